Background: an optimization exercise with open tools, aiming at small area. Do not read the settings as production practice.
Where RTL was checked, it was by simulation tests only, not by an equivalence proof against the original.
The runs stand in the order in which they began. Some may have run side by side, so a run need not build on the results above it, and the first need not be the original design.
Some runs may be left out. An edit can pass the tests and still lose a function that they never use.
For runs 1 and 2, only the layout was checked, not whether the RTL still works.
Power and IR drop assume default switching activity.

**run.sh**
```bash
#!/bin/bash
# synth_recipe.tcl (not shown) runs the flow's synth.tcl, then flattens the netlist and writes it again
# the make line also repeats each setting of config.mk as NAME=value (left out here)
make -C /OpenROAD-flow-scripts/flow DESIGN_CONFIG=/design/flow/config.mk WORK_HOME=/design/flow/orfs CLKGATE_MAP_FILE= SYNTH_SCRIPT=/design/flow/synth_recipe.tcl finish
```
**config.mk**
```make
export PLATFORM = sky130hd
export DESIGN_NAME = dmem_responder
export DESIGN_NICKNAME = dmem_responder
export VERILOG_FILES = /design/flow/design.v
export SDC_FILE = /design/flow/constraint.sdc
export NUM_CORES = 4
export LEC_CHECK = 0
export CAP_MARGIN = 20
export CORE_MARGIN = 2
export CORE_UTILIZATION = 40
export SLEW_MARGIN = 20
```
**constraint.sdc**
```tcl
create_clock -name core_clock -period 5.0 [get_ports {clk}]
set_input_delay 1.0000 -clock core_clock [delete_from_list [all_inputs] [get_ports {clk}]]
set_output_delay 1.0000 -clock core_clock [all_outputs]
set_load 0.01 [all_outputs]
```
**design.v**
```verilog
module dmem_responder (
    input  logic        clk,
    input  logic        rst,
    input  logic        MemRead,
    input  logic        MemWrite,
    input  logic [31:0] dir,
    input  logic [31:0] dataIn,
    output logic [31:0] dataOut,
    output logic        ready,
    output logic        stall,
    output logic        misalign
);
    logic [1:0]  st_q;
    logic        misalign_q;
    logic [1:0]  ph_q;
    logic [5:0]  bidx_q;
    logic [31:0] bdata_q;
    logic [31:0] dout_q;
    logic [31:0] ring_q [0:15][0:3];
    logic        req;
    logic        mis_now;
    logic [5:0]  idx;
    logic        capture;
    logic        hit;
    logic [1:0]  wpos;
    logic [15:0] rsel;
    logic [15:0] rwe;
    logic [31:0] head;
    assign req     = MemRead | MemWrite;
    assign mis_now = (dir[1:0] != 2'b00);
    assign idx     = dir[7:2];
    assign capture = (st_q == 2'd2) && !rst && MemWrite && !mis_now;
    assign hit     = (2'(idx[1:0] + ph_q) == 2'd0);
    assign wpos    = 2'(bidx_q[1:0] + ph_q);
    assign stall    = !rst && (((st_q == 2'd0) && req) || (st_q == 2'd1) || (st_q == 2'd2));
    assign ready    = (st_q == 2'd3);
    assign misalign = misalign_q;
    always_ff @(posedge clk) begin
        if (rst) begin
            st_q       <= 2'd0;
            misalign_q <= 1'b0;
        end else begin
            case (st_q)
                2'd0:    if (req) st_q <= 2'd1;
                2'd1:    st_q <= 2'd2;
                2'd2: begin
                    st_q <= 2'd3;
                    if (mis_now) misalign_q <= 1'b1;
                end
                default: st_q <= 2'd0;
            endcase
        end
    end
    always_ff @(posedge clk) begin
        ph_q <= ph_q + 2'd1;
        if (capture) begin
            bidx_q  <= idx;
            bdata_q <= dataIn;
        end
        if (hit) dout_q <= head;
    end
    for (genvar r = 0; r < 16; r++) begin : g_ring
        assign rsel[r] = !mis_now && (idx[5:2] == 4'(r));
        assign rwe[r]  = (bidx_q[5:2] == 4'(r)) && (wpos == 2'd3);
        always_ff @(posedge clk) begin
            ring_q[r][0] <= rwe[r] ? bdata_q : ring_q[r][3];
            ring_q[r][1] <= ring_q[r][0];
            ring_q[r][2] <= ring_q[r][1];
            ring_q[r][3] <= ring_q[r][2];
        end
    end
    always_comb begin
        head = '0;
        for (int r = 0; r < 16; r++)
            if (rsel[r]) head = head | ring_q[r][0];
    end
    assign dataOut = hit ? head : dout_q;
endmodule
```
==> results of run 1 <==
-- registers in the layout (all words and copies together), names as in the netlist --
signal and count:
ring_q 2048, bdata_q 32, dout_q 32, bidx_q 6
ph_q 2, st_q 2, misalign_q 1
-- routing by layer --
layer | track usage, % | part of all wire (%) | vias to the layer above
li1 | - | - | 11920
met1 | 24.14 | 49 | 12480
met2 | 26.67 | 44 | 449
met3 | 3.562 | 4.2 | 195
met4 | 5.879 | 2.5 | 2
met5 | 0 | 0.0059 | -
-- area by class of cell --
class | count | area [sq um]
clock buffers | 280 | 5599
clock inverters | 65 | 729.5
fillers | 11180 | 68590
inverters | 4 | 15.01
multi-input cells | 1047 | 9878
flip-flops and latches | 2123 | 42880
well taps | 1755 | 2196
repair buffers | 200 | 2069
-- worst paths after layout --
path	startpoint	endpoint	slack [ns]	cells after the start
hold reg to reg	ring_q[6][15]	ring_q[7][15]	0.30	0
hold / removal	ring_q[6][15]	ring_q[7][15]	0.30	0
setup / recovery	dir[0]	dataOut[15]	0.15	10
setup reg to reg	ph_q[0]	ring_q[4][3]	2.00	7
-- logic make-up (layout without fill, tap and decap cells) --
kind of cell    count (synthesis)  after routing  synth area share, %
flops                        2123           2123                80.41
mux                           581            581                12.39
compound gates                271            271                3.794
simple gates                  185            185                1.816
buf+inv                       143            549                1.349
fa+ha+maj                       7              7               0.1642
xor+xnor                        3              3              0.07743
-- cells in the final DEF, fill, tap and decap left out, types with 4 or more instances in the layout --
master	netlist	final
dfxtp_1	2085	2085
mux2_2	530	530
clkbuf_16	0	195
a22oi_1	113	113
buf_4	7	95
clkdlybuf4s50_1	0	73
clkbuf_1	56	45
clkbuf_8	0	40
nor2_1	47	39
nand2_1	51	39
mux2i_1	39	38
edfxtp_1	38	38
clkinv_2	0	36
buf_12	0	27
a21oi_1	26	26
o21ai_0	24	24
a22o_1	20	20
nand3_1	19	18
a221oi_1	18	18
a31oi_1	14	13
nand2_2	1	13
nand4_1	12	12
nor2_4	4	11
o22a_1	11	11
bufinv_16	0	11
mux4_2	10	10
nor3_1	11	10
o32a_1	9	9
a222oi_1	8	8
ha_1	7	7
o22ai_1	6	6
inv_6	0	6
and3_1	6	5
inv_1	4	4
nor2b_1	5	4
nor2_2	3	4
o2111a_1	4	4
-- worst reg2reg max path: cells and delay by family, from the launching register on --
family                   cells  cell delay [ns]
AND/OR/NAND/NOR              3             1.23
buffers and inverters        1             0.54
flip-flops                   1             0.35
multiplexers                 1             0.33
adder cells (fa/ha/maj)      1             0.21
XOR/XNOR                     1             0.20
-- power breakdown --
part           switching, mW  internal, mW  total, mW
Clock                   6.16          8.35       14.5
Combinational          0.275         0.238      0.513
Sequential            0.0795          17.2       17.3
-- metrics by stage --
stage | std cells | hold WS [ns] | utilization [%] | setup slack, ns
2_1_floorplan | 3313 | 0.3096 | - | 1.354
3_3_place_gp | 5127 | 0.3096 | 43.17 | -0.01860
3_5_place_dp | 5129 | 0.3121 | 43.21 | 0.005243
4_1_cts | 5474 | 0.2963 | 48.02 | 0.02672
5_1_grt | 5474 | 0.3048 | 48.02 | 0.01769
6_report | 5474 | 0.3026 | 48.02 | 0.1508
-- repair_timing --
action,4_1_cts,5_1_grt
resized for setup,4,3
hold buffers,0,0
setup endpoints to repair,5,5
==> qor.txt, run 1 <==
Outcome -> timing/DRC/antenna clean
Overall die width -> 369.1 um
Synth Cell Area -> 53330 sq um
Pwr dens -> 509.3 nW/um^2
Syn Inst Count -> 3313
CTS Buf Count -> 191
Seq/Total Area, Yosys -> 80.41%
Maximum clock frequency -> 206.2 MHz
Worst-path fanout max -> 20
Worst skew pair latency -> 0.80 ns
Post-synth top flop -> dfxtp_1
Post-synth top area share -> 78.27%
Synthesized flop and latch total -> 2123
Top post-synthesis cells by area -> dfxtp_1 78%, mux2_2 11%, edfxtp_1 2.1%
Maximum vdd drop -> 298.2 uV
Worst Hold Class -> flop to flop
Core ar. -> 132000 sq um
CP max stage delay -> 0.54 ns
Final Setup Violations -> 0
EDFF count, synth -> 38
Ant diodes -> 0
Setup Skew -> 0.03198 ns
Dominant cell type by area after synthesis -> dfxtp_1
Overflow after GRT -> 0
Gpl congestion -> 0.7322
H-tree depth -> 4
Final hold viol count -> 0
Vias -> 25.05k
Finished Cell Area -> 63370 sq um
Total track usage -> 17.29%
Remaining routing DRC violations -> 0
Largest net degree at the start of global routing -> 44
Setup TNS -> 0 ns
RSZ-0062 raised after global routing -> no
Final Max Slew Viols -> 0
Most frequent cell after synthesis -> dfxtp_1
Antenna Nets Post-Route -> 0
Count of input and output buffers -> 78
Clock transition at path regs -> 0.07 ns
Worst-Margin Slew -> 1.074 ns
Cell variety after synth -> 63
CP max stage cell -> clkdlybuf4s50_1
Relative slew slack -> 28.17%
Post-placement cell area -> 57030 sq um
Routed len/inst -> 21.56 um
Share of layout cells above drive strength 1 -> 27.08%
Final #Nets -> 3642
Area growth from synthesis to layout -> 18.83%
First-pass GRT wire length -> 171800 um
Die area -> 136300 sq um
Top cells by count, synth -> 2085 x dfxtp_1, 530 x mux2_2, 113 x a22oi_1
Leak -> 25.62 nW
Setup Buffers After CTS -> 0
CTS tree -> done
Kind of critical path -> input pin to output pin
Syn_nets -> 3388
CP endpoint kind -> output pin
Initial antenna violation count -> 5
CP Buf/Inv Count -> 5
Root Buffer -> clkbuf_16
Warnings from Yosys -> 2
Final wirelength -> 118000 um
Final Cycle Share -> 96.98%
Bufs on Longest Clock Path -> 3
Pre-antenna DRT Iters -> 5
DR iter-0 viols -> 1516
Avg Inst Size Synth -> 16.10 sq um
Period minus WS final -> 4.849 ns
Crit start category -> input pin
CP delay by family, top -> buffers and inverters
Asr flop ratio synth -> 0%
Initial core utilization -> 40.41%
WP data arrival -> 3.85 ns
WP data required -> 4.00 ns
Vias in the first global route -> 25.69k
Pwr Total -> 32.27 mW
Sink Count -> 2123
FP Rows -> 133
Chip height -> 369.1 um
Max-cap violations -> 0
# IOs -> 103
Crit-path cells -> clkdlybuf4s50_1 > or4_1 > buf_4 > nor2_4 > buf_12 > a22oi_1 > and4_1 > a31oi_1 > buf_4 > clkdlybuf4s50_1
HPWL Detailed -> 67960 um
Via-to-Cell Ratio -> 4.577
==> run 2, diff against run 1 <==
--- a/design.v
+++ b/design.v
@@ -26,4 +26,5 @@
     logic [15:0] rsel;
     logic [15:0] rwe;
+    logic [15:0] rhold;
     logic [31:0] head;
     assign req     = MemRead | MemWrite;
@@ -58,11 +59,22 @@
             bdata_q <= dataIn;
         end
-        if (hit) dout_q <= head;
+        dout_q <= head | (dout_q & {32{st_q != 2'd0}});
     end
     for (genvar r = 0; r < 16; r++) begin : g_ring
-        assign rsel[r] = !mis_now && (idx[5:2] == 4'(r));
+        logic [31:0] load;
+        assign rsel[r] = hit && !mis_now && (idx[5:2] == 4'(r));
         assign rwe[r]  = (bidx_q[5:2] == 4'(r)) && (wpos == 2'd3);
+        assign rhold[r] = !rwe[r];
+        for (genvar b = 0; b < 32; b++) begin : g_bit
+            dmem_ring_load u_load (
+                .q   (ring_q[r][3][b]),
+                .hold(rhold[r]),
+                .d   (bdata_q[b]),
+                .load(rwe[r]),
+                .y   (load[b])
+            );
+        end
         always_ff @(posedge clk) begin
-            ring_q[r][0] <= rwe[r] ? bdata_q : ring_q[r][3];
+            ring_q[r][0] <= load;
             ring_q[r][1] <= ring_q[r][0];
             ring_q[r][2] <= ring_q[r][1];
@@ -70,9 +82,31 @@
         end
     end
-    always_comb begin
-        head = '0;
-        for (int r = 0; r < 16; r++)
-            if (rsel[r]) head = head | ring_q[r][0];
+    for (genvar b = 0; b < 32; b++) begin : g_rd
+        logic [15:0] heads;
+        for (genvar r = 0; r < 16; r++) begin : g_r
+            assign heads[r] = ring_q[r][0][b];
+        end
+        dmem_sel16 u_sel (
+            .d  (heads),
+            .sel(rsel),
+            .y  (head[b])
+        );
     end
-    assign dataOut = hit ? head : dout_q;
+    assign dataOut = head | dout_q;
 endmodule
+module dmem_ring_load (
+    input  logic q,
+    input  logic hold,
+    input  logic d,
+    input  logic load,
+    output logic y
+);
+    assign y = (q & hold) | (d & load);
+endmodule
+module dmem_sel16 (
+    input  logic [15:0] d,
+    input  logic [15:0] sel,
+    output logic        y
+);
+    assign y = |(d & sel);
+endmodule
--- a/config.mk
+++ b/config.mk
@@ -8,4 +8,8 @@
 export CAP_MARGIN = 20
 export CORE_MARGIN = 2
-export CORE_UTILIZATION = 40
+export CORE_UTILIZATION = 65
+export CTS_BUF_LIST = sky130_fd_sc_hd__clkbuf_16
+export CTS_CLUSTER_DIAMETER = 60
+export CTS_CLUSTER_SIZE = 22
 export SLEW_MARGIN = 20
+export SYNTH_HIERARCHICAL = 1
==> run 2 against run 1 <==
Against the previous run:
- area after synthesis down 3.1%
- largest power group unchanged
- sequential power hardly changed
- global-route usage grew 13 points
- clock-buffer cell count down 165
- largest cell class unchanged
- still clean
- sequential share of layout area is 4.5 points higher
- worst hold slack better by 0.0086 ns
- synthesized cell count fell by 6.6%
- die area fell by 40%
- critical path type unchanged
- register-to-register slack hardly changed
- routed wire length is 6.1% higher
- core utilization is 27 points higher
- clock power decreased by 34%
==> qor.txt, run 2 <==
Antenna Nets Post-Route -> 0 (unchanged)
Syn Inst Count -> 3094 (was 3313)
Pwr dens -> 456.6 nW/um^2 (was 509.3 nW/um^2)
Seq/Total Area, Yosys -> 82.97% (was 80.41%)
Leak -> 24.28 nW (was 25.62 nW)
Max FFs per register -> 2048 (unchanged)
Top cells by count, synth -> 2085 x dfxtp_1, 640 x a22o_1, 128 x a221oi_2 (was 2085 x dfxtp_1, 530 x mux2_2, 113 x a22oi_1)
Sw Pwr -> 5.450 mW (was 6.510 mW)
Dominant cell type by area after synthesis -> dfxtp_1 (unchanged)
Gate power share -> 1.3% (was 1.6%)
WP data required -> 4.00 ns (about the same)
EDFF count, synth -> 38 (unchanged)
Kind of critical path -> input pin to output pin (unchanged)
FP Rows -> 103 (was 133)
CP endpoint kind -> output pin (unchanged)
Largest net degree at the start of global routing -> 33 (was 44)
Commonest non-fill, non-tap cell in the layout -> dfxtp_1 (unchanged)
Sink Count -> 2123 (unchanged)
Outcome -> timing/DRC/antenna clean (unchanged)
Worst-path fanout max -> 12 (was 20)
Top post-synthesis cells by area -> dfxtp_1 81%, a22o_1 11%, a221oi_2 3.7% (was dfxtp_1 78%, mux2_2 11%, edfxtp_1 2.1%)
CTS Buf Count -> 111 (was 191)
# fillers -> 4826 (was 11.18k)
CTS tree -> done (unchanged)
# IOs -> 103 (unchanged)
Worst Hold Class -> flop to flop (unchanged)
WP data arrival -> 3.89 ns (was 3.85 ns)
Warnings from Yosys -> 9 (was 2)
Sequential share of power -> 63.6% (was 53.5%)
Initial core utilization -> 65.53% (was 40.41%)
Largest registers -> ring_q (2048), bdata_q (32), dout_q (32) (unchanged)
GR peak layer -> met2 (unchanged)
Max-cap violations -> 0 (unchanged)
Vias in the first global route -> 27.85k (was 25.69k)
Maximum vdd drop -> 406.6 uV (was 298.2 uV)
Routed len/inst -> 27.48 um (was 21.56 um)
M1 GR Usage -> 44.58% (was 24.14%)
Clock power share -> 35.0% (was 45.0%)
Post-synth top area share -> 80.76% (was 78.27%)
Utilization after layout -> 75.28% (was 48.02%)
Setup Skew -> 0.02141 ns (was 0.03198 ns)
Met3 usage -> 4.314% (was 3.562%)
Final wirelength -> 125200 um (was 118000 um)
H-tree depth -> 3 (was 4)
Total track usage -> 30.60% (was 17.29%)
Die area -> 81790 sq um (was 136300 sq um)
Maximum clock frequency -> 204.4 MHz (was 206.2 MHz)
Synth Cell Area -> 51680 sq um (was 53330 sq um)
Placed insts -> 4357 (was 5129)
Post-placement cell area -> 55700 sq um (was 57030 sq um)
Remaining routing DRC violations -> 0 (unchanged)
Final hold viol count -> 0 (unchanged)
Overflow after GRT -> 0 (unchanged)
Clock transition at path regs -> 0.09 ns (was 0.07 ns)
Core ar. -> 78870 sq um (was 132000 sq um)
Cell variety after synth -> 32 (was 63)
HPWL Detailed -> 72170 um (was 67960 um)
Vias -> 26.83k (was 25.05k)
Overall die width -> 286.0 um (was 369.1 um)
Bufs on Longest Clock Path -> 3 (unchanged)
Period minus WS final -> 4.893 ns (was 4.849 ns)
Crit start category -> input pin (unchanged)
GR Layer Usage met2 -> 47.56% (was 26.67%)
Chip height -> 286.0 um (was 369.1 um)
Share of layout cells above drive strength 1 -> 15.24% (was 27.08%)
Post-synth top flop -> dfxtp_1 (unchanged)
First-pass GRT wire length -> 184000 um (was 171800 um)
Count of input and output buffers -> 78 (unchanged)
Worst skew pair latency -> 0.69 ns (was 0.80 ns)
Final #Nets -> 3536 (was 3642)
Ant diodes -> 0 (unchanged)
Relative slew slack -> 20.78% (was 28.17%)
RSZ-0062 raised after global routing -> no (unchanged)
Worst-Margin Slew -> 1.185 ns (was 1.074 ns)
Final Max Slew Viols -> 0 (unchanged)
Pre-antenna DRT Iters -> 5 (unchanged)
Initial antenna violation count -> 0 (was 5)
Area growth from synthesis to layout -> 14.88% (was 18.83%)
Finished Cell Area -> 59380 sq um (was 63370 sq um)
Via-to-Cell Ratio -> 5.891 (was 4.577)
Sw Share -> 20.10% (was 20.17%)
Most flop-heavy register -> ring_q (unchanged)
Most frequent cell after synthesis -> dfxtp_1 (unchanged)
Gpl congestion -> 0.7876 (was 0.7322)
Asr flop ratio synth -> 0% (unchanged)
Syn_nets -> 3169 (was 3388)
Avg Inst Size Synth -> 16.70 sq um (was 16.10 sq um)
Root Buffer -> clkbuf_16 (unchanged)
DR iter-0 viols -> 1920 (was 1516)
Pwr Total -> 27.11 mW (was 32.27 mW)
Setup TNS -> 0 ns (unchanged)
Final Cycle Share -> 97.87% (was 96.98%)
Final Setup Violations -> 0 (unchanged)
Post-CTS Hold Fix Bufs -> 0 (unchanged)
Synthesized flop and latch total -> 2123 (unchanged)
Internal -> 21.66 mW (was 25.76 mW)
Fin cells -> 4555 (was 5474)
Most frequent cells in the layout -> 2085 x dfxtp_1, 640 x a22o_1, 135 x buf_4, 123 x a221oi_2, 115 x clkbuf_16 (was 2085 x dfxtp_1, 530 x mux2_2, 195 x clkbuf_16, 113 x a22oi_1, 95 x buf_4)
## run 2: cell types whose count changed after synthesis, sizes merged, moves of 23 or more
cell,previous run,this run
mux2,532,0
a22oi,113,0
a21oi,26,3
mux2i,39,1
buf,81,1
nand2,52,18
nor2,54,17
a21o,0,33
a22o,20,640
clkbuf,58,5
or2,1,32
a221oi,18,128
## run 2: worst paths after layout
path / cells past startpoint / start / slack (ns) / end
setup / recovery: 14 / dir[2] / 0.11 / dataOut[23]
hold / removal: 0 / ring_q[34][27] / 0.31 / ring_q[35][27]
setup reg to reg: 6 / ph_q[0] / 2.01 / ring_q[56][0]
hold reg to reg: 0 / ring_q[34][27] / 0.31 / ring_q[35][27]
## run 2: layout make-up
class	instances	area, sq um	share of cell area [%]
Sequential cell	2123	42880	72.22
Multi-Input combinational cell	960	9228	15.54
Clock buffer	115	2878	4.847
Timing Repair Buffer	260	2704	4.554
Tap cell	1050	1314	2.213
Clock inverter	42	354.1	0.5963
Inverter	5	18.77	0.03161
## run 2: repair_timing
| item | in CTS | in global routing |
|---|---|---|
| endpoints found under the setup margin | 32 | 12 |
| gates resized for setup | 37 | 10 |
| pin swaps | 33 | 6 |
| setup buffers | 37 | 4 |
## run 2: modules after synthesis (local to each module, per instance)
| module | cells inside | times used |
|---|---|---|
| dmem_responder | 2294 | 1 |
| dmem_ring_load | 1 | 512 |
| dmem_sel16 | 9 | 32 |
## run 2: kinds of logic after synthesis
logic type,after synthesis,synth area share (%)
AO/OA/AOI/OAI,806,15.09
adder cells (fa/ha/maj),7,0.1695
multiplexers,1,0.01937
XOR/XNOR,3,0.1089
buffers and inverters,11,0.08231
flip-flops,2123,82.97
AND/OR/NAND/NOR,143,1.561
## run 2: worst max-delay path, stage by stage
cell and delay, ns:
dlygate4sd2_1 0.27, ha_1 0.21, xnor3_2 0.26, nand2_4 0.13, buf_4 0.19, nor3_4 0.07
buf_12 0.17, buf_4 0.17, buf_12 0.12, a22o_1 0.18, a221oi_2 0.18, nand4_1 0.14
or2_2 0.31, clkdlybuf4s50_1 0.48
## run 2: power groups by stage
stage                     clock (mW)  combinational (mW)  sequential, mW
final                           9.50               0.363            17.3
after global routing            10.2               0.376            17.3
after CTS                       9.58               0.357            17.3
after detailed placement           0               0.354            17.6
after global placement             0               0.341            17.6
after floorplan                    0               0.153            17.6
## run 2: routing by layer
layer | part of all wire (%) | routed length, um | up-vias
li1 | - | - | 12010
met1 | 46 | 57280 | 13770
met2 | 45 | 56890 | 849
met3 | 5.6 | 7058 | 210
met4 | 3.1 | 3938 | 0
met5 | 0 | 0 | -
## run 2: stage by stage
stage	setup slack, ns	hold WS, ns
CTS	-0.09377	0.3162
floorplan	0.2855	0.3096
finish	0.1067	0.3112
detailed placement	-0.7050	0.3121
global placement	-0.8537	0.3101
global route	0.01380	0.3125
==> run 3, diff against run 2 <==
--- a/design.v
+++ b/design.v
@@ -23,5 +23,5 @@
     logic        capture;
     logic        hit;
-    logic [1:0]  wpos;
+    logic [1:0]  ph_dn;
     logic [15:0] rsel;
     logic [15:0] rwe;
@@ -32,6 +32,6 @@
     assign idx     = dir[7:2];
     assign capture = (st_q == 2'd2) && !rst && MemWrite && !mis_now;
-    assign hit     = (2'(idx[1:0] + ph_q) == 2'd0);
-    assign wpos    = 2'(bidx_q[1:0] + ph_q);
+    assign ph_dn   = ph_q - 2'd1;
+    assign hit     = (idx[1:0] == ph_q);
     assign stall    = !rst && (((st_q == 2'd0) && req) || (st_q == 2'd1) || (st_q == 2'd2));
     assign ready    = (st_q == 2'd3);
@@ -54,5 +54,5 @@
     end
     always_ff @(posedge clk) begin
-        ph_q <= ph_q + 2'd1;
+        ph_q <= ph_dn;
         if (capture) begin
             bidx_q  <= idx;
@@ -64,5 +64,5 @@
         logic [31:0] load;
         assign rsel[r] = hit && !mis_now && (idx[5:2] == 4'(r));
-        assign rwe[r]  = (bidx_q[5:2] == 4'(r)) && (wpos == 2'd3);
+        assign rwe[r]  = (bidx_q[5:2] == 4'(r)) && (bidx_q[1:0] == ph_dn);
         assign rhold[r] = !rwe[r];
         for (genvar b = 0; b < 32; b++) begin : g_bit
@@ -109,4 +109,25 @@
     output logic        y
 );
-    assign y = |(d & sel);
+    logic [5:0] n;
+    for (genvar g = 0; g < 5; g++) begin : g_aoi
+        dmem_aoi222 u_aoi (
+            .a (d[3*g]),   .sa(sel[3*g]),
+            .b (d[3*g+1]), .sb(sel[3*g+1]),
+            .c (d[3*g+2]), .sc(sel[3*g+2]),
+            .y (n[g])
+        );
+    end
+    assign n[5] = !(d[15] && sel[15]);
+    assign y = !(&n);
 endmodule
+module dmem_aoi222 (
+    input  logic a,
+    input  logic sa,
+    input  logic b,
+    input  logic sb,
+    input  logic c,
+    input  logic sc,
+    output logic y
+);
+    assign y = !((a && sa) || (b && sb) || (c && sc));
+endmodule
==> run 3 against run 2 <==
Against the previous run:
- sequential power barely moved
- total power fell by 1.1%
- final area fell by 3.1%
- core utilization fell by 0.77 points
- register-to-register slack improved by 0.13 ns
- sequential share of layout area rose by 2.3 points
- sequential cell count did not move
==> qor.txt, run 3 <==
Final #Nets -> 3440 (was 3536)
WP data arrival -> 3.94 ns (was 3.89 ns)
Finished Cell Area -> 57530 sq um (was 59380 sq um)
Final hold viol count -> 0 (unchanged)
EDFF count, synth -> 38 (unchanged)
Worst Hold Class -> flop to flop (unchanged)
Post-CTS Hold Fix Bufs -> 0 (unchanged)
Cell variety after synth -> 33 (was 32)
Placed insts -> 4280 (was 4357)
Syn Inst Count -> 3061 (was 3094)
Remaining routing DRC violations -> 0 (unchanged)
Fin cells -> 4455 (was 4555)
Largest registers -> ring_q (2048), bdata_q (32), dout_q (32) (unchanged)
Pwr Total -> 26.81 mW (was 27.11 mW)
CP endpoint kind -> output pin (unchanged)
# IOs -> 103 (unchanged)
Post-synth top area share -> 82.55% (was 80.76%)
Dpl ws -> -0.3275 ns (was -0.7050 ns)
Crit start category -> input pin (unchanged)
Worst hold path depth -> 0 (unchanged)
Clock transition at path regs -> 0.08 ns (was 0.09 ns)
Commonest non-fill, non-tap cell in the layout -> dfxtp_1 (unchanged)
Antenna Nets Post-Route -> 0 (unchanged)
Sink Count -> 2123 (unchanged)
Internal -> 21.48 mW (was 21.66 mW)
# fillers -> 4723 (was 4826)
Routed len/inst -> 26.42 um (was 27.48 um)
Initial antenna violation count -> 7 (was 0)
Gpl congestion -> 0.7841 (was 0.7876)
Chip height -> 282.9 um (was 286.0 um)
Root Buffer -> clkbuf_16 (unchanged)
Worst Setup EP -> dataOut[21] (was dataOut[23])
Most frequent cells in the layout -> 2085 x dfxtp_1, 512 x a22o_1, 160 x a222oi_1, 113 x clkbuf_16, 81 x buf_4 (was 2085 x dfxtp_1, 640 x a22o_1, 135 x buf_4, 123 x a221oi_2, 115 x clkbuf_16)
Setup Skew -> 0.03561 ns (was 0.02141 ns)
Post-synth top flop -> dfxtp_1 (unchanged)
Pre-antenna DRT Iters -> 8 (was 5)
Period minus WS final -> 4.938 ns (was 4.893 ns)
Seq/Total Area, Yosys -> 84.81% (was 82.97%)
Die area -> 80030 sq um (was 81790 sq um)
Worst-Margin Slew -> 1.171 ns (was 1.185 ns)
Share of layout cells above drive strength 1 -> 10.50% (was 15.24%)
Final Setup Violations -> 0 (unchanged)
Worst r2r src -> ph_q[1] (was ph_q[0])
Relative slew slack -> 21.91% (was 20.78%)
Worst Setup Slack, final -> 0.06161 ns (was 0.1067 ns)
Final Cycle Share -> 98.77% (was 97.87%)
Synth Cell Area -> 50560 sq um (was 51680 sq um)
Syn_nets -> 3134 (was 3169)
First-pass GRT wire length -> 173900 um (was 184000 um)
Top cells by count, synth -> 2085 x dfxtp_1, 512 x a22o_1, 160 x a222oi_1 (was 2085 x dfxtp_1, 640 x a22o_1, 128 x a221oi_2)
Final wirelength -> 117700 um (was 125200 um)
H-tree depth -> 3 (unchanged)
Worst-path fanout max -> 7 (was 12)
Warnings from Yosys -> 9 (unchanged)
Gate power share -> 1.1% (was 1.3%)
Maximum clock frequency -> 202.5 MHz (was 204.4 MHz)
Most flop-heavy register -> ring_q (unchanged)
Clock power share -> 34.5% (was 35.0%)
Initial core utilization -> 65.48% (was 65.53%)
Max FFs per register -> 2048 (unchanged)
Sw Share -> 19.88% (was 20.10%)
Overflow after GRT -> 0 (unchanged)
Overall die width -> 282.9 um (was 286.0 um)
FP Rows -> 102 (was 103)
Sw Pwr -> 5.329 mW (was 5.450 mW)
Largest net degree at the start of global routing -> 33 (unchanged)
Vias -> 26.22k (was 26.83k)
R2r setup slk -> 2.14 ns (was 2.01 ns)
Reg2reg path depth -> 5 (was 6)
Most frequent cell after synthesis -> dfxtp_1 (unchanged)
Worst skew pair latency -> 0.70 ns (was 0.69 ns)
Vias in the first global route -> 27.13k (was 27.85k)
Leak -> 23.37 nW (was 24.28 nW)
WP data required -> 4.00 ns (about the same)
RSZ-0062 raised after global routing -> yes (was no)
Post-placement cell area -> 54000 sq um (was 55700 sq um)
Total track usage -> 28.94% (was 30.60%)
HPWL Detailed -> 64770 um (was 72170 um)
Final Max Slew Viols -> 0 (unchanged)
Kind of critical path -> input pin to output pin (unchanged)
DR iter-0 viols -> 2595 (was 1920)
Maximum vdd drop -> 339.8 uV (was 406.6 uV)
Avg Inst Size Synth -> 16.52 sq um (was 16.70 sq um)
Sequential share of power -> 64.3% (was 63.6%)
Via-to-Cell Ratio -> 5.886 (was 5.891)
Dominant cell type by area after synthesis -> dfxtp_1 (unchanged)
Outcome -> timing/DRC/antenna clean (unchanged)
Top post-synthesis cells by area -> dfxtp_1 83%, a22o_1 8.9%, a222oi_1 3.2% (was dfxtp_1 81%, a22o_1 11%, a221oi_2 3.7%)
Area growth from synthesis to layout -> 13.79% (was 14.88%)
Synthesized flop and latch total -> 2123 (unchanged)
RR Endpoint -> ring_q[28][22] (was ring_q[56][0])
Start point of the critical path -> dir[0] (was dir[2])
Asr flop ratio synth -> 0% (unchanged)
Hold WS -> 0.3105 ns (was 0.3112 ns)
Bufs on Longest Clock Path -> 3 (unchanged)
CTS Buf Count -> 110 (was 111)
Count of input and output buffers -> 78 (unchanged)
Core ar. -> 77210 sq um (was 78870 sq um)
Max-cap violations -> 0 (unchanged)
CTS tree -> done (unchanged)
Pwr dens -> 466.0 nW/um^2 (was 456.6 nW/um^2)
## run 3: cell count changes in the layout (fill, tap and decap cells not counted), sizes merged, moves of 6 or more
cell and delta:
nand3 +6, a22o -128, a221oi -128, buf -63, dlymetal6s2s +19, a222oi +160, nor2 +7, inv +7
dlygate4sd2 -22, nand2 +17, and3 +36
## run 3: area by class of cell
type                    count  area [sq um]  area share (%)
diodes                      4         10.01         0.01740
clock buffers             113          2828           4.915
clock inverters            43         289.0          0.5024
inverters                   5         18.77         0.03262
multi-input cells         930          8020           13.94
flip-flops and latches   2123         42880           74.54
well taps                1040          1301           2.262
repair buffers            197          2183           3.795
## run 3: Yosys stat by module, one instance, submodules excluded
module,times used,cell area (sq um),flip-flops and latches,cells inside
dmem_sel16,32,16.27,0,3
dmem_aoi222,160,10.01,0,1
dmem_ring_load,512,8.758,0,1
dmem_responder,1,43950,2123,2293
## run 3: cells by family after synthesis
logic type | count (synthesis) | synth area share [%]
buffers and inverters | 10 | 0.09155
XOR/XNOR | 4 | 0.06930
flip-flops | 2123 | 84.81
AO/OA/AOI/OAI | 710 | 12.58
AND/OR/NAND/NOR | 206 | 2.259
multiplexers | 3 | 0.06928
adder cells (fa/ha/maj) | 5 | 0.1237
## run 3: worst min path at each step
stage	slack [ns]	endpoint	from
2_1_floorplan	0.31	ring_q[10][0]	ring_q[9][0]
3_3_place_gp	0.31	ring_q[47][19]	ring_q[46][19]
3_5_place_dp	0.31	ring_q[18][2]	ring_q[17][2]
4_1_cts	0.31	ring_q[54][25]	ring_q[53][25]
5_1_grt	0.32	ring_q[30][18]	ring_q[29][18]
6_report	0.31	ring_q[54][25]	ring_q[53][25]
## run 3: power groups by stage
| stage | Sequential [mW] | Combinational [mW] | Clock, mW |
|---|---|---|---|
| 2_1_floorplan | 17.6 | 0.144 | 0 |
| 3_3_place_gp | 17.6 | 0.289 | 0 |
| 5_1_grt | 17.3 | 0.321 | 9.98 |
| 3_5_place_dp | 17.6 | 0.300 | 0 |
| 6_report | 17.2 | 0.305 | 9.25 |
| 4_1_cts | 17.2 | 0.304 | 9.37 |
## run 3: repair_timing
action	4_1_cts	5_1_grt
setup endpoints to repair	32	31
gates cloned	2	0
resized for setup	32	55
pin swaps	18	50
setup buffers	11	2
## run 3: stage by stage
step | setup TNS [ns] | util (%)
final | 0 | 74.51
after global placement | -7.743 | 69.85
after detailed placement | -8.699 | 69.93
after global routing | -0.06963 | 74.50
after floorplan | 0 | -
after CTS | 0 | 74.28
## run 3: critical path, cell delays in order
cell	delay [ns]
clkdlybuf4s50_1	0.49
nor2_1	0.05
buf_4	0.15
nand4_1	0.09
buf_4	0.18
nor2_4	0.07
buf_12	0.15
buf_12	0.13
a222oi_1	0.32
and3_2	0.33
nand4_1	0.17
or2_2	0.32
clkdlybuf4s50_1	0.48
## run 3: layer usage
metal	vias to the layer above	track usage, %	routed length [um]
met2	957	43.77	52000
met5	-	0	46
met1	13260	43.18	53940
met3	194	4.839	8551
met4	6	8.644	3174
li1	11810	-	-
==> run 4, diff against run 3 <==
--- a/design.v
+++ b/design.v
@@ -87,9 +87,11 @@
             assign heads[r] = ring_q[r][0][b];
         end
+        logic [5:0] head_n;
         dmem_sel16 u_sel (
             .d  (heads),
             .sel(rsel),
-            .y  (head[b])
+            .n  (head_n)
         );
+        assign head[b] = !(&head_n);
     end
     assign dataOut = head | dout_q;
@@ -107,7 +109,6 @@
     input  logic [15:0] d,
     input  logic [15:0] sel,
-    output logic        y
+    output logic [5:0]  n
 );
-    logic [5:0] n;
     for (genvar g = 0; g < 5; g++) begin : g_aoi
         dmem_aoi222 u_aoi (
@@ -119,5 +120,4 @@
     end
     assign n[5] = !(d[15] && sel[15]);
-    assign y = !(&n);
 endmodule
 module dmem_aoi222 (
==> flow/run.sh (new file) <==
#!/bin/bash
# The standard layout, with the port buffers made from the plain buf cell rather than
# the delay cell buffer_ports picks by default (repair may still resize them).
set -euo pipefail
export BUFFER_PORTS_ARGS="-buffer_cell sky130_fd_sc_hd__buf_1"
bash standard.sh > standard.log 2>&1
==> standard.sh (new file) <==
#!/bin/bash
# synth_recipe.tcl (not shown) runs the flow's synth.tcl, then flattens the netlist and writes it again
# the make line also repeats each setting of config.mk as NAME=value (left out here)
make -C /OpenROAD-flow-scripts/flow DESIGN_CONFIG=/design/flow/config.mk WORK_HOME=/design/flow/orfs CLKGATE_MAP_FILE= SYNTH_SCRIPT=/design/flow/synth_recipe.tcl "${@:-finish}"
removed: run.sh
==> run 4 against run 3 <==
Against the previous run:
- first-iteration DRC count grew 0.42%
- core utilization shrank 1.7 points
- sequential power hardly changed
- clock skew shrank 0.011 ns
- cell count up 0.18%
- total power up 0.37%
- non-clock buffer count decreased by 48
- clock power increased by 2%
- critical path type unchanged
- largest cell class unchanged
- highest routed layer is now met4
==> qor.txt, run 4 <==
CP Buf/Inv Count -> 3 (was 6)
Largest registers -> ring_q (2048), bdata_q (32), dout_q (32) (unchanged)
Final wirelength -> 118600 um (was 117700 um)
Via-to-Cell Ratio -> 5.913 (was 5.886)
# IOs -> 103 (unchanged)
Worst-Margin Slew -> 1.139 ns (was 1.171 ns)
First-pass GRT wire length -> 174800 um (was 173900 um)
Utilization after layout -> 72.82% (was 74.51%)
Cell variety after synth -> 32 (was 33)
CP max stage delay -> 0.73 ns (was 0.49 ns)
Final Setup Violations -> 0 (unchanged)
CP max stage cell -> nor2_4 (was clkdlybuf4s50_1)
Chip height -> 282.9 um (about the same)
Setup Buffers After CTS -> 0 (was 11)
Seq/Total Area, Yosys -> 84.82% (was 84.81%)
Kind of critical path -> input pin to output pin (unchanged)
Final Cycle Share -> 94.30% (was 98.77%)
Antenna Nets Post-Route -> 0 (unchanged)
CTS Buf Count -> 110 (unchanged)
Routed len/inst -> 26.58 um (was 26.42 um)
Final hold viol count -> 0 (unchanged)
Most frequent cell after synthesis -> dfxtp_1 (unchanged)
Relative slew slack -> 24.09% (was 21.91%)
H-tree depth -> 3 (unchanged)
Count of input and output buffers -> 78 (unchanged)
Area growth from synthesis to layout -> 11.22% (was 13.79%)
Reg2reg path depth -> 8 (was 5)
Syn Inst Count -> 3124 (was 3061)
Leak -> 22.32 nW (was 23.37 nW)
Worst-path fanout max -> 16 (was 7)
Outcome -> timing/DRC/antenna clean (unchanged)
Warnings from Yosys -> 9 (unchanged)
Maximum vdd drop -> 340.6 uV (was 339.8 uV)
Max-cap violations -> 0 (unchanged)
Remaining routing DRC violations -> 0 (unchanged)
DR iter-0 viols -> 2606 (was 2595)
Clock transition at path regs -> 0.09 ns (was 0.08 ns)
Core ar. -> 77210 sq um (unchanged)
Placed insts -> 4307 (was 4280)
CP endpoint kind -> output pin (unchanged)
Worst hold path depth -> 0 (unchanged)
Worst Setup Slack, final -> 0.2850 ns (was 0.06161 ns)
CP delay by family, top -> simple AND/OR/NAND/NOR gates (was buffers and inverters)
EDFF count, synth -> 38 (unchanged)
Period minus WS final -> 4.715 ns (was 4.938 ns)
Storage element area -> 42880 sq um (unchanged)
Crit path top cell by count -> buf_1
Dpl ws -> 0.3884 ns (was -0.3275 ns)
Setup Skew -> 0.02442 ns (was 0.03561 ns)
Multi-input gate area -> 7781 sq um (was 8020 sq um)
Post-synth top area share -> 82.56% (was 82.55%)
Commonest non-fill, non-tap cell in the layout -> dfxtp_1 (unchanged)
RSZ-0062 raised after global routing -> no (was yes)
Most flop-heavy register -> ring_q (unchanged)
Sink Count -> 2123 (unchanged)
Gpl congestion -> 0.8343 (was 0.7841)
Post-CTS Hold Fix Bufs -> 0 (unchanged)
Setup TNS -> 0 ns (unchanged)
Final Max Slew Viols -> 0 (unchanged)
Largest net degree at the start of global routing -> 35 (was 33)
Pre-antenna DRT Iters -> 8 (unchanged)
Pwr dens -> 478.5 nW/um^2 (was 466.0 nW/um^2)
Crit. path cell count -> 10 (was 13)
Vias in the first global route -> 26.70k (was 27.13k)
Crit start category -> input pin (unchanged)
Avg Inst Size Synth -> 16.18 sq um (was 16.52 sq um)
Initial core utilization -> 65.48% (about the same)
Total track usage -> 29.67% (was 28.94%)
HPWL Detailed -> 68760 um (was 64770 um)
Max FFs per register -> 2048 (unchanged)
Top cells by count, synth -> 2085 x dfxtp_1, 512 x a22o_1, 160 x a222oi_1 (unchanged)
Crit-path cells -> buf_1 > xnor2_1 > nand4b_1 > nor2_4 > buf_4 > a222oi_1 > nand4_1 > nor2_1 > nand2_1 > buf_1 (was clkdlybuf4s50_1 > nor2_1 > buf_4 > nand4_1 > buf_4 > nor2_4 > buf_12 > buf_12 > a222oi_1 > and3_2 > nand4_1 > or2_2 > clkdlybuf4s50_1)
Top post-synthesis cells by area -> dfxtp_1 83%, a22o_1 8.9%, a222oi_1 3.2% (unchanged)
Resize count post-CTS -> 0 (was 32)
CTS tree -> done (unchanged)
Die area -> 80030 sq um (about the same)
Synth Cell Area -> 50560 sq um (about the same)
Root Buffer -> clkbuf_16 (unchanged)
Initial antenna violation count -> 2 (was 7)
Worst Hold Class -> flop to flop (unchanged)
Bufs on Longest Clock Path -> 3 (unchanged)
Maximum clock frequency -> 212.1 MHz (was 202.5 MHz)
Final #Nets -> 3453 (was 3440)
FP Rows -> 102 (unchanged)
# fillers -> 4970 (was 4723)
Fin cells -> 4463 (was 4455)
Overall die width -> 282.9 um (about the same)
Most frequent cells in the layout -> 2085 x dfxtp_1, 512 x a22o_1, 160 x a222oi_1, 117 x clkbuf_16, 99 x nand2_1 (was 2085 x dfxtp_1, 512 x a22o_1, 160 x a222oi_1, 113 x clkbuf_16, 81 x buf_4)
Syn_nets -> 3197 (was 3134)
Synthesized flop and latch total -> 2123 (unchanged)
Vias -> 26.39k (was 26.22k)
Overflow after GRT -> 0 (unchanged)
Asr flop ratio synth -> 0% (unchanged)
Post-synth top flop -> dfxtp_1 (unchanged)
WP data arrival -> 3.71 ns (was 3.94 ns)
Pwr Total -> 26.91 mW (was 26.81 mW)
WP data required -> 4.00 ns (about the same)
Dominant cell type by area after synthesis -> dfxtp_1 (unchanged)
Worst skew pair latency -> 0.69 ns (was 0.70 ns)
Share of layout cells above drive strength 1 -> 7.364% (was 10.50%)
-- run 4: cell families (layout without fill, tap and decap cells) --
| group | count (synthesis) | in the layout | share of synthesized area, % |
|---|---|---|---|
| DFF | 2123 | 2123 | 84.82 |
| and+or+nand+nor | 238 | 238 | 2.180 |
| buffers and inverters | 41 | 339 | 0.3217 |
| muxes | 3 | 3 | 0.06929 |
| xor gates and xnor gates | 4 | 4 | 0.06931 |
| adders and majority gates | 5 | 5 | 0.1237 |
| other | 0 | 1 | 0 |
| AOI/OAI and AO/OA | 710 | 710 | 12.42 |
-- run 4: final timing paths --
| check | from | slack, ns | endpoint |
|---|---|---|---|
| worst max-delay path | dir[3] | 0.29 | dataOut[3] |
| worst min-delay path | ring_q[42][15] | 0.31 | ring_q[43][15] |
| worst max register to register | ph_q[1] | 2.15 | dout_q[8] |
| worst min register to register | ring_q[42][15] | 0.31 | ring_q[43][15] |
-- run 4: Yosys stat by module, one instance, submodules excluded --
module | cell area, sq um | copies in the design | cells inside | flip-flops and latches
dmem_responder | 44350 | 1 | 2420 | 2123
dmem_aoi222 | 10.01 | 160 | 1 | 0
dmem_ring_load | 8.758 | 512 | 1 | 0
dmem_sel16 | 3.754 | 32 | 1 | 0
-- run 4: power by group --
| part | internal, mW | switching, mW |
|---|---|---|
| Clock | 4.36 | 5.06 |
| Sequential | 17.1 | 0.0975 |
| Combinational | 0.0872 | 0.155 |
-- run 4: area by class of cell --
type                       count  area share (%)
sequential                  2123           76.26
multi-input combinational    960           13.84
clock buffer                 117           5.207
tap                         1040           2.314
timing repair buffer         149           1.616
clock inverter                37          0.5163
inverter                      36          0.2403
antenna                        1        0.004450
-- run 4: per-layer routing --
| metal | GRT usage (%) | up-vias | part of all wire, % |
|---|---|---|---|
| li1 | - | 11840 | - |
| met1 | 42.37 | 13420 | 45 |
| met5 | 0 | - | 0 |
| met3 | 4.528 | 194 | 6.0 |
| met2 | 47.09 | 931 | 46 |
| met4 | 9.212 | 0 | 2.8 |
-- run 4: stage by stage --
step	cell area [sq um]	hold WS (ns)
2_1_floorplan	50560	0.3096
5_1_grt	56230	0.3233
4_1_cts	56200	0.3183
3_5_place_dp	52980	0.3121
6_report	56230	0.3135
3_3_place_gp	52920	0.3099
==> run 5, diff against run 4 <==
--- a/config.mk
+++ b/config.mk
@@ -9,5 +9,5 @@
 export CORE_MARGIN = 2
 export CORE_UTILIZATION = 65
-export CTS_BUF_LIST = sky130_fd_sc_hd__clkbuf_16
+export CTS_BUF_LIST = sky130_fd_sc_hd__clkbuf_8 sky130_fd_sc_hd__clkbuf_16
 export CTS_CLUSTER_DIAMETER = 60
 export CTS_CLUSTER_SIZE = 22
==> run 5 against run 4 <==
Against the previous run:
- critical path type unchanged
- sequential share of layout area is 0.054 points lower
- first-iteration DRC count down 1.1%
- total power grew 0.28%
- highest routed layer unchanged
- non-clock buffer count unchanged
- maximum frequency grew 0.41%
- area after synthesis is the same
- largest power group unchanged
- setup slack gained 0.019 ns
==> qor.txt, run 5 <==
RR Endpoint -> dout_q[8] (unchanged)
Antenna Nets Post-Route -> 0 (unchanged)
Final Setup Violations -> 0 (unchanged)
Vias in the first global route -> 26.67k (was 26.70k)
Routed len/inst -> 26.55 um (was 26.58 um)
Most flop-heavy register -> ring_q (unchanged)
Initial core utilization -> 65.48% (unchanged)
Top cells by count, synth -> 2085 x dfxtp_1, 512 x a22o_1, 160 x a222oi_1 (unchanged)
Chip height -> 282.9 um (unchanged)
Crit start category -> input pin (unchanged)
Seq/Total Area, Yosys -> 84.82% (unchanged)
Top post-synthesis cells by area -> dfxtp_1 83%, a22o_1 8.9%, a222oi_1 3.2% (unchanged)
Utilization after layout -> 72.87% (was 72.82%)
Post-synth top area share -> 82.56% (unchanged)
Initial antenna violation count -> 2 (unchanged)
Pre-antenna DRT Iters -> 9 (was 8)
CP max stage delay -> 0.73 ns (about the same)
Commonest non-fill, non-tap cell in the layout -> dfxtp_1 (unchanged)
Via-to-Cell Ratio -> 5.918 (was 5.913)
Core ar. -> 77210 sq um (unchanged)
Worst Setup Slack, final -> 0.3043 ns (was 0.2850 ns)
Worst-Margin Slew -> 1.133 ns (was 1.139 ns)
Setup Skew -> 0.02689 ns (was 0.02442 ns)
CP endpoint kind -> output pin (unchanged)
Post-placement cell area -> 52980 sq um (unchanged)
Dpl ws -> 0.3884 ns (unchanged)
Area growth from synthesis to layout -> 11.30% (was 11.22%)
CTS Buf Count -> 110 (unchanged)
Start point of the critical path -> dir[3] (unchanged)
Storage element area -> 42880 sq um (unchanged)
CP max stage cell -> nor2_4 (unchanged)
Final Cycle Share -> 93.91% (was 94.30%)
Clock power share -> 35.2% (was 35.0%)
Root Buffer -> clkbuf_16 (unchanged)
RSZ-0062 raised after global routing -> no (unchanged)
CTS tree -> done (unchanged)
Final wirelength -> 118500 um (was 118600 um)
Largest net degree at the start of global routing -> 35 (unchanged)
Syn_nets -> 3197 (unchanged)
Post-synth top flop -> dfxtp_1 (unchanged)
Overflow after GRT -> 0 (unchanged)
Clock transition at path regs -> 0.09 ns (about the same)
Remaining routing DRC violations -> 0 (unchanged)
EDFF count, synth -> 38 (unchanged)
Relative slew slack -> 24.46% (was 24.09%)
Setup Buffers After CTS -> 0 (unchanged)
Avg Inst Size Synth -> 16.18 sq um (unchanged)
Resize count post-CTS -> 0 (unchanged)
H-tree depth -> 3 (unchanged)
Bufs on Longest Clock Path -> 3 (unchanged)
Setup TNS -> 0 ns (unchanged)
Kind of critical path -> input pin to output pin (unchanged)
Sequential share of power -> 63.9% (was 64.1%)
Count of input and output buffers -> 78 (unchanged)
HPWL Detailed -> 68760 um (unchanged)
Maximum vdd drop -> 387.6 uV (was 340.6 uV)
Synthesized flop and latch total -> 2123 (unchanged)
Gpl congestion -> 0.8343 (unchanged)
Worst skew pair latency -> 0.69 ns (about the same)
Warnings from Yosys -> 9 (unchanged)
Crit-path cells -> buf_1 > xnor2_1 > nand4b_1 > nor2_4 > buf_4 > a222oi_1 > nand4_1 > nor2_1 > nand2_1 > buf_1 (unchanged)
Sink Count -> 2123 (unchanged)
Synth Cell Area -> 50560 sq um (unchanged)
# IOs -> 103 (unchanged)
Max-cap violations -> 0 (unchanged)
Final #Nets -> 3453 (unchanged)
Share of layout cells above drive strength 1 -> 7.481% (was 7.364%)
Final hold viol count -> 0 (unchanged)
Worst Setup EP -> dataOut[3] (unchanged)
First-pass GRT wire length -> 174700 um (was 174800 um)
Most frequent cells in the layout -> 2085 x dfxtp_1, 512 x a22o_1, 160 x a222oi_1, 117 x clkbuf_16, 99 x nand2_1 (unchanged)
Pwr dens -> 479.5 nW/um^2 (was 478.5 nW/um^2)
Dominant cell type by area after synthesis -> dfxtp_1 (unchanged)
WP data arrival -> 3.70 ns (was 3.71 ns)
Gate power share -> 0.9% (about the same)
Most frequent cell after synthesis -> dfxtp_1 (unchanged)
Post-CTS Hold Fix Bufs -> 0 (unchanged)
Worst r2r src -> ph_q[1] (unchanged)
Worst-path fanout max -> 16 (unchanged)
Worst Hold Class -> flop to flop (unchanged)
Vias -> 26.41k (was 26.39k)
Final Max Slew Viols -> 0 (unchanged)
Total track usage -> 29.64% (was 29.67%)
Overall die width -> 282.9 um (unchanged)
Die area -> 80030 sq um (unchanged)
Asr flop ratio synth -> 0% (unchanged)
Crit path top cell by count -> buf_1 (unchanged)
Worst hold path depth -> 0 (unchanged)
Syn Inst Count -> 3124 (unchanged)
Outcome -> timing/DRC/antenna clean (unchanged)
DR iter-0 viols -> 2578 (was 2606)
Cell variety after synth -> 32 (unchanged)
WP data required -> 4.00 ns (about the same)
Multi-input gate area -> 7781 sq um (unchanged)
# fillers -> 4958 (was 4970)
Max FFs per register -> 2048 (unchanged)
Sw Share -> 19.73% (about the same)
Period minus WS final -> 4.696 ns (was 4.715 ns)
Finished Cell Area -> 56270 sq um (was 56230 sq um)
Maximum clock frequency -> 213.0 MHz (was 212.1 MHz)
R2r setup slk -> 2.15 ns (about the same)
Largest registers -> ring_q (2048), bdata_q (32), dout_q (32) (unchanged)
Sw Pwr -> 5.323 mW (was 5.308 mW)
FP Rows -> 102 (unchanged)
Internal -> 21.66 mW (was 21.60 mW)
Leak -> 22.35 nW (was 22.32 nW)
Reg2reg path depth -> 8 (unchanged)
[run 5: cell counts after synthesis]
Identical to the previous run, type by type.
[run 5: power by group through the flow]
stage	clock network, mW	registers [mW]	logic [mW]
4_1_cts	9.59	17.2	0.241
6_report	9.49	17.2	0.243
2_1_floorplan	0	17.6	0.132
3_3_place_gp	0	17.6	0.228
3_5_place_dp	0	17.6	0.237
5_1_grt	10.2	17.3	0.256
[run 5: kinds of logic (layout without fill, tap and decap cells)]
logic type,after synthesis,count (layout),share of synthesized area [%]
muxes,3,3,0.06929
xor gates and xnor gates,4,4,0.06931
AOI/OAI and AO/OA,710,710,12.42
other,0,1,0
adders and majority gates,5,5,0.1237
and+or+nand+nor,238,238,2.180
DFF,2123,2123,84.82
buffers and inverters,41,339,0.3217
[run 5: area by class of cell]
type                    instances  area share (%)
flip-flops and latches       2123           76.21
multi-input cells             960           13.83
clock buffers                 121           5.301
well taps                    1040           2.313
repair buffers                149           1.614
clock inverters                33          0.4892
inverters                      36          0.2402
diodes                          1        0.004447
[run 5: per-stage QoR]
step           total power, mW  std cells  hold slack [ns]
2_1_floorplan            17.73       3124           0.3096
3_3_place_gp             17.86       4304           0.3099
3_5_place_dp             17.88       4307           0.3121
4_1_cts                  27.07       4461           0.3185
5_1_grt                  27.73       4463           0.3194
6_report                 26.98       4463           0.3130
[run 5: critical path, delay by kind of cell]
kind	cells	cell delay, ns
AND/OR/NAND/NOR	5	1.64
buffers and inverters	3	0.61
XOR/XNOR	1	0.31
AO/OA/AOI/OAI	1	0.10
[run 5: how the worst min path moves through the flow]
stage / from / end / slack (ns)
floorplan: ring_q[9][0] / ring_q[10][0] / 0.31
global placement: ring_q[58][24] / ring_q[59][24] / 0.31
detailed placement: ring_q[10][1] / ring_q[11][1] / 0.31
CTS: ring_q[42][15] / ring_q[43][15] / 0.32
global route: ring_q[42][15] / ring_q[43][15] / 0.32
finish: ring_q[42][15] / ring_q[43][15] / 0.31
[run 5: Yosys stat by module (local to each module, per instance)]
| module | flip-flops and latches | cell area [sq um] | times used | cells |
|---|---|---|---|---|
| dmem_responder | 2123 | 44350 | 1 | 2420 |
| dmem_aoi222 | 0 | 10.01 | 160 | 1 |
| dmem_ring_load | 0 | 8.758 | 512 | 1 |
| dmem_sel16 | 0 | 3.754 | 32 | 1 |
[run 5: layer usage]
| layer | up-vias | GRT usage, % | wire length [um] |
|---|---|---|---|
| met5 | - | 0 | 0 |
| met4 | 0 | 8.968 | 3387 |
| met3 | 204 | 4.355 | 7387 |
| met2 | 957 | 47.17 | 54730 |
| met1 | 13420 | 42.45 | 52970 |
| li1 | 11830 | - | - |
==> run 6, diff against run 5 <==
--- a/config.mk
+++ b/config.mk
@@ -9,7 +9,7 @@
 export CORE_MARGIN = 2
 export CORE_UTILIZATION = 65
-export CTS_BUF_LIST = sky130_fd_sc_hd__clkbuf_8 sky130_fd_sc_hd__clkbuf_16
-export CTS_CLUSTER_DIAMETER = 60
-export CTS_CLUSTER_SIZE = 22
+export CTS_BUF_LIST = sky130_fd_sc_hd__clkbuf_16
+export CTS_CLUSTER_DIAMETER = 90
+export CTS_CLUSTER_SIZE = 32
 export SLEW_MARGIN = 20
 export SYNTH_HIERARCHICAL = 1
==> run 6 against run 5 <==
Against the previous run:
- still clean
- final area down 2.1%
- critical path depth unchanged
- sequential power about the same
- die area unchanged
- worst hold slack better by 0.0071 ns
- setup slack worse by 0.0016 ns
- critical path type unchanged
==> qor.txt, run 6 <==
Top cells by count, synth -> 2085 x dfxtp_1, 512 x a22o_1, 160 x a222oi_1 (unchanged)
Via-to-Cell Ratio -> 5.907 (was 5.918)
Worst Hold Class -> flop to flop (unchanged)
Largest net degree at the start of global routing -> 35 (unchanged)
Fin cells -> 4407 (was 4463)
Setup TNS -> 0 ns (unchanged)
Overall die width -> 282.9 um (unchanged)
Setup Buffers After CTS -> 0 (unchanged)
Antenna Nets Post-Route -> 0 (unchanged)
# IOs -> 103 (unchanged)
Synth Cell Area -> 50560 sq um (unchanged)
Remaining routing DRC violations -> 0 (unchanged)
Worst skew pair latency -> 0.68 ns (was 0.69 ns)
Share of layout cells above drive strength 1 -> 6.003% (was 7.481%)
Sequential share of power -> 68.6% (was 63.9%)
EDFF count, synth -> 38 (unchanged)
Leak -> 21.76 nW (was 22.35 nW)
Sw Share -> 19.81% (was 19.73%)
RR Endpoint -> dout_q[15] (was dout_q[8])
Commonest non-fill, non-tap cell in the layout -> dfxtp_1 (unchanged)
Dpl ws -> 0.3884 ns (unchanged)
Worst r2r src -> ph_q[1] (unchanged)
Total track usage -> 29.34% (was 29.64%)
Pwr Total -> 25.15 mW (was 26.98 mW)
Initial core utilization -> 65.48% (unchanged)
Final hold viol count -> 0 (unchanged)
Crit start category -> input pin (unchanged)
Placed insts -> 4307 (unchanged)
Count of input and output buffers -> 78 (unchanged)
Most frequent cell after synthesis -> dfxtp_1 (unchanged)
H-tree depth -> 3 (unchanged)
HPWL Detailed -> 68760 um (unchanged)
Utilization after layout -> 71.36% (was 72.87%)
Cell variety after synth -> 32 (unchanged)
Max FFs per register -> 2048 (unchanged)
Core ar. -> 77210 sq um (unchanged)
Avg Inst Size Synth -> 16.18 sq um (unchanged)
Syn_nets -> 3197 (unchanged)
Post-synth top area share -> 82.56% (unchanged)
Max-cap violations -> 0 (unchanged)
Sink Count -> 2123 (unchanged)
Hold Startpoint -> ring_q[62][21] (was ring_q[42][15])
First-pass GRT wire length -> 172500 um (was 174700 um)
CP max stage delay -> 0.72 ns (was 0.73 ns)
Setup Skew -> 0.01622 ns (was 0.02689 ns)
Chip height -> 282.9 um (unchanged)
Clock power share -> 30.4% (was 35.2%)
Resize count post-CTS -> 0 (unchanged)
Dominant cell type by area after synthesis -> dfxtp_1 (unchanged)
Internal -> 20.16 mW (was 21.66 mW)
Crit path top cell by count -> buf_1 (unchanged)
DR iter-0 viols -> 2501 (was 2578)
Asr flop ratio synth -> 0% (unchanged)
WP data required -> 4.00 ns (about the same)
Reg2reg path depth -> 8 (unchanged)
Period minus WS final -> 4.697 ns (was 4.696 ns)
# fillers -> 5108 (was 4958)
Top post-synthesis cells by area -> dfxtp_1 83%, a22o_1 8.9%, a222oi_1 3.2% (unchanged)
CP endpoint kind -> output pin (unchanged)
WHS Endpoint -> ring_q[63][21] (was ring_q[43][15])
Post-synth top flop -> dfxtp_1 (unchanged)
RSZ-0062 raised after global routing -> no (unchanged)
Post-CTS Hold Fix Bufs -> 0 (unchanged)
Final wirelength -> 117600 um (was 118500 um)
Pre-antenna DRT Iters -> 7 (was 9)
Die area -> 80030 sq um (unchanged)
Clock transition at path regs -> 0.11 ns (was 0.09 ns)
Vias -> 26.03k (was 26.41k)
Largest registers -> ring_q (2048), bdata_q (32), dout_q (32) (unchanged)
Initial antenna violation count -> 2 (unchanged)
Most flop-heavy register -> ring_q (unchanged)
Gpl congestion -> 0.8343 (unchanged)
Kind of critical path -> input pin to output pin (unchanged)
R2r setup slk -> 2.12 ns (was 2.15 ns)
Final Max Slew Viols -> 0 (unchanged)
Area growth from synthesis to layout -> 8.981% (was 11.30%)
CP Buf/Inv Count -> 3 (unchanged)
Synthesized flop and latch total -> 2123 (unchanged)
CP max stage cell -> nor2_4 (unchanged)
Most frequent cells in the layout -> 2085 x dfxtp_1, 512 x a22o_1, 160 x a222oi_1, 99 x nand2_1, 79 x clkbuf_16 (was 2085 x dfxtp_1, 512 x a22o_1, 160 x a222oi_1, 117 x clkbuf_16, 99 x nand2_1)
Warnings from Yosys -> 9 (unchanged)
CTS tree -> done (unchanged)
Pwr dens -> 456.4 nW/um^2 (was 479.5 nW/um^2)
Worst-path fanout max -> 16 (unchanged)
Routed len/inst -> 26.68 um (was 26.55 um)
WP data arrival -> 3.70 ns (about the same)
CP delay by family, top -> simple AND/OR/NAND/NOR gates (unchanged)
Overflow after GRT -> 0 (unchanged)
Gate power share -> 1.0% (was 0.9%)
Final Setup Violations -> 0 (unchanged)
FP Rows -> 102 (unchanged)
Relative slew slack -> 20.30% (was 24.46%)
Maximum vdd drop -> 326.5 uV (was 387.6 uV)
Final Cycle Share -> 93.95% (was 93.91%)
Bufs on Longest Clock Path -> 3 (unchanged)
CTS Buf Count -> 76 (was 110)
Worst Setup Slack, final -> 0.3027 ns (was 0.3043 ns)
Crit-path cells -> buf_1 > xnor2_1 > nand4b_1 > nor2_4 > buf_4 > a222oi_1 > nand4_1 > nor2_1 > nand2_1 > buf_1 (unchanged)
Sw Pwr -> 4.981 mW (was 5.323 mW)
Seq/Total Area, Yosys -> 84.82% (unchanged)
Maximum clock frequency -> 212.9 MHz (was 213.0 MHz)
Vias in the first global route -> 26.19k (was 26.67k)
Worst hold path depth -> 0 (unchanged)
Outcome -> timing/DRC/antenna clean (unchanged)
Root Buffer -> clkbuf_16 (unchanged)
Worst-Margin Slew -> 1.195 ns (was 1.133 ns)
Final #Nets -> 3418 (was 3453)
Syn Inst Count -> 3124 (unchanged)
[run 6: worst max path at each step]
stage	startpoint	end	slack (ns)	cells past startpoint
6_report	dir[3]	dataOut[3]	0.30	10
5_1_grt	dir[3]	dataOut[15]	0.15	10
4_1_cts	dir[3]	dataOut[15]	0.37	10
3_5_place_dp	dir[3]	dataOut[3]	0.39	10
3_3_place_gp	dir[3]	dataOut[3]	0.45	10
2_1_floorplan	dir[2]	dataOut[0]	0.83	7
[run 6: cell families (layout without fill, tap and decap cells)]
kind of cell / Yosys count / after routing / share of synthesized area [%]
XOR/XNOR: 4 / 4 / 0.06931
flip-flops: 2123 / 2123 / 84.82
multiplexers: 3 / 3 / 0.06929
AO/OA/AOI/OAI: 710 / 710 / 12.42
adder cells (fa/ha/maj): 5 / 5 / 0.1237
other: 0 / 2 / 0
AND/OR/NAND/NOR: 238 / 238 / 2.180
buffers and inverters: 41 / 282 / 0.3217
[run 6: Yosys stat by module, one instance, submodules excluded]
module	cells inside	flip-flops and latches	times used
dmem_responder	2420	2123	1
dmem_aoi222	1	0	160
dmem_ring_load	1	0	512
dmem_sel16	1	0	32
[run 6: metal layers]
layer	GRT usage, %	wire length, um	part of all wire [%]
met4	10.16	3719	3.2
met3	3.598	6498	5.5
met2	46.22	53970	46
met5	0	0	0
met1	42.36	53380	45
[run 6: per-stage QoR]
step                hold WS (ns)  cell area, sq um
finish                    0.3200             55100
global route              0.3280             55100
CTS                       0.3228             55090
detailed placement        0.3121             52980
global placement          0.3099             52920
floorplan                 0.3096             50560
[run 6: worst reg2reg max path, delay by kind of cell (launching register included)]
family          cells  cell delay [ns]
simple gates        4             1.25
xor+xnor            1             0.16
compound gates      2             0.65
flops               1             0.43
buf+inv             1             0.27
[run 6: area by class of cell]
class	count	area (sq um)	area share (%)
Sequential cell	2123	42880	77.83
Multi-Input combinational cell	960	7781	14.12
Clock buffer	79	1977	3.588
Tap cell	1040	1301	2.362
Timing Repair Buffer	148	888.4	1.612
Inverter	36	135.1	0.2453
Clock inverter	19	128.9	0.2339
Antenna cell	2	5.005	0.009083
[run 6: power by group through the flow]
stage	logic (mW)	clock network (mW)	registers, mW
2_1_floorplan	0.132	0	17.6
3_5_place_dp	0.237	0	17.6
4_1_cts	0.241	7.74	17.3
6_report	0.240	7.64	17.3
3_3_place_gp	0.228	0	17.6
5_1_grt	0.256	8.30	17.3
==> run 7, diff against run 6 <==
--- a/config.mk
+++ b/config.mk
@@ -8,8 +8,8 @@
 export CAP_MARGIN = 20
 export CORE_MARGIN = 2
-export CORE_UTILIZATION = 65
+export CORE_UTILIZATION = 75
 export CTS_BUF_LIST = sky130_fd_sc_hd__clkbuf_16
-export CTS_CLUSTER_DIAMETER = 90
-export CTS_CLUSTER_SIZE = 32
+export CTS_CLUSTER_DIAMETER = 80
+export CTS_CLUSTER_SIZE = 30
 export SLEW_MARGIN = 20
 export SYNTH_HIERARCHICAL = 1
==> run 7 against run 6 <==
Against the previous run:
- non-clock buffer count down 13
- register-to-register slack worse by 0.14 ns
- sequential cell count unchanged
- routed wire length up 1.5%
- still clean on timing, DRC and antenna
- die area down 13%
- critical endpoint is now dataOut[4]
- synthesized cell count unchanged
- first-iteration DRC count up 24%
- core utilization up 11 points
- area after synthesis unchanged
- worst hold slack better by 0.0046 ns
==> qor.txt, run 7 <==
Adder-Cell Fraction of Synth Area -> 0.1237% (unchanged)
Gpl congestion -> 0.8233 (was 0.8343)
H-tree depth -> 3 (unchanged)
Post-synth top area share -> 82.56% (unchanged)
Most frequent cell after synthesis -> dfxtp_1 (unchanged)
Antenna Nets Post-Route -> 0 (unchanged)
Simple-gate share of the synthesized area -> 2.180% (unchanged)
Syn Inst Count -> 3124 (unchanged)
Final wirelength -> 119400 um (was 117600 um)
Finished Cell Area -> 54820 sq um (was 55100 sq um)
# fillers -> 3512 (was 5108)
Reg2reg path depth -> 8 (unchanged)
Final hold viol count -> 0 (unchanged)
Kind of critical path -> input pin to output pin (unchanged)
Maximum vdd drop -> 462.3 uV (was 326.5 uV)
Largest net degree at the start of global routing -> 36 (was 35)
Compound-Gate Fraction of Synth Area -> 12.42% (unchanged)
Bufs on Longest Clock Path -> 3 (unchanged)
CP max stage delay -> 0.72 ns (about the same)
Pwr dens -> 459.8 nW/um^2 (was 456.4 nW/um^2)
Share of layout cells above drive strength 1 -> 5.663% (was 6.003%)
Vias -> 26.49k (was 26.03k)
Worst-Margin Slew -> 1.191 ns (was 1.195 ns)
Post-CTS Hold Fix Bufs -> 0 (unchanged)
Initial antenna violation count -> 1 (was 2)
EDFF count, synth -> 38 (unchanged)
Worst r2r src -> ph_q[1] (unchanged)
CP max stage cell -> nor2_4 (unchanged)
FP Rows -> 95 (was 102)
Final Setup Violations -> 0 (unchanged)
Synth Cell Area -> 50560 sq um (unchanged)
Chip height -> 263.6 um (was 282.9 um)
Main combinational cell family by area after synthesis -> compound AO/OA/AOI/OAI gates (unchanged)
Most flop-heavy register -> ring_q (unchanged)
Cell variety after synth -> 32 (unchanged)
Relative slew slack -> 20.60% (was 20.30%)
Via-to-Cell Ratio -> 6.265 (was 5.907)
Commonest non-fill, non-tap cell in the layout -> dfxtp_1 (unchanged)
CP endpoint kind -> output pin (unchanged)
Outcome -> timing/DRC/antenna clean (unchanged)
Resize count post-CTS -> 0 (unchanged)
Worst hold path depth -> 0 (unchanged)
Final Cycle Share -> 94.89% (was 93.95%)
Core ar. -> 66920 sq um (was 77210 sq um)
Root Buffer -> clkbuf_16 (unchanged)
Seq/Total Area, Yosys -> 84.82% (unchanged)
Worst Setup Slack, final -> 0.2554 ns (was 0.3027 ns)
Setup Skew -> 0.01956 ns (was 0.01622 ns)
R2r setup slk -> 1.98 ns (was 2.12 ns)
Max-cap violations -> 0 (unchanged)
Top post-synthesis cells by area -> dfxtp_1 83%, a22o_1 8.9%, a222oi_1 3.2% (unchanged)
Worst skew pair latency -> 0.67 ns (was 0.68 ns)
Crit start category -> input pin (unchanged)
HPWL Detailed -> 66810 um (was 68760 um)
Syn_nets -> 3197 (unchanged)
Routed len/inst -> 28.23 um (was 26.68 um)
# IOs -> 103 (unchanged)
Final Max Slew Viols -> 0 (unchanged)
CTS Buf Count -> 80 (was 76)
Area growth from synthesis to layout -> 8.437% (was 8.981%)
Xor/xnor share of the synthesized area -> 0.06929% (unchanged)
Asr flop ratio synth -> 0% (unchanged)
Post-placement cell area -> 52660 sq um (was 52980 sq um)
Avg Inst Size Synth -> 16.18 sq um (unchanged)
RR Endpoint -> dout_q[7] (was dout_q[15])
Ant diodes -> 0 (was 2)
WHS Endpoint -> ring_q[26][20] (was ring_q[63][21])
Period minus WS final -> 4.745 ns (was 4.697 ns)
Pre-antenna DRT Iters -> 8 (was 7)
Pwr Total -> 25.21 mW (was 25.15 mW)
Warnings from Yosys -> 9 (unchanged)
Max FFs per register -> 2048 (unchanged)
CTS tree -> done (unchanged)
Dominant cell type by area after synthesis -> dfxtp_1 (unchanged)
Initial core utilization -> 75.55% (was 65.48%)
First-pass GRT wire length -> 176100 um (was 172500 um)
Overflow after GRT -> 0 (unchanged)
Sink Count -> 2123 (unchanged)
Clock transition at path regs -> 0.11 ns (about the same)
Worst-path fanout max -> 20 (was 16)
Leak -> 21.69 nW (was 21.76 nW)
WP data required -> 4.00 ns (about the same)
Hold Startpoint -> ring_q[25][20] (was ring_q[62][21])
Top cells by count, synth -> 2085 x dfxtp_1, 512 x a22o_1, 160 x a222oi_1 (unchanged)
RSZ-0062 raised after global routing -> no (unchanged)
Crit-path cells -> buf_1 > nor2_1 > nand4b_1 > nor2_4 > buf_4 > a222oi_1 > nand4_1 > nor2_1 > nand2_1 > buf_1 (was buf_1 > xnor2_1 > nand4b_1 > nor2_4 > buf_4 > a222oi_1 > nand4_1 > nor2_1 > nand2_1 > buf_1)
Total track usage -> 34.27% (was 29.34%)
Remaining routing DRC violations -> 0 (unchanged)
Dpl ws -> 0.3387 ns (was 0.3884 ns)
Count of input and output buffers -> 78 (unchanged)
Largest registers -> ring_q (2048), bdata_q (32), dout_q (32) (unchanged)
Vias in the first global route -> 27.24k (was 26.19k)
Final #Nets -> 3409 (was 3418)
Synthesized flop and latch total -> 2123 (unchanged)
Maximum clock frequency -> 210.8 MHz (was 212.9 MHz)
Most frequent cells in the layout -> 2085 x dfxtp_1, 512 x a22o_1, 160 x a222oi_1, 99 x nand2_1, 82 x clkbuf_16 (was 2085 x dfxtp_1, 512 x a22o_1, 160 x a222oi_1, 99 x nand2_1, 79 x clkbuf_16)
Worst Hold Class -> flop to flop (unchanged)
Setup Buffers After CTS -> 0 (unchanged)
WP data arrival -> 3.74 ns (was 3.70 ns)
DR iter-0 viols -> 3111 (was 2501)
Overall die width -> 263.6 um (was 282.9 um)
Post-synth top flop -> dfxtp_1 (unchanged)
Die area -> 69500 sq um (was 80030 sq um)
Setup TNS -> 0 ns (unchanged)
Mux contribution to synthesized area -> 0.06929% (unchanged)
[run 7: cell count changes in the layout (fill, tap and decap cells not counted), moves of 2 or more]
| cell | change |
|---|---|
| nor3_4 | -4 |
| clkbuf_16 | +3 |
| buf_4 | -15 |
| buf_12 | +2 |
| diode_2 | -2 |
| nor3_2 | +4 |
[run 7: report_power, final]
part           leakage (nW)  internal, mW  switching [mW]
clock                  1.11          3.00            4.71
combinational          3.21        0.0850           0.149
sequential             17.4          17.2           0.102
total                  21.7          20.2            4.96
[run 7: worst max path at each step]
stage / cells past startpoint / endpoint / from
2_1_floorplan: 7 / dataOut[0] / dir[2]
3_3_place_gp: 10 / dataOut[4] / dir[1]
3_5_place_dp: 10 / dataOut[4] / dir[1]
4_1_cts: 10 / dataOut[4] / dir[1]
5_1_grt: 10 / dataOut[28] / dir[1]
6_report: 10 / dataOut[4] / dir[1]
[run 7: layout make-up]
type	count	area [sq um]	share of cell area [%]
Inverter	36	135.1	0.2465
Sequential cell	2123	42880	78.22
Clock buffer	82	2052	3.743
Timing Repair Buffer	135	812.0	1.481
Tap cell	873	1092	1.992
Multi-Input combinational cell	960	7751	14.14
Clock inverter	19	98.84	0.1803
[run 7: worst max-delay path: cells and delay by family]
| kind | cells | cell delay, ns |
|---|---|---|
| AND/OR/NAND/NOR | 6 | 1.96 |
| buffers and inverters | 3 | 0.63 |
| AO/OA/AOI/OAI | 1 | 0.13 |
[run 7: cells by family (layout without fill, tap and decap cells)]
family                     count (synthesis)  in the layout
AOI/OAI and AO/OA                        710            710
xor gates and xnor gates                   4              4
adders and majority gates                  5              5
buffers and inverters                     41            272
DFF                                     2123           2123
muxes                                      3              3
and+or+nand+nor                          238            238
[run 7: metal layers]
| metal | part of all wire, % | global-route usage [%] | routed length [um] | vias up |
|---|---|---|---|---|
| met4 | 3.8 | 13.00 | 4580 | 2 |
| met2 | 46 | 53.97 | 54970 | 1144 |
| met3 | 7.5 | 5.547 | 8958 | 269 |
| met5 | 0.0084 | 0 | 10 | - |
| li1 | - | - | - | 11730 |
| met1 | 43 | 48.47 | 50850 | 13340 |
[run 7: per-stage QoR]
step | instances | hold WS (ns) | util, %
2_1_floorplan | 3124 | 0.3096 | -
3_3_place_gp | 4126 | 0.3095 | 78.69
3_5_place_dp | 4126 | 0.3121 | 78.69
4_1_cts | 4227 | 0.3240 | 81.91
5_1_grt | 4228 | 0.3311 | 81.92
6_report | 4228 | 0.3247 | 81.92
[run 7: per-module statistics from Yosys, one instance, submodules excluded]
module / area [sq um] / cells inside
dmem_responder: 44350 / 2420
dmem_ring_load: 8.758 / 1
dmem_aoi222: 10.01 / 1
dmem_sel16: 3.754 / 1
==> run 8, diff against run 7 <==
--- a/design.v
+++ b/design.v
@@ -27,5 +27,6 @@
     logic [15:0] rwe;
     logic [15:0] rhold;
-    logic [31:0] head;
+    logic [31:0] rd;
+    logic        keep;
     assign req     = MemRead | MemWrite;
     assign mis_now = (dir[1:0] != 2'b00);
@@ -59,5 +60,4 @@
             bdata_q <= dataIn;
         end
-        dout_q <= head | (dout_q & {32{st_q != 2'd0}});
     end
     for (genvar r = 0; r < 16; r++) begin : g_ring
@@ -82,18 +82,24 @@
         end
     end
+    assign keep = (st_q != 2'd0);
     for (genvar b = 0; b < 32; b++) begin : g_rd
         logic [15:0] heads;
+        logic [5:0]  rd_n;
         for (genvar r = 0; r < 16; r++) begin : g_r
             assign heads[r] = ring_q[r][0][b];
         end
-        logic [5:0] head_n;
-        dmem_sel16 u_sel (
-            .d  (heads),
-            .sel(rsel),
-            .n  (head_n)
+        dmem_rd_bit u_rd (
+            .d   (heads),
+            .sel (rsel),
+            .hold(dout_q[b]),
+            .keep(keep),
+            .n   (rd_n)
         );
-        assign head[b] = !(&head_n);
+        assign rd[b] = !(&rd_n);
     end
-    assign dataOut = head | dout_q;
+    always_ff @(posedge clk) begin
+        dout_q <= rd;
+    end
+    assign dataOut = rd;
 endmodule
 module dmem_ring_load (
@@ -106,7 +112,9 @@
     assign y = (q & hold) | (d & load);
 endmodule
-module dmem_sel16 (
+module dmem_rd_bit (
     input  logic [15:0] d,
     input  logic [15:0] sel,
+    input  logic        hold,
+    input  logic        keep,
     output logic [5:0]  n
 );
@@ -119,5 +127,5 @@
         );
     end
-    assign n[5] = !(d[15] && sel[15]);
+    assign n[5] = !((d[15] && sel[15]) || (hold && keep));
 endmodule
 module dmem_aoi222 (
==> run 8 against run 7 <==
Against the previous run:
- clock skew down 0.0022 ns
- routed wire length fell by 0.41%
- sequential power hardly changed
- register-to-register slack improved by 0.09 ns
- setup slack gained 0.14 ns
- core utilization increased by 0.18 points
- clock power increased by 2%
- critical path depth is 2 lower
- total power grew 1.4%
- synthesized cell count decreased by 4.2%
- critical path type unchanged
- critical endpoint is now dataOut[16]
==> qor.txt, run 8 <==
Outcome -> timing/DRC/antenna clean (unchanged)
Synthesized flop and latch total -> 2123 (unchanged)
Worst-path fanout max -> 16 (was 20)
Ant diodes -> 0 (unchanged)
Post-synth top area share -> 82.80% (was 82.56%)
RSZ-0062 raised after global routing -> no (unchanged)
Most flop-heavy register -> ring_q (unchanged)
Avg Inst Size Synth -> 16.84 sq um (was 16.18 sq um)
Hold WS -> 0.3272 ns (was 0.3247 ns)
Mux contribution to synthesized area -> 0.04964% (was 0.06929%)
Total track usage -> 34.18% (was 34.27%)
Relative slew slack -> 18.28% (was 20.60%)
Worst-Margin Slew -> 1.226 ns (was 1.191 ns)
Syn Inst Count -> 2993 (was 3124)
Finished Cell Area -> 54850 sq um (was 54820 sq um)
Setup TNS -> 0 ns (unchanged)
Leak -> 21.27 nW (was 21.69 nW)
Chip height -> 263.3 um (was 263.6 um)
FP Rows -> 95 (unchanged)
Final hold viol count -> 0 (unchanged)
Dominant cell type by area after synthesis -> dfxtp_1 (unchanged)
Root Buffer -> clkbuf_16 (unchanged)
Vias in the first global route -> 26.84k (was 27.24k)
Resize count post-CTS -> 0 (unchanged)
Area growth from synthesis to layout -> 8.804% (was 8.437%)
Antenna Nets Post-Route -> 0 (unchanged)
Adder-Cell Fraction of Synth Area -> 0.09929% (was 0.1237%)
Final Max Slew Viols -> 0 (unchanged)
Met3 usage -> 5.453% (was 5.547%)
Initial core utilization -> 75.46% (was 75.55%)
Max-cap violations -> 0 (unchanged)
Xor/xnor share of the synthesized area -> 0.06950% (was 0.06929%)
Via-to-Cell Ratio -> 6.342 (was 6.265)
Post-synth top flop -> dfxtp_1 (unchanged)
HPWL Detailed -> 64310 um (was 66810 um)
CTS Buf Count -> 80 (unchanged)
Pre-antenna DRT Iters -> 8 (unchanged)
Bufs on Longest Clock Path -> 3 (unchanged)
Sink Count -> 2123 (unchanged)
Clock transition at path regs -> 0.11 ns (about the same)
DR iter-0 viols -> 2947 (was 3111)
Initial antenna violation count -> 0 (was 1)
Synth Cell Area -> 50410 sq um (was 50560 sq um)
Most frequent cell after synthesis -> dfxtp_1 (unchanged)
Maximum clock frequency -> 217.2 MHz (was 210.8 MHz)
Pwr dens -> 465.9 nW/um^2 (was 459.8 nW/um^2)
Die area -> 69300 sq um (was 69500 sq um)
Post-placement cell area -> 52610 sq um (was 52660 sq um)
Simple-gate share of the synthesized area -> 1.698% (was 2.180%)
Top cells by count, synth -> 2085 x dfxtp_1, 512 x a22o_1, 160 x a222oi_1 (unchanged)
Final #Nets -> 3287 (was 3409)
Count of input and output buffers -> 78 (unchanged)
CTS tree -> done (unchanged)
Cell variety after synth -> 33 (was 32)
Asr flop ratio synth -> 0% (unchanged)
Routed len/inst -> 28.90 um (was 28.23 um)
Overflow after GRT -> 0 (unchanged)
GR Layer Usage met2 -> 54.53% (was 53.97%)
Final wirelength -> 118900 um (was 119400 um)
Gpl congestion -> 0.8374 (was 0.8233)
GR peak layer -> met2 (unchanged)
H-tree depth -> 3 (unchanged)
# IOs -> 103 (unchanged)
Share of layout cells above drive strength 1 -> 7.189% (was 5.663%)
Remaining routing DRC violations -> 0 (unchanged)
Largest registers -> ring_q (2048), bdata_q (32), dout_q (32) (unchanged)
Worst skew pair latency -> 0.67 ns (about the same)
Top post-synthesis cells by area -> dfxtp_1 83%, a22o_1 8.9%, a222oi_1 3.2% (unchanged)
Maximum vdd drop -> 412.9 uV (was 462.3 uV)
Main combinational cell family by area after synthesis -> compound AO/OA/AOI/OAI gates (unchanged)
EDFF count, synth -> 38 (unchanged)
Core ar. -> 66800 sq um (was 66920 sq um)
WP data required -> 4.00 ns (about the same)
Syn_nets -> 3065 (was 3197)
Commonest non-fill, non-tap cell in the layout -> dfxtp_1 (unchanged)
Final Setup Violations -> 0 (unchanged)
Worst Hold Class -> flop to flop (unchanged)
Compound-Gate Fraction of Synth Area -> 12.95% (was 12.42%)
Overall die width -> 263.3 um (was 263.6 um)
CP endpoint kind -> output pin (unchanged)
Final Cycle Share -> 92.10% (was 94.89%)
Seq/Total Area, Yosys -> 85.07% (was 84.82%)
Max FFs per register -> 2048 (unchanged)
Warnings from Yosys -> 9 (unchanged)
Largest net degree at the start of global routing -> 39 (was 36)
WP data arrival -> 3.60 ns (was 3.74 ns)
Vias -> 26.09k (was 26.49k)
First-pass GRT wire length -> 175200 um (was 176100 um)
Period minus WS final -> 4.605 ns (was 4.745 ns)
M1 GR Usage -> 47.87% (was 48.47%)
Crit start category -> input pin (unchanged)
Kind of critical path -> input pin to output pin (unchanged)
Setup Buffers After CTS -> 0 (unchanged)
Post-CTS Hold Fix Bufs -> 0 (unchanged)
Setup Skew -> 0.01732 ns (was 0.01956 ns)
Most frequent cells in the layout -> 2085 x dfxtp_1, 512 x a22o_1, 160 x a222oi_1, 84 x clkbuf_16, 78 x buf_1 (was 2085 x dfxtp_1, 512 x a22o_1, 160 x a222oi_1, 99 x nand2_1, 82 x clkbuf_16)
-- run 8: Yosys stat by module, one instance, submodules excluded --
| module | cells | flops+latches | times used | area (sq um) |
|---|---|---|---|---|
| dmem_ring_load | 1 | 0 | 512 | 8.758 |
| dmem_responder | 2289 | 2123 | 1 | 43920 |
| dmem_rd_bit | 1 | 0 | 32 | 12.51 |
| dmem_aoi222 | 1 | 0 | 160 | 10.01 |
-- run 8: cell families (layout without fill, tap and decap cells) --
logic type      count (synthesis)  in the layout
flops                        2123           2123
compound gates                711            711
simple gates                  142            142
buf+inv                         7            255
fa+ha+maj                       4              4
xor+xnor                        4              4
mux                             2              2
-- run 8: critical path, stage by stage --
cell and delay (ns):
buf_1 0.09, nor2_1 0.38, nand3_1 0.43, nor2_4 0.54, buf_4 0.46, a222oi_1 0.22, nand3_1 0.26, buf_1 0.20
-- run 8: layer usage --
| layer | part of all wire [%] | routed length, um |
|---|---|---|
| met1 | 42 | 50350 |
| met2 | 46 | 54820 |
| met3 | 7.4 | 8856 |
| met4 | 4.1 | 4851 |
| met5 | 0 | 0 |
-- run 8: worst paths after layout --
kind / depth (start not counted) / startpoint / endpoint / slack, ns
hold / removal: 0 / ring_q[61][23] / ring_q[62][23] / 0.33
setup reg to reg: 5 / ph_q[1] / ring_q[28][23] / 2.07
hold reg to reg: 0 / ring_q[61][23] / ring_q[62][23] / 0.33
setup / recovery: 8 / dir[1] / dataOut[16] / 0.40
-- run 8: layout make-up --
class                      count  area [sq um]
multi-input combinational    863          7752
inverter                       5         18.77
tap                          873          1092
fill                        3393         11960
clock buffer                  84          2102
sequential                  2123         42880
clock inverter                24         135.1
timing repair buffer         142         864.6
-- run 8: stage by stage --
step           worst slack, ns  utilization, %  total power, mW  cells
5_1_grt                 0.3197           82.10            26.15   4114
3_5_place_dp            0.5210           78.75            18.06   4006
2_1_floorplan           0.2205               -            17.85   2993
6_report                0.3952           82.10            25.55   4114
3_3_place_gp            0.6114           78.72            18.03   4005
4_1_cts                 0.4730           82.10            25.55   4114
-- run 8: where the power goes --
group	switching, mW	leakage (nW)	total, mW	internal [mW]
logic	0.249	2.74	0.362	0.113
clock network	4.75	1.17	7.87	3.12
registers	0.120	17.4	17.3	17.2
==> run 9, diff against run 8 <==
--- a/config.mk
+++ b/config.mk
@@ -12,4 +12,5 @@
 export CTS_CLUSTER_DIAMETER = 80
 export CTS_CLUSTER_SIZE = 30
+export GPL_TIMING_DRIVEN = 0
 export SLEW_MARGIN = 20
 export SYNTH_HIERARCHICAL = 1
==> run 9 against run 8 <==
Against the previous run:
- register-to-register slack lost 0.69 ns
- global-route usage grew 1.5 points
- sequential power is essentially flat
- largest power group unchanged
- synthesized cell count is the same
- sequential share of layout area shrank 1.6 points
- clock power grew 0.8%
- critical endpoint is now dataOut[21]
- still clean
- clock skew grew 0.014 ns
- setup slack lost 0.28 ns
- die area is the same
- sequential cell count is the same
- worst hold slack lost 0.0035 ns
==> qor.txt, run 9 <==
Setup Buffers After CTS -> 0 (unchanged)
Worst r2r src -> ph_q[1] (unchanged)
Top cells by count, synth -> 2085 x dfxtp_1, 512 x a22o_1, 160 x a222oi_1 (unchanged)
Final hold viol count -> 0 (unchanged)
Sw Share -> 20.09% (was 20.04%)
HPWL Detailed -> 75930 um (was 64310 um)
Synthesized flop and latch total -> 2123 (unchanged)
Leak -> 21.75 nW (was 21.27 nW)
H-tree depth -> 3 (unchanged)
Post-placement cell area -> 53700 sq um (was 52610 sq um)
Post-CTS Hold Fix Bufs -> 0 (unchanged)
CP max stage delay -> 0.64 ns (was 0.54 ns)
RSZ-0062 raised after global routing -> no (unchanged)
Dpl ws -> 0.2631 ns (was 0.5210 ns)
Pre-antenna DRT Iters -> 6 (was 8)
Vias -> 26.63k (was 26.09k)
Outcome -> timing/DRC/antenna clean (unchanged)
Setup Skew -> 0.03103 ns (was 0.01732 ns)
Ant diodes -> 0 (unchanged)
Sw Pwr -> 5.160 mW (was 5.120 mW)
Sequential share of power -> 67.4% (was 67.8%)
Worst skew pair latency -> 0.68 ns (was 0.67 ns)
Share of layout cells above drive strength 1 -> 8.493% (was 7.189%)
Syn Inst Count -> 2993 (unchanged)
Period minus WS final -> 4.886 ns (was 4.605 ns)
CP delay by family, top -> simple AND/OR/NAND/NOR gates (unchanged)
Via-to-Cell Ratio -> 6.403 (was 6.342)
Count of input and output buffers -> 78 (unchanged)
Largest net degree at the start of global routing -> 33 (was 39)
Initial antenna violation count -> 0 (unchanged)
Warnings from Yosys -> 9 (unchanged)
Root Buffer -> clkbuf_16 (unchanged)
Clock transition at path regs -> 0.12 ns (was 0.11 ns)
Post-synth top flop -> dfxtp_1 (unchanged)
Total track usage -> 35.67% (was 34.18%)
Synth Cell Area -> 50410 sq um (unchanged)
Final wirelength -> 124500 um (was 118900 um)
Die area -> 69300 sq um (unchanged)
Seq/Total Area, Yosys -> 85.07% (unchanged)
Pwr dens -> 458.9 nW/um^2 (was 465.9 nW/um^2)
Dominant cell type by area after synthesis -> dfxtp_1 (unchanged)
CP max stage cell -> nor2_4 (unchanged)
Avg Inst Size Synth -> 16.84 sq um (unchanged)
Vias in the first global route -> 27.57k (was 26.84k)
Max FFs per register -> 2048 (unchanged)
Largest registers -> ring_q (2048), bdata_q (32), dout_q (32) (unchanged)
Crit start category -> flop (was input pin)
Commonest non-fill, non-tap cell in the layout -> dfxtp_1 (unchanged)
RR Endpoint -> ring_q[12][18] (was ring_q[28][23])
Final Cycle Share -> 97.72% (was 92.10%)
Worst-path fanout max -> 18 (was 16)
Routed len/inst -> 29.93 um (was 28.90 um)
Final Setup Violations -> 0 (unchanged)
GR Layer Usage met2 -> 58.60% (was 54.53%)
Worst hold path depth -> 0 (unchanged)
Worst Hold Class -> flop to flop (unchanged)
Asr flop ratio synth -> 0% (unchanged)
CP Buf/Inv Count -> 2 (was 3)
Reg2reg path depth -> 7 (was 5)
M1 GR Usage -> 46.58% (was 47.87%)
CP endpoint kind -> output pin (unchanged)
Setup TNS -> 0 ns (unchanged)
Multi-input gate area -> 7824 sq um (was 7752 sq um)
Kind of critical path -> flop to output pin (was input pin to output pin)
Final Max Slew Viols -> 0 (unchanged)
Finished Cell Area -> 55970 sq um (was 54850 sq um)
# fillers -> 3188 (was 3393)
Most frequent cell after synthesis -> dfxtp_1 (unchanged)
Worst-Margin Slew -> 1.009 ns (was 1.226 ns)
Max-cap violations -> 0 (unchanged)
Overflow after GRT -> 0 (unchanged)
CTS tree -> done (unchanged)
WHS Endpoint -> ring_q[3][1] (was ring_q[62][23])
Post-synth top area share -> 82.80% (unchanged)
Met3 usage -> 6.650% (was 5.453%)
Core ar. -> 66800 sq um (unchanged)
Relative slew slack -> 32.34% (was 18.28%)
Maximum vdd drop -> 361.9 uV (was 412.9 uV)
Resize count post-CTS -> 0 (unchanged)
Remaining routing DRC violations -> 0 (unchanged)
Gpl congestion -> 0.7899 (was 0.8374)
EDFF count, synth -> 38 (unchanged)
Sink Count -> 2123 (unchanged)
WP data arrival -> 3.89 ns (was 3.60 ns)
Maximum clock frequency -> 204.7 MHz (was 217.2 MHz)
Chip height -> 263.3 um (unchanged)
Storage element area -> 42880 sq um (unchanged)
Internal -> 20.52 mW (was 20.43 mW)
Final #Nets -> 3332 (was 3287)
Utilization after layout -> 83.78% (was 82.10%)
R2r setup slk -> 1.38 ns (was 2.07 ns)
Most flop-heavy register -> ring_q (unchanged)
Hold WS -> 0.3237 ns (was 0.3272 ns)
Overall die width -> 263.3 um (unchanged)
Most frequent cells in the layout -> 2085 x dfxtp_1, 512 x a22o_1, 160 x a222oi_1, 86 x clkbuf_16, 78 x buf_1 (was 2085 x dfxtp_1, 512 x a22o_1, 160 x a222oi_1, 84 x clkbuf_16, 78 x buf_1)
GR peak layer -> met2 (unchanged)
Syn_nets -> 3065 (unchanged)
Area growth from synthesis to layout -> 11.03% (was 8.804%)
Worst Setup Slack, final -> 0.1141 ns (was 0.3952 ns)
Bufs on Longest Clock Path -> 3 (unchanged)
Top post-synthesis cells by area -> dfxtp_1 83%, a22o_1 8.9%, a222oi_1 3.2% (unchanged)
CTS Buf Count -> 80 (unchanged)
Initial core utilization -> 75.46% (unchanged)
First-pass GRT wire length -> 181400 um (was 175200 um)
Cell variety after synth -> 33 (unchanged)
Hold Startpoint -> ring_q[2][1] (was ring_q[61][23])
FP Rows -> 95 (unchanged)
Crit-path cells -> xnor2_1 > or3b_1 > nor2_4 > buf_12 > a222oi_1 > and4_1 > nand3_1 > buf_1 (was buf_1 > nor2_1 > nand3_1 > nor2_4 > buf_4 > a222oi_1 > nand3_1 > buf_1)
Clock power share -> 30.9% (was 30.8%)
Antenna Nets Post-Route -> 0 (unchanged)
Gate power share -> 1.7% (was 1.4%)
WP data required -> 4.00 ns (about the same)
DR iter-0 viols -> 3109 (was 2947)
# IOs -> 103 (unchanged)
## run 9: cell counts after synthesis
No cell type changed its count.
## run 9: layout make-up
type                    count  share of cell area [%]
well taps                 873                   1.952
plain buffers               2                 0.02906
flip-flops and latches   2123                   76.62
clock buffers              86                   3.845
clock inverters            21                  0.2124
multi-input cells         863                   13.98
inverters                   5                 0.03800
repair buffers            185                   3.329
## run 9: worst register-to-register path: cells and delay by family, from the launching register on
family                 cells  cell delay (ns)
AND/OR/NAND/NOR            1             0.75
buffers and inverters      3             1.11
flip-flops                 1             0.43
XOR/XNOR                   1             0.33
multiplexers               1             0.64
AO/OA/AOI/OAI              1             0.24
## run 9: kinds of logic after synthesis
family                   share of synthesized area [%]
adder cells (fa/ha/maj)                        0.09929
buffers and inverters                          0.06949
flip-flops                                       85.07
AND/OR/NAND/NOR                                  1.698
XOR/XNOR                                       0.06951
multiplexers                                   0.04963
AO/OA/AOI/OAI                                    12.95
## run 9: power by group through the flow
| stage | logic (mW) | registers [mW] | clock network, mW |
|---|---|---|---|
| 2_1_floorplan | 0.201 | 17.7 | 0 |
| 3_3_place_gp | 0.340 | 17.7 | 0 |
| 3_5_place_dp | 0.417 | 17.7 | 0 |
| 4_1_cts | 0.424 | 17.3 | 7.92 |
| 5_1_grt | 0.439 | 17.3 | 8.49 |
| 6_report | 0.434 | 17.3 | 7.93 |
## run 9: worst max path at each step
stage                        from              to  depth (start not counted)
after floorplan            dir[3]      dataOut[0]                          6
after global placement    ph_q[1]  ring_q[48][25]                          4
after detailed placement   dir[3]     dataOut[21]                          9
after CTS                 ph_q[1]     dataOut[21]                          8
after global routing       dir[3]     dataOut[21]                          9
final                     ph_q[0]     dataOut[21]                          8
## run 9: modules after synthesis, one instance, submodules excluded
module,cell area (sq um),copies in the design
dmem_aoi222,10.01,160
dmem_rd_bit,12.51,32
dmem_responder,43920,1
dmem_ring_load,8.758,512
## run 9: through the flow
step	std cells	power, mW
global placement	3944	18.02
floorplan	2993	17.85
finish	4158	25.68
CTS	4158	25.66
global route	4158	26.27
detailed placement	4051	18.11
## run 9: layer usage
metal / wire length [um] / part of all wire, %
met1: 48940 / 39
met2: 59390 / 48
met3: 9970 / 8.0
met4: 6150 / 4.9
met5: 0 / 0
==> run 10, diff against run 9 <==
--- a/config.mk
+++ b/config.mk
@@ -8,9 +8,8 @@
 export CAP_MARGIN = 20
 export CORE_MARGIN = 2
-export CORE_UTILIZATION = 75
+export CORE_UTILIZATION = 82
 export CTS_BUF_LIST = sky130_fd_sc_hd__clkbuf_16
 export CTS_CLUSTER_DIAMETER = 80
 export CTS_CLUSTER_SIZE = 30
-export GPL_TIMING_DRIVEN = 0
 export SLEW_MARGIN = 20
 export SYNTH_HIERARCHICAL = 1
==> run 10 against run 9 <==
Against the previous run:
- setup slack lost 0.14 ns
- area after synthesis is the same
- sequential cell count is the same
- clock skew grew 0.0013 ns
- critical path depth grew 1
- largest cell class unchanged
- total power grew 0.52%
- core utilization grew 6.6 points
- synthesized cell count is the same
- routed wire length grew 11%
- now fails the layout checks on negative setup slack
==> qor.txt, run 10 <==
Top post-synthesis cells by area -> dfxtp_1 83%, a22o_1 8.9%, a222oi_1 3.2% (unchanged)
Post-synth top area share -> 82.80% (unchanged)
Outcome -> complete, but fails checks (was timing/DRC/antenna clean)
Pwr Total -> 25.82 mW (was 25.68 mW)
Final hold viol count -> 0 (unchanged)
Chip height -> 251.9 um (was 263.3 um)
Gate power share -> 1.6% (was 1.7%)
Area growth from synthesis to layout -> 8.635% (was 11.03%)
Die area -> 63470 sq um (was 69300 sq um)
Resize count post-CTS -> 0 (unchanged)
Remaining routing DRC violations -> 0 (unchanged)
Most frequent cell after synthesis -> dfxtp_1 (unchanged)
CTS tree -> done (unchanged)
Kind of critical path -> input pin to output pin (was flop to output pin)
Final wirelength -> 138600 um (was 124500 um)
Placed insts -> 3914 (was 4051)
Maximum vdd drop -> 474.4 uV (was 361.9 uV)
Bufs on Longest Clock Path -> 3 (unchanged)
FP Rows -> 90 (was 95)
# fillers -> 2041 (was 3188)
Post-placement cell area -> 52480 sq um (was 53700 sq um)
CP endpoint kind -> output pin (unchanged)
Fin cells -> 4027 (was 4158)
Setup Skew -> 0.03234 ns (was 0.03103 ns)
Avg Inst Size Synth -> 16.84 sq um (unchanged)
DR iter-0 viols -> 3974 (was 3109)
Vias -> 28.26k (was 26.63k)
Worst Hold Class -> flop to flop (unchanged)
Via-to-Cell Ratio -> 7.017 (was 6.403)
Clock transition at path regs -> 0.12 ns (about the same)
Most frequent cells in the layout -> 2085 x dfxtp_1, 512 x a22o_1, 160 x a222oi_1, 85 x clkbuf_16, 78 x buf_1 (was 2085 x dfxtp_1, 512 x a22o_1, 160 x a222oi_1, 86 x clkbuf_16, 78 x buf_1)
Crit start category -> input pin (was flop)
WP data required -> 4.00 ns (about the same)
Max-cap violations -> 0 (unchanged)
Initial core utilization -> 83.21% (was 75.46%)
Commonest non-fill, non-tap cell in the layout -> dfxtp_1 (unchanged)
Initial antenna violation count -> 8 (was 0)
Count of input and output buffers -> 78 (unchanged)
RSZ-0062 raised after global routing -> no (unchanged)
Largest net degree at the start of global routing -> 33 (unchanged)
Largest registers -> ring_q (2048), bdata_q (32), dout_q (32) (unchanged)
Dominant cell type by area after synthesis -> dfxtp_1 (unchanged)
Root Buffer -> clkbuf_16 (unchanged)
Post-synth top flop -> dfxtp_1 (unchanged)
Vias in the first global route -> 29.52k (was 27.57k)
Top cells by count, synth -> 2085 x dfxtp_1, 512 x a22o_1, 160 x a222oi_1 (unchanged)
Sequential share of power -> 67.2% (was 67.4%)
Synthesized flop and latch total -> 2123 (unchanged)
Worst Setup Slack, final -> -0.02627 ns (was 0.1141 ns)
Antenna Nets Post-Route -> 0 (unchanged)
Maximum clock frequency -> 199.0 MHz (was 204.7 MHz)
Post-CTS Hold Fix Bufs -> 0 (unchanged)
Synth Cell Area -> 50410 sq um (unchanged)
First-pass GRT wire length -> 200100 um (was 181400 um)
EDFF count, synth -> 38 (unchanged)
Warnings from Yosys -> 9 (unchanged)
Worst skew pair latency -> 0.70 ns (was 0.68 ns)
# IOs -> 103 (unchanged)
Core ar. -> 60580 sq um (was 66800 sq um)
Final Setup Violations -> 3 (was 0)
Total track usage -> 43.70% (was 35.67%)
CTS Buf Count -> 80 (unchanged)
Final #Nets -> 3287 (was 3332)
WP data arrival -> 4.03 ns (was 3.89 ns)
Syn_nets -> 3065 (unchanged)
Final Max Slew Viols -> 0 (unchanged)
Final Cycle Share -> 100.5% (was 97.72%)
Leak -> 21.29 nW (was 21.75 nW)
Finished Cell Area -> 54760 sq um (was 55970 sq um)
Overall die width -> 251.9 um (was 263.3 um)
Setup Buffers After CTS -> 0 (unchanged)
Most flop-heavy register -> ring_q (unchanged)
Cell variety after synth -> 33 (unchanged)
Routed len/inst -> 34.43 um (was 29.93 um)
Max FFs per register -> 2048 (unchanged)
Relative slew slack -> 16.91% (was 32.34%)
Sink Count -> 2123 (unchanged)
Sw Share -> 20.88% (was 20.09%)
Gpl congestion -> 0.8294 (was 0.7899)
HPWL Detailed -> 69180 um (was 75930 um)
Setup TNS -> -0.04622 ns (was 0 ns)
Worst-Margin Slew -> 1.243 ns (was 1.009 ns)
Pre-antenna DRT Iters -> 8 (was 6)
Blocking Checks -> negative setup slack
Internal -> 20.43 mW (was 20.52 mW)
H-tree depth -> 3 (unchanged)
Syn Inst Count -> 2993 (unchanged)
Share of layout cells above drive strength 1 -> 7.187% (was 8.493%)
Overflow after GRT -> 0 (unchanged)
Pwr dens -> 471.4 nW/um^2 (was 458.9 nW/um^2)
Clock power share -> 31.2% (was 30.9%)
Sw Pwr -> 5.390 mW (was 5.160 mW)
Period minus WS final -> 5.026 ns (was 4.886 ns)
Seq/Total Area, Yosys -> 85.07% (unchanged)
Asr flop ratio synth -> 0% (unchanged)
Worst-path fanout max -> 13 (was 18)
-- run 10: final cells by class --
class,instances,area [sq um],area share (%)
inverters,5,18.77,0.03427
flip-flops and latches,2123,42880,78.31
clock inverters,24,105.1,0.1919
multi-input cells,863,7762,14.18
clock buffers,85,2127,3.884
diodes,3,7.507,0.01371
repair buffers,142,880.8,1.609
well taps,782,978.4,1.787
-- run 10: per-stage QoR --
step	utilization (%)	setup WS (ns)	hold slack (ns)
5_1_grt	90.38	0.06131	0.3263
3_3_place_gp	86.61	0.5397	0.3096
4_1_cts	90.31	0.1687	0.3198
3_5_place_dp	86.63	0.2492	0.3121
6_report	90.39	-0.02627	0.3237
2_1_floorplan	-	0.2205	0.3096
-- run 10: cells by family (layout without fill, tap and decap cells) --
group	after synthesis	after routing	share of synthesized area, %
AND/OR/NAND/NOR	142	142	1.698
multiplexers	2	2	0.04963
flip-flops	2123	2123	85.07
XOR/XNOR	4	4	0.06951
other	0	3	0
buffers and inverters	7	256	0.06949
AO/OA/AOI/OAI	711	711	12.95
adder cells (fa/ha/maj)	4	4	0.09929
-- run 10: critical path, cell delays in order --
cell and delay (ns):
buf_1 0.13, xnor2_1 0.53, nand3b_1 0.47, nor2_4 0.70, buf_4 0.34, a222oi_1 0.22
and4_1 0.27, nand3_1 0.14, buf_1 0.19
-- run 10: path summary, 6_finish.rpt --
| path | from | to | slack, ns | cells after the start |
|---|---|---|---|---|
| max | dir[2] | dataOut[3] | -0.03 | 9 |
| min | ring_q[26][21] | ring_q[27][21] | 0.32 | 0 |
| max reg2reg | ph_q[1] | ring_q[12][30] | 1.48 | 6 |
| min reg2reg | ring_q[26][21] | ring_q[27][21] | 0.32 | 0 |
-- run 10: per-module statistics from Yosys (local to each module, per instance) --
module / cell area, sq um / flops+latches
dmem_responder: 43920 / 2123
dmem_ring_load: 8.758 / 0
dmem_rd_bit: 12.51 / 0
dmem_aoi222: 10.01 / 0
-- run 10: power groups by stage --
stage / Combinational [mW] / Sequential [mW] / Clock, mW
after detailed placement: 0.364 / 17.7 / 0
after CTS: 0.388 / 17.3 / 7.97
after global placement: 0.340 / 17.7 / 0
after global routing: 0.405 / 17.4 / 8.52
after floorplan: 0.201 / 17.7 / 0
final: 0.406 / 17.3 / 8.06
-- run 10: per-layer routing --
layer  GRT usage (%)  vias to the layer above  wire, um
met1           56.20                    14190     50260
met3           10.08                      584     14950
met5               0                        -        65
met4           25.43                       10      8887
li1                -                    11440         -
met2           68.85                     2032     64480
==> run 11, diff against run 10 <==
--- a/config.mk
+++ b/config.mk
@@ -8,8 +8,8 @@
 export CAP_MARGIN = 20
 export CORE_MARGIN = 2
-export CORE_UTILIZATION = 82
+export CORE_UTILIZATION = 75
 export CTS_BUF_LIST = sky130_fd_sc_hd__clkbuf_16
-export CTS_CLUSTER_DIAMETER = 80
-export CTS_CLUSTER_SIZE = 30
+export CTS_CLUSTER_DIAMETER = 90
+export CTS_CLUSTER_SIZE = 34
 export SLEW_MARGIN = 20
 export SYNTH_HIERARCHICAL = 1
==> run 11 against run 10 <==
Against the previous run:
- the run now finishes clean
- global-route usage fell by 9.8 points
- critical path depth shrank 1
- setup slack better by 0.44 ns
- clock power is 6.9% lower
- maximum frequency is 9.6% higher
- via count down 8.4%
- sequential power about the same
- critical endpoint is now dataOut[16]
- largest cell class unchanged
- largest power group unchanged
==> qor.txt, run 11 <==
Syn Inst Count -> 2993 (unchanged)
Overflow after GRT -> 0 (unchanged)
Vias -> 25.89k (was 28.26k)
First-pass GRT wire length -> 174000 um (was 200100 um)
Initial antenna violation count -> 1 (was 8)
Sink Count -> 2123 (unchanged)
Internal -> 20.15 mW (was 20.43 mW)
# fillers -> 3450 (was 2041)
Ant diodes -> 0 (was 3)
Area growth from synthesis to layout -> 8.382% (was 8.635%)
Syn_nets -> 3065 (unchanged)
Most flop-heavy register -> ring_q (unchanged)
Warnings from Yosys -> 9 (unchanged)
Sw Share -> 20.00% (was 20.88%)
Resize count post-CTS -> 0 (unchanged)
Die area -> 69300 sq um (was 63470 sq um)
CP Buf/Inv Count -> 3 (unchanged)
Largest registers -> ring_q (2048), bdata_q (32), dout_q (32) (unchanged)
Final Max Slew Viols -> 0 (unchanged)
Top cells by count, synth -> 2085 x dfxtp_1, 512 x a22o_1, 160 x a222oi_1 (unchanged)
WP data required -> 4.00 ns (about the same)
RSZ-0062 raised after global routing -> no (unchanged)
Via-to-Cell Ratio -> 6.309 (was 7.017)
Worst-Margin Slew -> 1.237 ns (was 1.243 ns)
HPWL Detailed -> 64310 um (was 69180 um)
Maximum vdd drop -> 383.2 uV (was 474.4 uV)
Initial core utilization -> 75.46% (was 83.21%)
Bufs on Longest Clock Path -> 3 (unchanged)
# IOs -> 103 (unchanged)
Worst Hold Class -> flop to flop (unchanged)
Commonest non-fill, non-tap cell in the layout -> dfxtp_1 (unchanged)
Asr flop ratio synth -> 0% (unchanged)
Kind of critical path -> input pin to output pin (unchanged)
Post-synth top flop -> dfxtp_1 (unchanged)
Leak -> 21.16 nW (was 21.29 nW)
CP delay by family, top -> simple AND/OR/NAND/NOR gates (unchanged)
CP max stage cell -> nor2_4 (unchanged)
Post-CTS Hold Fix Bufs -> 0 (unchanged)
Max FFs per register -> 2048 (unchanged)
Remaining routing DRC violations -> 0 (unchanged)
Avg Inst Size Synth -> 16.84 sq um (unchanged)
Sequential share of power -> 68.8% (was 67.2%)
Worst Setup Slack, final -> 0.4129 ns (was -0.02627 ns)
Synthesized flop and latch total -> 2123 (unchanged)
Clock power share -> 29.8% (was 31.2%)
Synth Cell Area -> 50410 sq um (unchanged)
CP max stage delay -> 0.54 ns (was 0.70 ns)
Root Buffer -> clkbuf_16 (unchanged)
Top post-synthesis cells by area -> dfxtp_1 83%, a22o_1 8.9%, a222oi_1 3.2% (unchanged)
Count of input and output buffers -> 78 (unchanged)
Total track usage -> 33.93% (was 43.70%)
Setup TNS -> 0 ns (was -0.04622 ns)
Dominant cell type by area after synthesis -> dfxtp_1 (unchanged)
Crit start category -> input pin (unchanged)
Most frequent cells in the layout -> 2085 x dfxtp_1, 512 x a22o_1, 160 x a222oi_1, 78 x buf_1, 77 x clkbuf_16 (was 2085 x dfxtp_1, 512 x a22o_1, 160 x a222oi_1, 85 x clkbuf_16, 78 x buf_1)
Relative slew slack -> 17.51% (was 16.91%)
Gpl congestion -> 0.8374 (was 0.8294)
CP endpoint kind -> output pin (unchanged)
Seq/Total Area, Yosys -> 85.07% (unchanged)
Outcome -> timing/DRC/antenna clean (was complete, but fails checks)
Overall die width -> 263.3 um (was 251.9 um)
Antenna Nets Post-Route -> 0 (unchanged)
Setup Buffers After CTS -> 0 (unchanged)
Cell variety after synth -> 33 (unchanged)
Largest net degree at the start of global routing -> 39 (was 33)
Vias in the first global route -> 26.64k (was 29.52k)
EDFF count, synth -> 38 (unchanged)
Pre-antenna DRT Iters -> 9 (was 8)
Final wirelength -> 117900 um (was 138600 um)
Worst skew pair latency -> 0.67 ns (was 0.70 ns)
Final Setup Violations -> 0 (was 3)
Dpl ws -> 0.5210 ns (was 0.2492 ns)
Final Cycle Share -> 91.74% (was 100.5%)
H-tree depth -> 3 (unchanged)
Final hold viol count -> 0 (unchanged)
Routed len/inst -> 28.74 um (was 34.43 um)
Post-synth top area share -> 82.80% (unchanged)
Crit-path cells -> buf_1 > nor2_1 > nand3_1 > nor2_4 > buf_4 > a222oi_1 > nand3_1 > buf_1 (was buf_1 > xnor2_1 > nand3b_1 > nor2_4 > buf_4 > a222oi_1 > and4_1 > nand3_1 > buf_1)
Setup Skew -> 0.02004 ns (was 0.03234 ns)
Worst-path fanout max -> 16 (was 13)
Pwr dens -> 461.1 nW/um^2 (was 471.4 nW/um^2)
DR iter-0 viols -> 2879 (was 3974)
Chip height -> 263.3 um (was 251.9 um)
Core ar. -> 66800 sq um (was 60580 sq um)
Period minus WS final -> 4.587 ns (was 5.026 ns)
Gate power share -> 1.5% (was 1.6%)
Clock transition at path regs -> 0.12 ns (about the same)
Share of layout cells above drive strength 1 -> 6.966% (was 7.187%)
FP Rows -> 95 (was 90)
Sw Pwr -> 5.039 mW (was 5.390 mW)
WP data arrival -> 3.59 ns (was 4.03 ns)
Max-cap violations -> 0 (unchanged)
Maximum clock frequency -> 218.0 MHz (was 199.0 MHz)
Most frequent cell after synthesis -> dfxtp_1 (unchanged)
CTS Buf Count -> 72 (was 80)
Final #Nets -> 3279 (was 3287)
CTS tree -> done (unchanged)
==> run 11: cell counts after synthesis <==
No cell type changed its count.
==> run 11: power groups by stage <==
stage | clock [mW] | sequential [mW] | combinational (mW)
CTS | 7.54 | 17.3 | 0.358
detailed placement | 0 | 17.7 | 0.357
floorplan | 0 | 17.7 | 0.201
global placement | 0 | 17.7 | 0.344
finish | 7.50 | 17.3 | 0.366
global route | 8.06 | 17.4 | 0.377
==> run 11: cell families after synthesis <==
logic type	Yosys count	share of synthesized area, %
AND/OR/NAND/NOR	142	1.698
XOR/XNOR	4	0.06951
buffers and inverters	7	0.06949
multiplexers	2	0.04963
flip-flops	2123	85.07
AO/OA/AOI/OAI	711	12.95
adder cells (fa/ha/maj)	4	0.09929
==> run 11: worst paths after layout <==
kind / end / cells past startpoint / slack, ns / from
setup reg to reg: ring_q[28][12] / 5 / 2.07 / ph_q[1]
setup / recovery: dataOut[16] / 8 / 0.41 / dir[1]
hold / removal: ring_q[39][7] / 0 / 0.32 / ring_q[38][7]
hold reg to reg: ring_q[39][7] / 0 / 0.32 / ring_q[38][7]
==> run 11: worst register-to-register path: stages (launching register included) <==
cell     delay (ns)
dfxtp_1        0.41
xor2_1         0.29
mux2_4         0.44
nor3_2         0.93
buf_4          0.57
a22o_1         0.23
==> run 11: modules after synthesis, one instance, submodules excluded <==
module | copies in the design | area (sq um) | cells
dmem_aoi222 | 160 | 10.01 | 1
dmem_ring_load | 512 | 8.758 | 1
dmem_rd_bit | 32 | 12.51 | 1
dmem_responder | 1 | 43920 | 2289
==> run 11: through the flow <==
stage | hold WS (ns) | power, mW | instances | util (%) | area (sq um)
final | 0.3222 | 25.19 | 4103 | 81.79 | 54630
after global placement | 0.3097 | 18.03 | 4005 | 78.72 | 52580
after CTS | 0.3269 | 25.22 | 4103 | 81.79 | 54630
after detailed placement | 0.3121 | 18.06 | 4006 | 78.75 | 52610
after global routing | 0.3308 | 25.78 | 4103 | 81.79 | 54630
after floorplan | 0.3096 | 17.85 | 2993 | - | 50410
==> run 11: layer usage <==
metal	routed length (um)	GRT usage, %	share of wire, %
met4	4700	13.02	4.0
met5	0	0	0
met2	54670	54.01	46
met1	50110	47.99	42
met3	8429	4.798	7.1
==> run 11: cell type report <==
type	count	area, sq um	share of cell area (%)
repair buffers	142	864.6	1.583
inverters	5	18.77	0.03435
flip-flops and latches	2123	42880	78.49
well taps	873	1092	1.999
clock inverters	20	101.3	0.1855
clock buffers	77	1927	3.527
multi-input cells	863	7749	14.18
==> run 12, diff against run 11 <==
--- a/config.mk
+++ b/config.mk
@@ -10,6 +10,6 @@
 export CORE_UTILIZATION = 75
 export CTS_BUF_LIST = sky130_fd_sc_hd__clkbuf_16
-export CTS_CLUSTER_DIAMETER = 90
-export CTS_CLUSTER_SIZE = 34
+export CTS_CLUSTER_DIAMETER = 85
+export CTS_CLUSTER_SIZE = 32
 export SLEW_MARGIN = 20
 export SYNTH_HIERARCHICAL = 1
==> run 12 against run 11 <==
Against the previous run:
- critical path depth is the same
- critical endpoint unchanged
- clock power grew 2%
- cell count grew 0.12%
- global-route usage grew 0.057 points
- via count grew 0.75%
- setup slack lost 0.00050 ns
- critical path type unchanged
- highest routed layer unchanged
==> qor.txt, run 12 <==
Post-CTS Hold Fix Bufs -> 0 (unchanged)
EDFF count, synth -> 38 (unchanged)
Via-to-Cell Ratio -> 6.349 (was 6.309)
Routed len/inst -> 28.86 um (was 28.74 um)
Most frequent cells in the layout -> 2085 x dfxtp_1, 512 x a22o_1, 160 x a222oi_1, 81 x clkbuf_16, 78 x buf_1 (was 2085 x dfxtp_1, 512 x a22o_1, 160 x a222oi_1, 78 x buf_1, 77 x clkbuf_16)
Clock transition at path regs -> 0.10 ns (was 0.12 ns)
Top post-synthesis cells by area -> dfxtp_1 83%, a22o_1 8.9%, a222oi_1 3.2% (unchanged)
Commonest non-fill, non-tap cell in the layout -> dfxtp_1 (unchanged)
Setup Buffers After CTS -> 0 (unchanged)
RSZ-0062 raised after global routing -> no (unchanged)
Overall die width -> 263.3 um (unchanged)
GR Layer Usage met2 -> 54.00% (was 54.01%)
Final Setup Violations -> 0 (unchanged)
WP data arrival -> 3.59 ns (about the same)
Post-synth top flop -> dfxtp_1 (unchanged)
Asr flop ratio synth -> 0% (unchanged)
Initial antenna violation count -> 0 (was 1)
Root Buffer -> clkbuf_16 (unchanged)
Antenna Nets Post-Route -> 0 (unchanged)
Largest net degree at the start of global routing -> 39 (unchanged)
Worst Hold Class -> flop to flop (unchanged)
WP data required -> 4.00 ns (about the same)
Crit start category -> input pin (unchanged)
Cell variety after synth -> 33 (unchanged)
DR iter-0 viols -> 2856 (was 2879)
Vias -> 26.08k (was 25.89k)
Dominant cell type by area after synthesis -> dfxtp_1 (unchanged)
Remaining routing DRC violations -> 0 (unchanged)
Final #Nets -> 3283 (was 3279)
Final Max Slew Viols -> 0 (unchanged)
Die area -> 69300 sq um (unchanged)
GR peak layer -> met2 (unchanged)
Bufs on Longest Clock Path -> 3 (unchanged)
Total track usage -> 33.99% (was 33.93%)
Synthesized flop and latch total -> 2123 (unchanged)
Final hold viol count -> 0 (unchanged)
Area growth from synthesis to layout -> 8.586% (was 8.382%)
Gpl congestion -> 0.8374 (unchanged)
Period minus WS final -> 4.588 ns (was 4.587 ns)
Setup Skew -> 0.02133 ns (was 0.02004 ns)
CTS tree -> done (unchanged)
Most flop-heavy register -> ring_q (unchanged)
Top cells by count, synth -> 2085 x dfxtp_1, 512 x a22o_1, 160 x a222oi_1 (unchanged)
Max-cap violations -> 0 (unchanged)
Worst-Margin Slew -> 1.206 ns (was 1.237 ns)
Met3 usage -> 5.547% (was 4.798%)
Synth Cell Area -> 50410 sq um (unchanged)
Outcome -> timing/DRC/antenna clean (unchanged)
Setup TNS -> 0 ns (unchanged)
First-pass GRT wire length -> 174400 um (was 174000 um)
Sink Count -> 2123 (unchanged)
Dpl ws -> 0.5210 ns (unchanged)
# IOs -> 103 (unchanged)
Worst Setup Slack, final -> 0.4124 ns (was 0.4129 ns)
Syn Inst Count -> 2993 (unchanged)
CP endpoint kind -> output pin (unchanged)
Count of input and output buffers -> 78 (unchanged)
# fillers -> 3390 (was 3450)
Worst skew pair latency -> 0.65 ns (was 0.67 ns)
Warnings from Yosys -> 9 (unchanged)
Seq/Total Area, Yosys -> 85.07% (unchanged)
Final wirelength -> 118600 um (was 117900 um)
Placed insts -> 4006 (unchanged)
H-tree depth -> 3 (unchanged)
Syn_nets -> 3065 (unchanged)
Worst-path fanout max -> 16 (unchanged)
Maximum vdd drop -> 357.2 uV (was 383.2 uV)
Core ar. -> 66800 sq um (unchanged)
Resize count post-CTS -> 0 (unchanged)
Post-synth top area share -> 82.80% (unchanged)
Max FFs per register -> 2048 (unchanged)
HPWL Detailed -> 64310 um (unchanged)
Avg Inst Size Synth -> 16.84 sq um (unchanged)
Vias in the first global route -> 26.64k (about the same)
Share of layout cells above drive strength 1 -> 7.019% (was 6.966%)
Overflow after GRT -> 0 (unchanged)
Kind of critical path -> input pin to output pin (unchanged)
Most frequent cell after synthesis -> dfxtp_1 (unchanged)
Final Cycle Share -> 91.75% (was 91.74%)
Fin cells -> 4108 (was 4103)
Leak -> 21.21 nW (was 21.16 nW)
M1 GR Usage -> 47.68% (was 47.99%)
Largest registers -> ring_q (2048), bdata_q (32), dout_q (32) (unchanged)
Pwr dens -> 463.2 nW/um^2 (was 461.1 nW/um^2)
Initial core utilization -> 75.46% (unchanged)
Maximum clock frequency -> 218.0 MHz (about the same)
Relative slew slack -> 19.57% (was 17.51%)
Chip height -> 263.3 um (unchanged)
CTS Buf Count -> 76 (was 72)
Pre-antenna DRT Iters -> 6 (was 9)
FP Rows -> 95 (unchanged)
## run 12: cell count changes in the layout (fill, tap and decap cells not counted)
cell and change:
inv_16 -1, inv_6 -2, diode_2 +1, inv_1 +2, clkbuf_16 +4, clkinv_16 +1
## run 12: path summary, 6_finish.rpt
check,from,to,slack (ns),depth (start not counted)
hold reg to reg,ring_q[10][14],ring_q[11][14],0.32,0
setup / recovery,dir[1],dataOut[16],0.41,8
setup reg to reg,ph_q[1],ring_q[28][8],2.06,5
hold / removal,ring_q[10][14],ring_q[11][14],0.32,0
## run 12: power by group
part,internal [mW],total (mW),switching [mW],leakage [nW]
logic,0.113,0.366,0.252,2.74
registers,17.2,17.3,0.120,17.4
clock network,2.96,7.66,4.70,1.11
## run 12: layout make-up
cell class / instances / area, sq um / share of cell area [%]
clock buffers: 81 / 2027 / 3.703
inverters: 5 / 18.77 / 0.03429
flip-flops and latches: 2123 / 42880 / 78.34
repair buffers: 142 / 864.6 / 1.580
multi-input cells: 863 / 7749 / 14.16
well taps: 873 / 1092 / 1.996
clock inverters: 20 / 101.3 / 0.1852
diodes: 1 / 2.502 / 0.004572
## run 12: cells by family after synthesis
kind of cell / share of synthesized area [%]
AOI/OAI and AO/OA: 12.95
adders and majority gates: 0.09929
and+or+nand+nor: 1.698
xor gates and xnor gates: 0.06951
muxes: 0.04963
buffers and inverters: 0.06949
DFF: 85.07
## run 12: per-module statistics from Yosys, one instance, submodules excluded
| module | times used | cells inside | flops+latches | cell area [sq um] |
|---|---|---|---|---|
| dmem_aoi222 | 160 | 1 | 0 | 10.01 |
| dmem_ring_load | 512 | 1 | 0 | 8.758 |
| dmem_responder | 1 | 2289 | 2123 | 43920 |
| dmem_rd_bit | 32 | 1 | 0 | 12.51 |
## run 12: layer usage
metal | wire [um] | up-vias
met1 | 49970 | 13230
li1 | - | 11450
met4 | 4359 | 0
met3 | 9101 | 256
met2 | 55140 | 1141
met5 | 0 | -
## run 12: per-stage QoR
| stage | power (mW) | instance area (sq um) | hold WS [ns] | util (%) |
|---|---|---|---|---|
| global placement | 18.03 | 52580 | 0.3097 | 78.72 |
| detailed placement | 18.06 | 52610 | 0.3121 | 78.75 |
| global route | 25.97 | 54730 | 0.3140 | 81.93 |
| floorplan | 17.85 | 50410 | 0.3096 | - |
| finish | 25.35 | 54740 | 0.3173 | 81.94 |
| CTS | 25.36 | 54730 | 0.3196 | 81.93 |
## run 12: critical path, cell delays in order
cell and delay [ns]:
buf_1 0.09, nor2_1 0.39, nand3_1 0.43, nor2_4 0.56, buf_4 0.46, a222oi_1 0.21
nand3_1 0.24, buf_1 0.20
==> run 13, diff against run 12 <==
--- a/config.mk
+++ b/config.mk
@@ -8,8 +8,8 @@
 export CAP_MARGIN = 20
 export CORE_MARGIN = 2
-export CORE_UTILIZATION = 75
+export CORE_UTILIZATION = 70
 export CTS_BUF_LIST = sky130_fd_sc_hd__clkbuf_16
-export CTS_CLUSTER_DIAMETER = 85
-export CTS_CLUSTER_SIZE = 32
+export CTS_CLUSTER_DIAMETER = 90
+export CTS_CLUSTER_SIZE = 34
 export SLEW_MARGIN = 20
 export SYNTH_HIERARCHICAL = 1
==> run 13 against run 12 <==
Against the previous run:
- still clean on timing, DRC and antenna
- maximum frequency shrank 4.6%
- worst hold slack gained 0.0018 ns
- cell count grew 2.2%
- critical path type unchanged
- total power shrank 0.70%
- routed wire length grew 0.70%
- die area grew 7.0%
- sequential cell count is the same
==> qor.txt, run 13 <==
Core ar. -> 71360 sq um (was 66800 sq um)
WP data required -> 4.00 ns (about the same)
Wl on met1 -> 52140 um (was 49970 um)
Sequential share of power -> 68.8% (was 68.3%)
Maximum vdd drop -> 409.9 uV (was 357.2 uV)
Final hold viol count -> 0 (unchanged)
Most frequent cell after synthesis -> dfxtp_1 (unchanged)
Share of layout cells above drive strength 1 -> 7.455% (was 7.019%)
RSZ-0062 raised after global routing -> no (unchanged)
Sw Share -> 20.06% (was 20.01%)
Gpl congestion -> 0.8509 (was 0.8374)
Period minus WS final -> 4.808 ns (was 4.588 ns)
Reg2reg path depth -> 6 (was 5)
Setup TNS -> 0 ns (unchanged)
Count of input and output buffers -> 78 (unchanged)
Vias -> 25.99k (was 26.08k)
CP endpoint kind -> output pin (unchanged)
Maximum clock frequency -> 208.0 MHz (was 218.0 MHz)
Routed len/inst -> 28.45 um (was 28.86 um)
Antenna Nets Post-Route -> 0 (unchanged)
Synth Cell Area -> 50410 sq um (unchanged)
Root Buffer -> clkbuf_16 (unchanged)
Via-to-Cell Ratio -> 6.193 (was 6.349)
Bufs on Longest Clock Path -> 3 (unchanged)
Multi-input gate area -> 7744 sq um (was 7749 sq um)
CTS tree -> done (unchanged)
Top Metal Used -> met4 (unchanged)
DR iter-0 viols -> 3288 (was 2856)
Storage element area -> 42880 sq um (unchanged)
Largest net degree at the start of global routing -> 36 (was 39)
Kind of critical path -> input pin to output pin (unchanged)
Met3 routed wirelength -> 9749 um (was 9101 um)
First-pass GRT wire length -> 174100 um (was 174400 um)
Final wirelength -> 119400 um (was 118600 um)
Worst-path fanout max -> 17 (was 16)
Worst Setup Slack, final -> 0.1924 ns (was 0.4124 ns)
Most flop-heavy register -> ring_q (unchanged)
FP Rows -> 98 (was 95)
Final Max Slew Viols -> 0 (unchanged)
Largest registers -> ring_q (2048), bdata_q (32), dout_q (32) (unchanged)
Worst skew pair latency -> 0.66 ns (was 0.65 ns)
Worst hold path depth -> 0 (unchanged)
Hold WS -> 0.3192 ns (was 0.3173 ns)
Remaining routing DRC violations -> 0 (unchanged)
# IOs -> 103 (unchanged)
Max-cap violations -> 0 (unchanged)
Initial antenna violation count -> 4 (was 0)
WP data arrival -> 3.81 ns (was 3.59 ns)
Overflow after GRT -> 0 (unchanged)
Setup Skew -> 0.02200 ns (was 0.02133 ns)
Overall die width -> 272.4 um (was 263.3 um)
HPWL Detailed -> 68470 um (was 64310 um)
Sink Count -> 2123 (unchanged)
Relative slew slack -> 21.68% (was 19.57%)
Synthesized flop and latch total -> 2123 (unchanged)
Metal2 WL -> 54100 um (was 55140 um)
Dpl ws -> 0.3545 ns (was 0.5210 ns)
Final #Nets -> 3297 (was 3283)
Vias in the first global route -> 26.04k (was 26.64k)
Syn_nets -> 3065 (unchanged)
Final Setup Violations -> 0 (unchanged)
Syn Inst Count -> 2993 (unchanged)
Total track usage -> 32.04% (was 33.99%)
Gate power share -> 1.5% (was 1.4%)
Sw Pwr -> 5.050 mW (was 5.072 mW)
Warnings from Yosys -> 9 (unchanged)
Post-CTS Hold Fix Bufs -> 0 (unchanged)
Avg Inst Size Synth -> 16.84 sq um (unchanged)
Pwr dens -> 459.0 nW/um^2 (was 463.2 nW/um^2)
Post-synth top area share -> 82.80% (unchanged)
Dominant cell type by area after synthesis -> dfxtp_1 (unchanged)
Most frequent cells in the layout -> 2085 x dfxtp_1, 512 x a22o_1, 160 x a222oi_1, 78 x buf_1, 76 x clkbuf_16 (was 2085 x dfxtp_1, 512 x a22o_1, 160 x a222oi_1, 81 x clkbuf_16, 78 x buf_1)
Max FFs per register -> 2048 (unchanged)
Area growth from synthesis to layout -> 8.812% (was 8.586%)
Chip height -> 272.4 um (was 263.3 um)
Asr flop ratio synth -> 0% (unchanged)
Internal -> 20.12 mW (was 20.28 mW)
Commonest non-fill, non-tap cell in the layout -> dfxtp_1 (unchanged)
Top post-synthesis cells by area -> dfxtp_1 83%, a22o_1 8.9%, a222oi_1 3.2% (unchanged)
Worst Hold Class -> flop to flop (unchanged)
Worst-Margin Slew -> 1.175 ns (was 1.206 ns)
Crit start category -> input pin (unchanged)
Fin cells -> 4197 (was 4108)
Pre-antenna DRT Iters -> 8 (was 6)
Die area -> 74170 sq um (was 69300 sq um)
H-tree depth -> 3 (unchanged)
EDFF count, synth -> 38 (unchanged)
# fillers -> 4213 (was 3390)
Leak -> 21.25 nW (was 21.21 nW)
Outcome -> timing/DRC/antenna clean (unchanged)
Seq/Total Area, Yosys -> 85.07% (unchanged)
Clock transition at path regs -> 0.11 ns (was 0.10 ns)
Placed insts -> 4100 (was 4006)
Utilization after layout -> 76.86% (was 81.94%)
CTS Buf Count -> 72 (was 76)
Cell variety after synth -> 33 (unchanged)
Final Cycle Share -> 96.15% (was 91.75%)
Resize count post-CTS -> 0 (unchanged)
Initial core utilization -> 70.64% (was 75.46%)
Post-synth top flop -> dfxtp_1 (unchanged)
Setup Buffers After CTS -> 0 (unchanged)
Top cells by count, synth -> 2085 x dfxtp_1, 512 x a22o_1, 160 x a222oi_1 (unchanged)
Clock power share -> 29.7% (was 30.2%)
## run 13: power by group through the flow
| stage | Combinational, mW | Clock [mW] | Sequential, mW |
|---|---|---|---|
| final | 0.376 | 7.48 | 17.3 |
| after global routing | 0.394 | 8.06 | 17.3 |
| after CTS | 0.374 | 7.51 | 17.3 |
| after detailed placement | 0.370 | 0 | 17.7 |
| after global placement | 0.355 | 0 | 17.7 |
| after floorplan | 0.201 | 0 | 17.7 |
## run 13: logic make-up (layout without fill, tap and decap cells)
| family | Yosys count | after routing | synth area share [%] |
|---|---|---|---|
| AO/OA/AOI/OAI | 711 | 711 | 12.95 |
| buffers and inverters | 7 | 260 | 0.06949 |
| adder cells (fa/ha/maj) | 4 | 4 | 0.09929 |
| XOR/XNOR | 4 | 4 | 0.06951 |
| AND/OR/NAND/NOR | 142 | 142 | 1.698 |
| flip-flops | 2123 | 2123 | 85.07 |
| other | 0 | 1 | 0 |
| multiplexers | 2 | 2 | 0.04963 |
## run 13: path summary, 6_finish.rpt
kind	start	end	slack [ns]
max	dir[1]	dataOut[16]	0.19
min	ring_q[50][5]	ring_q[51][5]	0.32
max reg2reg	ph_q[1]	ring_q[12][18]	2.01
min reg2reg	ring_q[50][5]	ring_q[51][5]	0.32
## run 13: final cells by class
| class | count | area share, % |
|---|---|---|
| flip-flops and latches | 2123 | 78.18 |
| inverters | 5 | 0.03422 |
| well taps | 950 | 2.167 |
| clock buffers | 76 | 3.467 |
| repair buffers | 160 | 1.839 |
| clock inverters | 19 | 0.1916 |
| diodes | 1 | 0.004562 |
| multi-input cells | 863 | 14.12 |
## run 13: modules after synthesis (local to each module, per instance)
| module | flip-flops and latches | times used | area [sq um] |
|---|---|---|---|
| dmem_rd_bit | 0 | 32 | 12.51 |
| dmem_responder | 2123 | 1 | 43920 |
| dmem_aoi222 | 0 | 160 | 10.01 |
| dmem_ring_load | 0 | 512 | 8.758 |
## run 13: per-stage QoR
stage | total power, mW | instance area [sq um]
2_1_floorplan | 17.85 | 50410
3_3_place_gp | 18.04 | 52790
3_5_place_dp | 18.07 | 52820
4_1_cts | 25.20 | 54830
5_1_grt | 25.80 | 54850
6_report | 25.18 | 54850
## run 13: per-layer routing
metal  GRT usage (%)  vias to the layer above
li1                -                    11470
met1           47.03                    13210
met2           49.86                     1124
met3           5.210                      185
met4           9.037                        0
met5               0                        -
## run 13: critical path, cell delays in order
cell      delay (ns)
buf_1           0.15
nor2_1          0.61
nand4b_1        0.16
buf_4           0.22
nor2_4          0.70
buf_4           0.30
a222oi_1        0.10
and4_1          0.24
nand3_1         0.13
buf_1           0.18
==> run 14, diff against run 13 <==
--- a/config.mk
+++ b/config.mk
@@ -7,6 +7,7 @@
 export LEC_CHECK = 0
 export CAP_MARGIN = 20
+export CORE_ASPECT_RATIO = 0.6
 export CORE_MARGIN = 2
-export CORE_UTILIZATION = 70
+export CORE_UTILIZATION = 75
 export CTS_BUF_LIST = sky130_fd_sc_hd__clkbuf_16
 export CTS_CLUSTER_DIAMETER = 90
==> run 14 against run 13 <==
Against the previous run:
- total power increased by 0.40%
- clock power increased by 1%
- first-iteration DRC count increased by 5.7%
- still clean
- setup slack improved by 0.22 ns
==> qor.txt, run 14 <==
Max FFs per register -> 2048 (unchanged)
Final Max Slew Viols -> 0 (unchanged)
First-pass GRT wire length -> 177200 um (was 174100 um)
Seq/Total Area, Yosys -> 85.07% (unchanged)
Overflow after GRT -> 0 (unchanged)
Worst Setup Slack, final -> 0.4115 ns (was 0.1924 ns)
Post-synth top area share -> 82.80% (unchanged)
Post-CTS Hold Fix Bufs -> 0 (unchanged)
# IOs -> 103 (unchanged)
Top cells by count, synth -> 2085 x dfxtp_1, 512 x a22o_1, 160 x a222oi_1 (unchanged)
H-tree depth -> 3 (unchanged)
Final #Nets -> 3281 (was 3297)
Antenna Nets Post-Route -> 0 (unchanged)
Utilization after layout -> 82.60% (was 76.86%)
HPWL Detailed -> 67240 um (was 68470 um)
Hold Startpoint -> ring_q[2][15] (was ring_q[50][5])
Initial core utilization -> 76.02% (was 70.64%)
Most frequent cell after synthesis -> dfxtp_1 (unchanged)
Most flop-heavy register -> ring_q (unchanged)
# fillers -> 3304 (was 4213)
CTS Buf Count -> 72 (unchanged)
Commonest non-fill, non-tap cell in the layout -> dfxtp_1 (unchanged)
Post-synth top flop -> dfxtp_1 (unchanged)
Asr flop ratio synth -> 0% (unchanged)
Cell variety after synth -> 33 (unchanged)
CP endpoint kind -> output pin (unchanged)
Max-cap violations -> 0 (unchanged)
EDFF count, synth -> 38 (unchanged)
Worst Hold Class -> flop to flop (unchanged)
Via-to-Cell Ratio -> 6.415 (was 6.193)
Final Cycle Share -> 91.77% (was 96.15%)
Final hold viol count -> 0 (unchanged)
Resize count post-CTS -> 0 (unchanged)
Top post-synthesis cells by area -> dfxtp_1 83%, a22o_1 8.9%, a222oi_1 3.2% (unchanged)
Pwr dens -> 461.5 nW/um^2 (was 459.0 nW/um^2)
WP data required -> 4.00 ns (about the same)
Share of layout cells above drive strength 1 -> 7.019% (was 7.455%)
DR iter-0 viols -> 3475 (was 3288)
Setup Skew -> 0.02236 ns (was 0.02200 ns)
Final wirelength -> 122100 um (was 119400 um)
Worst skew pair latency -> 0.68 ns (was 0.66 ns)
Remaining routing DRC violations -> 0 (unchanged)
Chip height -> 204.8 um (was 272.4 um)
Leak -> 21.21 nW (was 21.25 nW)
Total track usage -> 35.02% (was 32.04%)
Vias in the first global route -> 26.41k (was 26.04k)
Vias -> 26.56k (was 25.99k)
Finished Cell Area -> 54770 sq um (was 54850 sq um)
CTS tree -> done (unchanged)
Worst-path fanout max -> 8 (was 17)
Largest registers -> ring_q (2048), bdata_q (32), dout_q (32) (unchanged)
Outcome -> timing/DRC/antenna clean (unchanged)
Core ar. -> 66310 sq um (was 71360 sq um)
Clock transition at path regs -> 0.12 ns (was 0.11 ns)
Avg Inst Size Synth -> 16.84 sq um (unchanged)
Initial antenna violation count -> 3 (was 4)
Placed insts -> 4035 (was 4100)
Routed len/inst -> 29.50 um (was 28.45 um)
Overall die width -> 338.7 um (was 272.4 um)
Syn_nets -> 3065 (unchanged)
FP Rows -> 73 (was 98)
Largest net degree at the start of global routing -> 36 (unchanged)
Count of input and output buffers -> 78 (unchanged)
Crit start category -> input pin (unchanged)
Root Buffer -> clkbuf_16 (unchanged)
Gpl congestion -> 0.8079 (was 0.8509)
Final Setup Violations -> 0 (unchanged)
Pre-antenna DRT Iters -> 8 (unchanged)
Maximum clock frequency -> 217.9 MHz (was 208.0 MHz)
Area growth from synthesis to layout -> 8.653% (was 8.812%)
WP data arrival -> 3.59 ns (was 3.81 ns)
RSZ-0062 raised after global routing -> no (unchanged)
Synth Cell Area -> 50410 sq um (unchanged)
Start point of the critical path -> dir[3] (was dir[1])
Post-placement cell area -> 52710 sq um (was 52820 sq um)
Setup Buffers After CTS -> 0 (unchanged)
Bufs on Longest Clock Path -> 3 (unchanged)
Most frequent cells in the layout -> 2085 x dfxtp_1, 512 x a22o_1, 160 x a222oi_1, 78 x buf_1, 77 x clkbuf_16 (was 2085 x dfxtp_1, 512 x a22o_1, 160 x a222oi_1, 78 x buf_1, 76 x clkbuf_16)
Worst r2r src -> ph_q[1] (unchanged)
Die area -> 69370 sq um (was 74170 sq um)
Warnings from Yosys -> 9 (unchanged)
Relative slew slack -> 15.79% (was 21.68%)
Dpl ws -> 0.4613 ns (was 0.3545 ns)
Worst-Margin Slew -> 1.263 ns (was 1.175 ns)
Syn Inst Count -> 2993 (unchanged)
Setup TNS -> 0 ns (unchanged)
Kind of critical path -> input pin to output pin (unchanged)
Period minus WS final -> 4.588 ns (was 4.808 ns)
Fin cells -> 4140 (was 4197)
Sink Count -> 2123 (unchanged)
Dominant cell type by area after synthesis -> dfxtp_1 (unchanged)
Synthesized flop and latch total -> 2123 (unchanged)
Maximum vdd drop -> 366.9 uV (was 409.9 uV)
==> run 14: cell counts after synthesis <==
Identical to the previous run, type by type.
==> run 14: final cells by class <==
type	count	area, sq um	share of cell area (%)
sequential	2123	42880	78.29
tap	900	1126	2.056
timing repair buffer	144	938.4	1.713
clock inverter	22	108.9	0.1987
antenna	6	15.01	0.02741
clock buffer	77	1927	3.518
inverter	5	18.77	0.03427
multi-input combinational	863	7755	14.16
==> run 14: path summary, 6_finish.rpt <==
path	endpoint	slack, ns	cells past startpoint
hold reg to reg	ring_q[3][15]	0.32	0
setup reg to reg	ring_q[4][15]	1.76	6
hold / removal	ring_q[3][15]	0.32	0
setup / recovery	dataOut[24]	0.41	9
==> run 14: worst max-delay path, stage by stage <==
cell and delay (ns):
buf_1 0.13, xnor2_1 0.32, nand4_1 0.47, nor2_4 0.57
buf_4 0.32, a22oi_2 0.11, and4_1 0.27, nand3_1 0.13
buf_1 0.25
==> run 14: kinds of logic after synthesis <==
group / count (synthesis) / synth area share [%]
multiplexers: 2 / 0.04963
AO/OA/AOI/OAI: 711 / 12.95
XOR/XNOR: 4 / 0.06951
adder cells (fa/ha/maj): 4 / 0.09929
flip-flops: 2123 / 85.07
AND/OR/NAND/NOR: 142 / 1.698
buffers and inverters: 7 / 0.06949
==> run 14: routing by layer <==
layer | routed length [um] | global-route usage, %
met1 | 54090 | 52.85
met2 | 52120 | 51.09
met3 | 12610 | 7.841
met4 | 3288 | 10.54
met5 | 12 | 0
==> run 14: per-module statistics from Yosys, one instance, submodules excluded <==
module,cells,flip-flops and latches,times used,area (sq um)
dmem_responder,2289,2123,1,43920
dmem_rd_bit,1,0,32,12.51
dmem_aoi222,1,0,160,10.01
dmem_ring_load,1,0,512,8.758
==> run 14: through the flow <==
| step | hold slack (ns) | power [mW] |
|---|---|---|
| 4_1_cts | 0.3211 | 25.24 |
| 6_report | 0.3228 | 25.28 |
| 3_5_place_dp | 0.3121 | 18.08 |
| 3_3_place_gp | 0.3095 | 18.05 |
| 2_1_floorplan | 0.3096 | 17.85 |
| 5_1_grt | 0.3221 | 25.85 |
==> run 14: power by group <==
group / internal (mW) / total, mW / switching (mW)
Sequential: 17.2 / 17.3 / 0.122
Combinational: 0.129 / 0.387 / 0.259
Clock: 2.84 / 7.56 / 4.72
Total: 20.2 / 25.3 / 5.10

==> re-timing with driven ports <==
How much do the figures lean on ideal ports? The routed layouts below were timed once more, with nothing changed but the port constraints.
Step 1 assumes that a clkbuf_16 drives the clock port and a buf_2 every other input.
Step 2 adds t to the input delays and takes it off the output delays; t is the mean of the earliest and latest rising clock arrival at the registers after step 1. Input paths then give back, and output paths get back, about the clock's delay inside the block.
Three values: ideal, step 1, step 2; two values: the first two.
| run | t, ns | setup slack, ns | hold slack, ns | worst data-port slew with drivers (ns) |
|---|---|---|---|---|
| run 1 | 0.857 | 0.151 / 0.054 / 0.054 | 0.303 / 0.303 / 0.303 | 0.14 |
| run 2 | 0.739 | 0.107 / 0.088 / 0.088 | 0.311 / 0.311 / 0.311 | 0.04 |
| run 3 | 0.748 | 0.062 / 0.023 / 0.023 | 0.311 / 0.311 / 0.311 | 0.14 |
| run 4 | 0.738 | 0.285 / 0.261 / 0.261 | 0.313 / 0.313 / 0.313 | 0.08 |
| run 5 | 0.742 | 0.304 / 0.280 / 0.280 | 0.313 / 0.313 / 0.313 | 0.08 |
| run 6 | 0.738 | 0.303 / 0.277 / 0.277 | 0.320 / 0.320 / 0.320 | 0.08 |
| run 7 | 0.725 | 0.255 / 0.219 / 0.219 | 0.325 / 0.325 / 0.325 | 0.09 |
| run 8 | 0.733 | 0.395 / 0.363 / 0.363 | 0.327 / 0.327 / 0.327 | 0.05 |
| run 9 | 0.736 | 0.114 / 0.045 / 0.090 | 0.324 / 0.324 / 0.324 | 0.07 |
| run 10 | 0.747 | -0.026 / -0.052 / -0.046 | 0.324 / 0.324 / 0.324 | 0.10 |
| run 11 | 0.728 | 0.413 / 0.381 / 0.381 | 0.322 / 0.322 / 0.322 | 0.06 |
| run 12 | 0.716 | 0.412 / 0.380 / 0.380 | 0.317 / 0.317 / 0.317 | 0.05 |
| run 13 | 0.722 | 0.192 / 0.162 / 0.162 | 0.319 / 0.319 / 0.319 | 0.13 |
| run 14 | 0.740 | 0.412 / 0.392 / 0.392 | 0.323 / 0.323 / 0.323 | 0.08 |
For run 1, which loses most, drivers alone change the setup slack by -0.097 ns; drivers and shift together by -0.097 ns.
